Background: an optimization exercise with open tools, aiming at small area. Do not read the settings as production practice.
The RTL was checked by simulation tests, not by an equivalence proof against the original design.
Order is by start time. A run may have started before the one above it ended, and the first run may already hold edits.
Not every run is shown, and edits may drop behaviour that the tests do not exercise.
Power and IR drop assume default switching activity. No driver is modelled on the clock port, so clocking that relies on it looks cheaper here than on a real chip.

==> flow/design.v <==
`timescale 1ns/10ps
package otp_cmd_pkg;
  typedef enum logic [3:0] {
    NOP           = 4'h0,
    FAULT_CORR    = 4'h1,
    FAULT_UNCORR  = 4'h2,
    FAULT_RELEASE = 4'h3,
    LC_RESET      = 4'h4,
    CLK_SEL       = 4'h5,
    ESC_SET       = 4'h6,
    ESC_CLR       = 4'h7
  } otp_opcode_e;
  typedef struct packed {
    otp_opcode_e opcode;
    logic [11:0] mhz;
  } otp_cmd_clk_t;
  typedef struct packed {
    otp_opcode_e opcode;
    logic [10:0] rsvd;
    logic        esc_line;
  } otp_cmd_esc_t;
  typedef union packed {
    otp_cmd_clk_t clk_view;
    otp_cmd_esc_t esc_view;
  } otp_cmd_u;
endpackage
`timescale 1ns/10ps
package otp_part_pkg;
  typedef enum logic {
    CORRECTABLE   = 1'b0,
    UNCORRECTABLE = 1'b1
  } otp_fault_e;
  typedef logic [2:0] otp_part_idx_t;
  typedef logic [1:0] otp_word_idx_t;
endpackage
`timescale 1ns/10ps
module otp_svc_decoder (
  input  logic                        clk,
  input  logic                        cptra_rst_b,
  input  logic                        cmd_valid_i,
  input  otp_cmd_pkg::otp_cmd_u       cmd_i,
  input  logic                        prog_we_i,
  input  logic [4:0]                  prog_addr_i,
  input  logic [16-1:0]      prog_data_i,
  input  logic                        clk_byp_ack_i,
  output logic                        lc_rst_b_o,
  output logic [11:0]                 clk_sel_o,
  output logic                        ext_clk_req_o,
  output logic                        clk_switch_o,
  output logic [1:0]                  esc_o,
  output logic [7-1:0]    part_prog_we_o,
  output otp_part_pkg::otp_word_idx_t part_prog_word_o,
  output logic [16-1:0]      part_prog_data_o,
  output logic                        part_inject_o,
  output otp_part_pkg::otp_fault_e    part_inject_kind_o,
  output logic                        part_fault_release_o
);
  localparam logic [11:0] CLK_RST_MHZ = 12'd1000;
  otp_cmd_pkg::otp_opcode_e   cmd_op;
  otp_part_pkg::otp_part_idx_t prog_part;
  otp_part_pkg::otp_word_idx_t prog_word;
  logic          fault_cmd;
  logic          release_cmd;
  logic          fault_active_q;
  logic          inject_q;
  logic          release_q;
  otp_part_pkg::otp_fault_e    inject_kind_q;
  logic          rst_active_q;
  logic [3:0]    rst_cnt_q;
  logic [11:0]   clk_sel_q;
  logic          ext_clk_req_q;
  logic [1:0]    esc_q;
  assign cmd_op      = cmd_i.clk_view.opcode;
  assign fault_cmd   = cmd_valid_i && (cmd_op == otp_cmd_pkg::FAULT_CORR || cmd_op == otp_cmd_pkg::FAULT_UNCORR);
  assign release_cmd = cmd_valid_i && (cmd_op == otp_cmd_pkg::FAULT_RELEASE);
  assign prog_part = prog_addr_i[4:2];
  assign prog_word = prog_addr_i[1:0];
  always_ff @(posedge clk or negedge cptra_rst_b) begin
    if (!cptra_rst_b) begin
      fault_active_q <= 1'b0;
      inject_q       <= 1'b0;
      release_q      <= 1'b0;
    end else begin
      inject_q  <= 1'b0;
      release_q <= 1'b0;
      if (fault_cmd && !fault_active_q) begin
        inject_q       <= 1'b1;
        fault_active_q <= 1'b1;
      end else if (release_cmd) begin
        release_q      <= 1'b1;
        fault_active_q <= 1'b0;
      end
    end
  end
  always_ff @(posedge clk) begin
    if (fault_cmd) begin
      inject_kind_q <= (cmd_op == otp_cmd_pkg::FAULT_CORR) ? otp_part_pkg::CORRECTABLE : otp_part_pkg::UNCORRECTABLE;
    end
  end
  for (genvar i = 0; i < 7; i++) begin : g_part_ctrl
    assign part_prog_we_o[i] = prog_we_i && (prog_part == otp_part_pkg::otp_part_idx_t'(i));
  end
  assign part_prog_word_o     = prog_word;
  assign part_prog_data_o     = prog_data_i;
  assign part_inject_o        = inject_q;
  assign part_inject_kind_o   = inject_kind_q;
  assign part_fault_release_o = release_q;
  always_ff @(posedge clk or negedge cptra_rst_b) begin
    if (!cptra_rst_b) begin
      rst_active_q <= 1'b0;
      rst_cnt_q    <= '0;
    end else if (cmd_valid_i && cmd_op == otp_cmd_pkg::LC_RESET && !rst_active_q) begin
      rst_active_q <= 1'b1;
      rst_cnt_q    <= '0;
    end else if (rst_active_q) begin
      if (rst_cnt_q == 4'(10)) begin
        rst_active_q <= 1'b0;
        rst_cnt_q    <= '0;
      end else begin
        rst_cnt_q <= rst_cnt_q + 4'd1;
      end
    end
  end
  always_ff @(posedge clk or negedge cptra_rst_b) begin
    if (!cptra_rst_b) begin
      clk_sel_q     <= CLK_RST_MHZ;
      ext_clk_req_q <= 1'b0;
      esc_q         <= '0;
    end else begin
      if (clk_switch_o) begin
        ext_clk_req_q <= 1'b0;
      end
      if (cmd_valid_i && cmd_op == otp_cmd_pkg::CLK_SEL) begin
        clk_sel_q     <= cmd_i.clk_view.mhz;
        ext_clk_req_q <= 1'b1;
      end
      if (cmd_valid_i && cmd_op == otp_cmd_pkg::ESC_SET) begin
        esc_q[cmd_i.esc_view.esc_line] <= 1'b1;
      end else if (cmd_valid_i && cmd_op == otp_cmd_pkg::ESC_CLR) begin
        esc_q[cmd_i.esc_view.esc_line] <= 1'b0;
      end
    end
  end
  assign lc_rst_b_o    = !rst_active_q;
  assign clk_sel_o     = clk_sel_q;
  assign ext_clk_req_o = ext_clk_req_q;
  assign clk_switch_o  = clk_byp_ack_i & ext_clk_req_q;
  assign esc_o         = esc_q;
endmodule
`timescale 1ns/10ps
module otp_part_slice (
  input  logic                        clk,
  input  logic                        cptra_rst_b,
  input  logic                        prog_we_i,
  input  otp_part_pkg::otp_word_idx_t prog_word_i,
  input  logic [16-1:0]      prog_data_i,
  input  logic                        inject_i,
  input  otp_part_pkg::otp_fault_e    inject_kind_i,
  input  logic                        fault_release_i,
  input  otp_part_pkg::otp_word_idx_t rd_word_i,
  output logic [16-1:0]      rd_data_o,
  output logic                        locked_o,
  output logic                        faulted_o
);
  localparam otp_part_pkg::otp_word_idx_t DIGEST_IDX = otp_part_pkg::otp_word_idx_t'(4 - 1);
  logic [16-1:0] data_mem [4-1];
  logic [16-1:0] digest_q;
  logic                   fault_q;
  logic [16-1:0] fault_word_q;
  logic [16-1:0] stored_word;
  always_ff @(posedge clk) begin
    if (prog_we_i && prog_word_i != DIGEST_IDX) begin
      data_mem[prog_word_i] <= prog_data_i;
    end
  end
  always_ff @(posedge clk or negedge cptra_rst_b) begin
    if (!cptra_rst_b) begin
      digest_q <= '0;
    end else if (prog_we_i && prog_word_i == DIGEST_IDX) begin
      digest_q <= prog_data_i;
    end
  end
  assign locked_o = |digest_q;
  always_ff @(posedge clk or negedge cptra_rst_b) begin
    if (!cptra_rst_b) begin
      fault_q <= 1'b0;
    end else if (fault_release_i) begin
      fault_q <= 1'b0;
    end else if (inject_i && locked_o) begin
      fault_q <= 1'b1;
    end
  end
  always_ff @(posedge clk) begin
    if (inject_i && locked_o) begin
      if (inject_kind_i == otp_part_pkg::CORRECTABLE) begin
        fault_word_q <= data_mem[0] ^ 16'(1);
      end else begin
        fault_word_q <= ~data_mem[0];
      end
    end
  end
  assign faulted_o = fault_q;
  always_comb begin
    if (rd_word_i == DIGEST_IDX) begin
      stored_word = digest_q;
    end else begin
      stored_word = data_mem[rd_word_i];
    end
  end
  assign rd_data_o = (fault_q && rd_word_i == '0) ? fault_word_q : stored_word;
endmodule
`timescale 1ns/10ps
module otp_read_mux (
  input  logic                                      clk,
  input  logic                                      cptra_rst_b,
  input  otp_part_pkg::otp_part_idx_t               rd_part_i,
  input  logic [7-1:0][16-1:0] word_data_i,
  input  logic [7-1:0]                  locked_i,
  input  logic [7-1:0]                  faulted_i,
  output logic [16-1:0]                    rd_data_o,
  output logic [7-1:0]                  locked_map_o,
  output logic [7-1:0]                  fault_map_o
);
  logic [16-1:0] sel_data;
  always_comb begin
    sel_data = '0;
    if (rd_part_i < otp_part_pkg::otp_part_idx_t'(7)) begin
      sel_data = word_data_i[rd_part_i];
    end
  end
  always_ff @(posedge clk) begin
    rd_data_o <= sel_data;
  end
  always_ff @(posedge clk or negedge cptra_rst_b) begin
    if (!cptra_rst_b) begin
      locked_map_o <= '0;
      fault_map_o  <= '0;
    end else begin
      locked_map_o <= locked_i;
      fault_map_o  <= faulted_i;
    end
  end
endmodule
`timescale 1ns/10ps
module otp_svc_top (
  input  logic                     clk,
  input  logic                     cptra_rst_b,
  input  logic                     cmd_valid_i,
  input  logic [15:0]              cmd_i,
  input  logic                     prog_we_i,
  input  logic [4:0]               prog_addr_i,
  input  logic [16-1:0]   prog_data_i,
  input  logic [4:0]               rd_addr_i,
  input  logic                     clk_byp_ack_i,
  output logic [16-1:0]   rd_data_o,
  output logic [7-1:0] locked_map_o,
  output logic [7-1:0] fault_map_o,
  output logic                     lc_rst_b_o,
  output logic [11:0]              clk_sel_o,
  output logic                     ext_clk_req_o,
  output logic                     clk_switch_o,
  output logic [1:0]               esc_o
);
  otp_part_pkg::otp_part_idx_t                             rd_part;
  otp_part_pkg::otp_word_idx_t                             rd_word;
  logic [7-1:0][16-1:0] word_data;
  logic [7-1:0]                  locked;
  logic [7-1:0]                  faulted;
  logic [7-1:0] part_prog_we;
  otp_part_pkg::otp_word_idx_t            part_prog_word;
  logic [16-1:0]   part_prog_data;
  logic                     part_inject;
  otp_part_pkg::otp_fault_e               part_inject_kind;
  logic                     part_fault_release;
  assign rd_part = rd_addr_i[4:2];
  assign rd_word = rd_addr_i[1:0];
  otp_svc_decoder u_decoder (
    .clk                  (clk),
    .cptra_rst_b          (cptra_rst_b),
    .cmd_valid_i          (cmd_valid_i),
    .cmd_i                (cmd_i),
    .prog_we_i            (prog_we_i),
    .prog_addr_i          (prog_addr_i),
    .prog_data_i          (prog_data_i),
    .clk_byp_ack_i        (clk_byp_ack_i),
    .lc_rst_b_o           (lc_rst_b_o),
    .clk_sel_o            (clk_sel_o),
    .ext_clk_req_o        (ext_clk_req_o),
    .clk_switch_o         (clk_switch_o),
    .esc_o                (esc_o),
    .part_prog_we_o       (part_prog_we),
    .part_prog_word_o     (part_prog_word),
    .part_prog_data_o     (part_prog_data),
    .part_inject_o        (part_inject),
    .part_inject_kind_o   (part_inject_kind),
    .part_fault_release_o (part_fault_release)
  );
  for (genvar g = 0; g < 7; g++) begin : g_slice
    otp_part_slice u_slice (
      .clk             (clk),
      .cptra_rst_b     (cptra_rst_b),
      .prog_we_i       (part_prog_we[g]),
      .prog_word_i     (part_prog_word),
      .prog_data_i     (part_prog_data),
      .inject_i        (part_inject),
      .inject_kind_i   (part_inject_kind),
      .fault_release_i (part_fault_release),
      .rd_word_i       (rd_word),
      .rd_data_o       (word_data[g]),
      .locked_o        (locked[g]),
      .faulted_o       (faulted[g])
    );
  end
  otp_read_mux u_read_mux (
    .clk          (clk),
    .cptra_rst_b  (cptra_rst_b),
    .rd_part_i    (rd_part),
    .word_data_i  (word_data),
    .locked_i     (locked),
    .faulted_i    (faulted),
    .rd_data_o    (rd_data_o),
    .locked_map_o (locked_map_o),
    .fault_map_o  (fault_map_o)
  );
endmodule
==> flow/run.sh <==
#!/bin/bash
# synth_recipe.tcl (not shown) runs the flow's synth.tcl, then flattens the netlist and writes it again
# the make line also repeats each setting of config.mk as NAME=value (left out here)
make -C /OpenROAD-flow-scripts/flow DESIGN_CONFIG=/design/flow/config.mk WORK_HOME=/design/flow/orfs CLKGATE_MAP_FILE= SYNTH_SCRIPT=/design/flow/synth_recipe.tcl finish
==> flow/config.mk <==
export PLATFORM = sky130hd
export DESIGN_NAME = otp_svc_top
export DESIGN_NICKNAME = otp_svc_top
export VERILOG_FILES = /design/flow/design.v
export SDC_FILE = /design/flow/constraint.sdc
export NUM_CORES = 4
export LEC_CHECK = 0
export CAP_MARGIN = 20
export CORE_MARGIN = 2
export CORE_UTILIZATION = 40
export SLEW_MARGIN = 20
==> flow/constraint.sdc <==
create_clock -name core_clock -period 5.0 [get_ports {clk}]
set_input_delay 1.0000 -clock core_clock [delete_from_list [all_inputs] [get_ports {clk}]]
set_output_delay 1.0000 -clock core_clock [all_outputs]
set_load 0.01 [all_outputs]
==> results of run 1 <==
==> metrics by stage <==
| stage | setup slack (ns) | total power [mW] | util (%) |
|---|---|---|---|
| after CTS | 1.87 | 12.8 | 46.7 |
| after floorplan | 2.45 | 7.18 | - |
| final | 1.88 | 12.7 | 46.7 |
| after detailed placement | 1.40 | 7.90 | 43.4 |
| after global placement | 1.13 | 7.86 | 43.4 |
| after global routing | 1.84 | 13.1 | 46.7 |
==> final cells by class <==
class	instances	area [µm²]	share of cell area, %
antenna	1	2.50	0.00829
clock buffer	93	1900	6.29
clock inverter	28	238	0.788
inverter	17	63.8	0.211
multi-input combinational	894	7770	25.7
sequential	621	17700	58.7
tap	855	1070	3.54
timing repair buffer	152	1420	4.72
==> sequential cells by signal, summed over array words and instances, names as in the netlist, named ones only <==
signal,flops
g_slice.u_slice.data_mem,336
g_slice.u_slice.digest_q,112
g_slice.u_slice.fault_word_q,112
u_read_mux.rd_data_o,16
u_decoder.clk_sel_q,12
g_slice.u_slice.fault_q,7
u_read_mux.fault_map_o,7
u_read_mux.locked_map_o,7
u_decoder.rst_cnt_q,4
u_decoder.ext_clk_req_q,1
u_decoder.fault_active_q,1
u_decoder.inject_kind_q,1
u_decoder.inject_q,1
u_decoder.release_q,1
u_decoder.rst_active_q,1
==> power by group <==
group	internal [mW]	leakage (nW)	switching [mW]
clock network	2.86	1.05	2.01
registers	5.88	6.13	0.329
logic	0.754	3.70	0.843
==> cell families after synthesis <==
group                    Yosys count  synth area share, %
AO/OA/AOI/OAI                    218                 6.31
XOR/XNOR                         106                 3.54
adder cells (fa/ha/maj)            2               0.0955
buffers and inverters            116                 2.79
flip-flops                       621                 67.6
multiplexers                     272                 13.7
AND/OR/NAND/NOR                  296                 6.01
==> worst max-delay path by stage <==
stage                     slack (ns)           start                                end  cells past startpoint
after global routing            1.84   clk_byp_ack_i                       clk_switch_o                      3
final                           1.88   clk_byp_ack_i                       clk_switch_o                      3
after CTS                       1.87   clk_byp_ack_i                       clk_switch_o                      3
after global placement          1.13    rd_addr_i[0]            u_read_mux.rd_data_o[9]                      7
after floorplan                 2.45  prog_addr_i[1]  g_slice[3].u_slice.data_mem[0][0]                      3
after detailed placement        1.40    rd_addr_i[1]            u_read_mux.rd_data_o[8]                      6
==> synth_stat cells, types with 30 or more instances <==
master,count,area (µm²)
dfrtp_1,150,3750
mux2_2,152,1710
buf_2,33,165
mux4_2,38,856
nor2_1,77,289
nor4_1,31,194
mux2i_1,65,651
edfxtp_1,449,13500
xor2_1,105,920
nand2_1,47,176
nor2b_1,33,206
o21ai_0,30,150
==> routing by layer <==
metal  vias up  track usage (%)  part of all wire, %
met5         -                0                0.018
met4         2             6.48                  2.6
met3       109             5.35                  7.5
li1       6578                -                    -
met1      8032             30.4                   44
met2       564             33.8                   46
==> critical path: stages <==
cell and delay, ns:
clkdlybuf4s50_1 0.47, and2_1 0.12, clkdlybuf4s50_1 0.53
==> summary.md, run 1 <==
| Metric | Value |
|---|---|
| CTS max path bufs | `3` |
| First-pass GRT wire length | `107000 µm` |
| Synth unique cells | `78` |
| H-tree levels | `3` |
| PortBufs | `93` |
| VDD IR max | `0.000223 V` |
| Share of layout cells above drive strength 1 | `22.9%` |
| Setup violators final | `0` |
| Residual DRC | `0` |
| Max_cap viols | `0` |
| Hold depth | `1` |
| Critical R2R Launch | `g_slice[2].u_slice.fault_q` |
| CP max FO | `2` |
| Die Ht | `260 µm` |
| Post-Route WL | `72800 µm` |
| Initial Util | `40.6%` |
| Fin Setup TNS | `0 ns` |
| RSZ-0062 raised after global routing | `false` |
| Final worst path period share | `62.4%` |
| Clock slew at reported path FFs | `0.06 ns` |
| Worst Path Required | `4.00 ns` |
| Ys async rst share | `25.1%` |
| R2R Setup Slk | `2.09 ns` |
| Most common cell after layout, fill and taps aside | `edfxtp_1` |
| PD cells | `420 nW/µm²` |
| Vias per cell | `5.74` |
| Clk latency of the worst-skew pair | `0.60 ns` |
| Io pins | `94` |
| Synthesized instance count | `1631` |
| Dominant synthesized flop cell | `edfxtp_1` |
| Setup CP Type | `in2out` |
| Synth Net Count | `1680` |
| Most frequent cells in the layout | `edfxtp_1, mux2_2, dfrtp_1` |
| Crit start category | `primary input` |
| Hold EP | `u_decoder.inject_q` |
| Yosys Warn Count | `3` |
| Resized Gates After CTS | `0` |
| CTS Buf Count | `67` |
| FP Rows | `93` |
| GP Congestion | `0.841` |
| Top achievable clock speed | `321 MHz` |
| Die area | `67600 µm²` |
| Mean Syn Cell Area | `16.1 µm²` |
| Final cell count without fillers | `2661` |
| Filler cell count | `5599` |
| Setup Buffers After CTS | `0` |
| Status | `timing/DRC/antenna clean` |
| 1st-pass router iterations | `5` |
| Clock Skew | `0.0296 ns` |
| CTS Sinks | `621` |
| Antenna violations before repair | `2` |
| P&R area growth vs syn | `15.2%` |
| Routed length per instance | `27.4 µm` |
| Final Max Tran Viols | `0` |
| Final Hold Violating Endpoints | `0` |
| Initial DRC count | `1251` |
| Final Cell Area | `30200 µm²` |
| Hold path start | `u_decoder.fault_active_q` |
| Mapped cell area | `26200 µm²` |
| WP data arrival | `2.12 ns` |
| Vias | `15285` |
| Die width | `260 µm` |
| Worst slew pin tran | `1.07 ns` |
| Max-Slew Margin vs Limit | `28.9%` |
| Total GRT Usage | `21.8%` |
| CP endpoint kind | `output port` |
| TritonCTS clock tree | `done` |
| Fin Hold WS | `0.473 ns` |
| Post-layout minimum cycle time | `3.12 ns` |
| Post-DP HPWL | `43500 µm` |
| GRT Residual Overflow | `0` |
| Hold Buf Count CTS | `0` |
| Placeable core area | `64600 µm²` |
| Root Buffer | `clkbuf_16` |
| Leak pwr | `10.9 nW` |
| FF-to-FF End | `u_read_mux.rd_data_o[4]` |
| R2R cell count | `5` |
| Min-delay worst type | `reg2reg` |
| Post-route ant nets | `0` |
| Nets | `1802` |
| Sequential fraction of the synthesis area | `67.6%` |
| EDFF count, synth | `449` |
| Largest net degree at the start of global routing | `106` |
| Seq cells post-synth | `621` |
| Placed Area | `28000 µm²` |
| Cells after DPL | `2539` |
| Vias in the first global route | `15702` |
==> run 2: changes to the inputs <==
==> flow/design.v (replaced) <==
`timescale 1ns/10ps
package otp_cmd_pkg;
  typedef enum logic [3:0] {
    NOP           = 4'h0,
    FAULT_CORR    = 4'h1,
    FAULT_UNCORR  = 4'h2,
    FAULT_RELEASE = 4'h3,
    LC_RESET      = 4'h4,
    CLK_SEL       = 4'h5,
    ESC_SET       = 4'h6,
    ESC_CLR       = 4'h7
  } otp_opcode_e;
  typedef struct packed {
    otp_opcode_e opcode;
    logic [11:0] mhz;
  } otp_cmd_clk_t;
  typedef struct packed {
    otp_opcode_e opcode;
    logic [10:0] rsvd;
    logic        esc_line;
  } otp_cmd_esc_t;
  typedef union packed {
    otp_cmd_clk_t clk_view;
    otp_cmd_esc_t esc_view;
  } otp_cmd_u;
endpackage
`timescale 1ns/10ps
package otp_part_pkg;
  typedef enum logic {
    CORRECTABLE   = 1'b0,
    UNCORRECTABLE = 1'b1
  } otp_fault_e;
  typedef logic [2:0] otp_part_idx_t;
  typedef logic [1:0] otp_word_idx_t;
endpackage
`timescale 1ns/10ps
module otp_svc_top (
  input  logic                     clk,
  input  logic                     cptra_rst_b,
  input  logic                     cmd_valid_i,
  input  logic [15:0]              cmd_i,
  input  logic                     prog_we_i,
  input  logic [4:0]               prog_addr_i,
  input  logic [16-1:0]   prog_data_i,
  input  logic [4:0]               rd_addr_i,
  input  logic                     clk_byp_ack_i,
  output logic [16-1:0]   rd_data_o,
  output logic [7-1:0] locked_map_o,
  output logic [7-1:0] fault_map_o,
  output logic                     lc_rst_b_o,
  output logic [11:0]              clk_sel_o,
  output logic                     ext_clk_req_o,
  output logic                     clk_switch_o,
  output logic [1:0]               esc_o
);
  localparam int NP = 7;
  localparam int W  = 16;
  logic [3:0] op;
  logic       fault_cmd, accept, release_cmd;
  assign op          = cmd_i[15:12];
  assign fault_cmd   = cmd_valid_i && (op == 4'h1 || op == 4'h2);
  assign release_cmd = cmd_valid_i && (op == 4'h3);
  logic fault_active_q, inject_q, release_q, inject_d_q, release_d_q;
  logic kind_q;
  assign accept = fault_cmd && !fault_active_q;
  always_ff @(posedge clk or negedge cptra_rst_b) begin
    if (!cptra_rst_b) begin
      fault_active_q <= 1'b0;
      inject_q       <= 1'b0;
      release_q      <= 1'b0;
      inject_d_q     <= 1'b0;
      release_d_q    <= 1'b0;
    end else begin
      fault_active_q <= accept || (fault_active_q && !release_cmd);
      inject_q       <= accept;
      release_q      <= release_cmd;
      inject_d_q     <= inject_q;
      release_d_q    <= release_q;
    end
  end
  always_ff @(posedge clk) begin
    if (accept) kind_q <= op[1];
  end
  logic [W-1:0] w0_q  [NP];
  logic [W-1:0] w1_q  [NP];
  logic [W-1:0] w2_q  [NP];
  logic [W-1:0] dig_q [NP];
  logic [W-1:0] fw_q  [NP];
  logic [NP-1:0] dig_vld_q;
  logic [NP-1:0] locked, faulted;
  logic [2:0] wp;
  logic [1:0] ww;
  assign wp = prog_addr_i[4:2];
  assign ww = prog_addr_i[1:0];
  for (genvar p = 0; p < NP; p++) begin : g_part
    logic pwe;
    assign pwe = prog_we_i && (wp == 3'(p));
    always_ff @(posedge clk) begin
      if (pwe && ww == 2'd0) w0_q[p]  <= prog_data_i;
      if (pwe && ww == 2'd1) w1_q[p]  <= prog_data_i;
      if (pwe && ww == 2'd2) w2_q[p]  <= prog_data_i;
      if (pwe && ww == 2'd3) dig_q[p] <= prog_data_i;
      if (inject_q && locked[p]) fw_q[p] <= w0_q[p];
    end
    always_ff @(posedge clk or negedge cptra_rst_b) begin
      if (!cptra_rst_b) begin
        dig_vld_q[p] <= 1'b0;
      end else if (pwe && ww == 2'd3) begin
        dig_vld_q[p] <= 1'b1;
      end
    end
    assign locked[p]  = dig_vld_q[p] && (|dig_q[p]);
    assign faulted[p] = !release_d_q && (fault_map_o[p] || (inject_d_q && locked_map_o[p]));
  end
  always_ff @(posedge clk or negedge cptra_rst_b) begin
    if (!cptra_rst_b) begin
      locked_map_o <= '0;
      fault_map_o  <= '0;
    end else begin
      locked_map_o <= locked;
      fault_map_o  <= faulted;
    end
  end
  logic [2:0] rp;
  logic [1:0] rw;
  assign rp = rd_addr_i[4:2];
  assign rw = rd_addr_i[1:0];
  logic [5*NP-1:0] rsel;
  logic [W-1:0]    rsrc [5*NP];
  logic [W-1:0]    rd_raw;
  logic            rd_fault;
  for (genvar p = 0; p < NP; p++) begin : g_rsel
    logic hit;
    assign hit = (rp == 3'(p));
    assign rsel[5*p+0] = hit && rw == 2'd0 && !faulted[p];
    assign rsel[5*p+1] = hit && rw == 2'd0 &&  faulted[p];
    assign rsel[5*p+2] = hit && rw == 2'd1;
    assign rsel[5*p+3] = hit && rw == 2'd2;
    assign rsel[5*p+4] = hit && rw == 2'd3 && dig_vld_q[p];
    assign rsrc[5*p+0] = w0_q[p];
    assign rsrc[5*p+1] = fw_q[p];
    assign rsrc[5*p+2] = w1_q[p];
    assign rsrc[5*p+3] = w2_q[p];
    assign rsrc[5*p+4] = dig_q[p];
  end
  always_comb begin
    rd_raw   = '0;
    rd_fault = 1'b0;
    for (int i = 0; i < 5*NP; i++) begin
      rd_raw = rd_raw | ({W{rsel[i]}} & rsrc[i]);
      if (i % 5 == 1) rd_fault = rd_fault | rsel[i];
    end
  end
  always_ff @(posedge clk) begin
    rd_data_o <= rd_raw ^ {{(W-1){rd_fault && kind_q}}, rd_fault};
  end
  logic [3:0] rst_cnt_q;
  always_ff @(posedge clk or negedge cptra_rst_b) begin
    if (!cptra_rst_b) begin
      rst_cnt_q <= '0;
    end else if (rst_cnt_q != 4'd0) begin
      rst_cnt_q <= rst_cnt_q - 4'd1;
    end else if (cmd_valid_i && op == 4'h4) begin
      rst_cnt_q <= 4'(10 + 1);
    end
  end
  assign lc_rst_b_o = (rst_cnt_q == 4'd0);
  logic [11:0] clk_sel_q;
  logic        ext_clk_req_q;
  logic [1:0]  esc_q;
  always_ff @(posedge clk or negedge cptra_rst_b) begin
    if (!cptra_rst_b) begin
      clk_sel_q     <= 12'd1000;
      ext_clk_req_q <= 1'b0;
      esc_q         <= '0;
    end else begin
      if (cmd_valid_i && op == 4'h5) begin
        clk_sel_q <= cmd_i[11:0];
      end
      ext_clk_req_q <= (cmd_valid_i && op == 4'h5) || (ext_clk_req_q && !clk_byp_ack_i);
      if (cmd_valid_i && op == 4'h6) begin
        esc_q[cmd_i[0]] <= 1'b1;
      end else if (cmd_valid_i && op == 4'h7) begin
        esc_q[cmd_i[0]] <= 1'b0;
      end
    end
  end
  assign clk_sel_o     = clk_sel_q;
  assign ext_clk_req_o = ext_clk_req_q;
  assign clk_switch_o  = clk_byp_ack_i & ext_clk_req_q;
  assign esc_o         = esc_q;
endmodule
==> run 2 against run 1 <==
Net effect: fmax fell by 28%; register-to-register slack got worse by 0.48 ns; critical endpoint is now rd_data_o[0]; sequential cell count rose by 1; sequential share of layout area rose by 4.1 points.
==> summary.md, run 2 <==
| Metric | Value |
|---|---|
| Final Cell Area | `29100 µm²` |
| RSZ-0062 raised after global routing | `false` |
| Yosys Warn Count | `7` |
| Setup CP Type | `in2reg` |
| Die width | `252 µm` |
| PD cells | `414 nW/µm²` |
| Antenna violations before repair | `7` |
| Hold Buf Count CTS | `0` |
| CP Cell Sequence | `clkdlybuf4s50_1, and3b_1, buf_4, and3_1, a2111oi_0, o2111ai_1, nor4_1, xnor2_1` |
| Resized Gates After CTS | `0` |
| PortBufs | `93` |
| Most common cell in the netlist | `edfxtp_1` |
| Final worst path period share | `87.0%` |
| Ys async rst share | `7.23%` |
| Final Max Tran Viols | `0` |
| Fin Hold WS | `0.351 ns` |
| Max-Slew Margin vs Limit | `18.4%` |
| Placed Area | `27100 µm²` |
| Vias | `16222` |
| H-tree levels | `3` |
| Vias per cell | `6.27` |
| Slowest CP cell | `a2111oi_0` |
| First-pass GRT wire length | `123000 µm` |
| Routed length per instance | `34.8 µm` |
| Io pins | `94` |
| P&R area growth vs syn | `18.8%` |
| Adder-cell share of the synthesized area | `0.0510%` |
| Mux share of post-synthesis cell area | `3.95%` |
| FP Rows | `90` |
| Worst slew pin tran | `1.19 ns` |
| Leak pwr | `10.2 nW` |
| Synthesized instance count | `1553` |
| Post-synth top area share | `68.7%` |
| Share of layout cells above drive strength 1 | `15.5%` |
| Most common cell after layout, fill and taps aside | `edfxtp_1` |
| WP data arrival | `4.87 ns` |
| Initial Util | `40.5%` |
| Fin Setup TNS | `0 ns` |
| CTS Buf Count | `67` |
| Largest family of logic cells by synthesized area | `simple AND/OR/NAND/NOR gates` |
| Final Hold Violating Endpoints | `0` |
| Residual DRC | `0` |
| Setup ws final | `0.649 ns` |
| Status | `timing/DRC/antenna clean` |
| CP max FO | `21` |
| CTS Sinks | `622` |
| Area leader, netlist | `edfxtp_1` |
| Vias in the first global route | `15721` |
| Setup Buffers After CTS | `0` |
| Mapped cell area | `24500 µm²` |
| Worst Path Required | `5.52 ns` |
| Complex-gate fraction of the synthesized area | `7.66%` |
| CTS max path bufs | `3` |
| TritonCTS clock tree | `done` |
| Buf/Inv on CP | `2` |
| Clock slew at reported path FFs | `0.06 ns` |
| Post-layout minimum cycle time | `4.35 ns` |
| Die Ht | `252 µm` |
| Dominant synthesized flop cell | `edfxtp_1` |
| EDFF count, synth | `561` |
| GP Congestion | `0.950` |
| Max_cap viols | `0` |
| Post-Route WL | `90000 µm` |
| Mean Syn Cell Area | `15.8 µm²` |
| Post-DP HPWL | `59500 µm` |
| VDD IR max | `0.000277 V` |
| Seq cells post-synth | `622` |
| Synth Net Count | `1601` |
| Largest net degree at the start of global routing | `46` |
| Sequential fraction of the synthesis area | `74.6%` |
| Clk latency of the worst-skew pair | `0.60 ns` |
| Post-synthesis xor/xnor area fraction | `0.607%` |
| Post-synth top cells | `edfxtp_1, and3_1, nand3_1, mux2i_1, clkbuf_1` |
| Nets | `1801` |
| Min-delay worst type | `reg2reg` |
| Filler cell count | `5137` |
| Placeable core area | `60500 µm²` |
| Post-route ant nets | `0` |
| Initial DRC count | `2444` |
| Dpl ws | `0.354 ns` |
| Top achievable clock speed | `230 MHz` |
| GRT Residual Overflow | `0` |
| Setup violators final | `0` |
| Die area | `63300 µm²` |
| Total GRT Usage | `28.3%` |
| Clock Skew | `0.0121 ns` |
| Root Buffer | `clkbuf_16` |
| Most frequent cells in the layout | `edfxtp_1, and3_1, buf_4` |
| Synth area leaders | `edfxtp_1, dfrtp_1, and3_1` |
| Max stage delay on crit path | `1.02 ns` |
| CP endpoint kind | `flip-flop` |
| Crit start category | `primary input` |
| Simple-Gate Fraction of Synth Area | `11.3%` |
| Top delay family on crit path | `compound AO/OA/AOI/OAI gates` |
| 1st-pass router iterations | `7` |
| Synth unique cells | `76` |
| Util after Layout | `48.2%` |
[run 2: cells by family after synthesis]
logic type,after synthesis
fa+ha+maj,1
flops,622
mux,94
compound gates,253
buf+inv,103
xor+xnor,17
simple gates,463
[run 2: routing by layer]
| metal | part of all wire (%) | up-vias | GRT usage, % |
|---|---|---|---|
| li1 | - | 6710 | - |
| met2 | 46 | 1013 | 44.4 |
| met5 | 0.049 | - | 0 |
| met1 | 39 | 8292 | 37.7 |
| met4 | 4.8 | 8 | 11.8 |
| met3 | 10 | 199 | 6.95 |
[run 2: worst reg2reg max path, stage by stage (launching register included)]
cell       delay [ns]
dfrtp_1          0.49
nor3b_1          0.20
buf_4            0.21
and3_1           0.23
a2111oi_0        1.00
o2111ai_1        0.62
nor4_1           0.40
xnor2_1          0.17
[run 2: area by class of cell]
cell class | count | area (µm²) | share of cell area [%]
clock buffer | 92 | 1900 | 6.51
multi-input combinational | 828 | 5850 | 20.1
inverter | 16 | 60.1 | 0.206
antenna | 1 | 2.50 | 0.00859
timing repair buffer | 218 | 1870 | 6.40
sequential | 622 | 18300 | 62.8
tap | 782 | 978 | 3.36
clock inverter | 27 | 184 | 0.631
[run 2: through the flow]
| stage | cells | total power [mW] |
|---|---|---|
| after CTS | 2585 | 12.1 |
| after global placement | 2465 | 7.40 |
| after detailed placement | 2466 | 7.42 |
| after floorplan | 1553 | 6.68 |
| after global routing | 2585 | 12.4 |
| final | 2586 | 12.1 |
[run 2: report_power, final]
part           internal [mW]  total (mW)  leakage (nW)  switching [mW]
logic                  0.531        1.39          3.50           0.864
clock network           2.75        4.74          1.02            1.99
registers               5.83        5.93          5.69          0.0975
total                   9.12        12.1          10.2            2.95
[run 2: worst paths after layout]
kind	startpoint	endpoint	slack (ns)	cells past startpoint
setup / recovery	rd_addr_i[1]	rd_data_o[0]	0.65	8
hold / removal	release_q	release_d_q	0.35	0
setup reg to reg	dig_vld_q[0]	rd_data_o[0]	1.61	7
hold reg to reg	release_q	release_d_q	0.35	0
max in group asynchronous	cptra_rst_b	dig_vld_q[1]	3.84	2
min in group asynchronous	cptra_rst_b	rst_cnt_q[0]	0.57	2
==> run 3: changes to the inputs <==
--- a/flow/config.mk
+++ b/flow/config.mk
@@ -8,4 +8,5 @@
 export CAP_MARGIN = 20
 export CORE_MARGIN = 2
 export CORE_UTILIZATION = 40
+export CTS_BUF_LIST = sky130_fd_sc_hd__clkbuf_4 sky130_fd_sc_hd__clkbuf_8
 export SLEW_MARGIN = 20
==> run 3 against run 2 <==
Net effect: still clean on timing, DRC and antenna; synthesized cell count did not move; sequential cell count unchanged; synthesized area unchanged; cell area barely moved; die area stayed put; register-to-register slack better by 0.02 ns; via count is 2.2% higher; first-iteration DRC count decreased by 3.2%; utilization barely moved; fmax up 5.8%.
==> summary.md, run 3 <==
| Metric | Value |
|---|---|
| Status | `timing/DRC/antenna clean` |
| Post-synth top cells | `edfxtp_1, and3_1, nand3_1, mux2i_1, clkbuf_1` |
| Simple-Gate Fraction of Synth Area | `11.3%` |
| Synth unique cells | `76` |
| Fin Hold WS | `0.352 ns` |
| Initial Util | `40.5%` |
| RSZ-0062 raised after global routing | `false` |
| Footprint of the multi-input gates | `5850 µm²` |
| PD cells | `407 nW/µm²` |
| Setup Buffers After CTS | `0` |
| Clock Skew | `0.0333 ns` |
| Yosys Warn Count | `7` |
| Synthesized instance count | `1553` |
| Initial DRC count | `2366` |
| Clk latency of the worst-skew pair | `0.72 ns` |
| Final Max Tran Viols | `0` |
| Max_cap viols | `0` |
| Power Total | `11.9 mW` |
| Most common cell after layout, fill and taps aside | `edfxtp_1` |
| Worst slew pin tran | `1.13 ns` |
| Largest family of logic cells by synthesized area | `simple AND/OR/NAND/NOR gates` |
| Final Hold Violating Endpoints | `0` |
| EDFF count, synth | `561` |
| Share of layout cells above drive strength 1 | `19.2%` |
| Sequential fraction of the synthesis area | `74.6%` |
| Vias per cell | `6.24` |
| GP Congestion | `0.950` |
| Total GRT Usage | `28.6%` |
| FP Rows | `90` |
| Mux share of post-synthesis cell area | `3.95%` |
| Post-Route WL | `91100 µm` |
| Top achievable clock speed | `243 MHz` |
| Mean Syn Cell Area | `15.8 µm²` |
| Synth Net Count | `1601` |
| Crit start category | `primary input` |
| Complex-gate fraction of the synthesized area | `7.66%` |
| Adder-cell share of the synthesized area | `0.0510%` |
| Worst Path Required | `5.64 ns` |
| 1st-pass router iterations | `6` |
| Leak pwr | `10.3 nW` |
| Vias in the first global route | `16067` |
| Synth area leaders | `edfxtp_1, dfrtp_1, and3_1` |
| Antenna cell count | `0` |
| Residual DRC | `0` |
| Hold Buf Count CTS | `0` |
| Final worst path period share | `82.3%` |
| VDD IR max | `0.000207 V` |
| GRT Residual Overflow | `0` |
| Fin Setup TNS | `0 ns` |
| PortBufs | `93` |
| CP max FO | `21` |
| Resized Gates After CTS | `0` |
| TritonCTS clock tree | `done` |
| Die width | `252 µm` |
| Area leader, netlist | `edfxtp_1` |
| Setup CP Type | `in2reg` |
| Die Ht | `252 µm` |
| Post-synth top area share | `68.7%` |
| Post-route ant nets | `0` |
| Dominant synthesized flop cell | `edfxtp_1` |
| Most common cell in the netlist | `edfxtp_1` |
| Seq cells post-synth | `622` |
| Ys async rst share | `7.23%` |
| First-pass GRT wire length | `125000 µm` |
| Setup violators final | `0` |
| Largest net degree at the start of global routing | `46` |
| Min-delay worst type | `reg2reg` |
| H-tree levels | `3` |
| Post-layout minimum cycle time | `4.11 ns` |
| Die area | `63300 µm²` |
| Most frequent cells in the layout | `edfxtp_1, and3_1, buf_4` |
| Routed length per instance | `34.3 µm` |
| WP data arrival | `4.75 ns` |
| P&R area growth vs syn | `18.8%` |
| Nets | `1835` |
| CTS Buf Count | `101` |
| Clock slew at reported path FFs | `0.06 ns` |
| CTS Sinks | `622` |
| Post-DP HPWL | `59500 µm` |
| CTS max path bufs | `3` |
| Root Buffer | `clkbuf_8` |
| Max-Slew Margin vs Limit | `24.1%` |
| Post-synthesis xor/xnor area fraction | `0.607%` |
| Register area | `18300 µm²` |
| Filler cell count | `5191` |
| Antenna violations before repair | `3` |
| Vias | `16584` |
| CP endpoint kind | `flip-flop` |
| Placeable core area | `60500 µm²` |
| Mapped cell area | `24500 µm²` |
| Io pins | `94` |
## run 3: logic make-up (layout without fill, tap and decap cells)
family | count (synthesis) | in the layout
buf+inv | 103 | 426
flops | 622 | 622
simple gates | 463 | 463
compound gates | 253 | 253
fa+ha+maj | 1 | 1
xor+xnor | 17 | 17
mux | 94 | 94
## run 3: per-stage QoR
| stage | instance area (µm²) | utilization, % | setup WS [ns] | cells |
|---|---|---|---|---|
| after floorplan | 24500 | - | 1.94 | 1553 |
| after global placement | 27100 | 44.7 | 0.157 | 2465 |
| after detailed placement | 27100 | 44.7 | 0.354 | 2466 |
| after CTS | 29100 | 48.2 | 1.11 | 2658 |
| after global routing | 29100 | 48.2 | 0.917 | 2658 |
| final | 29100 | 48.2 | 0.886 | 2658 |
## run 3: final timing paths
path / start / endpoint / slack, ns / cells after the start
worst min-delay path: release_q / release_d_q / 0.35 / 0
worst max-delay path: rd_addr_i[1] / rd_data_o[0] / 0.89 / 8
max in group asynchronous: cptra_rst_b / locked_map_o[5] / 3.97 / 2
min in group asynchronous: cptra_rst_b / rst_cnt_q[0] / 0.46 / 2
worst max register to register: inject_d_q / rd_data_o[9] / 1.63 / 6
worst min register to register: release_q / release_d_q / 0.35 / 0
## run 3: report_power, final
group	total (mW)	switching, mW	internal [mW]
logic	1.40	0.871	0.531
clock network	4.52	2.10	2.41
registers	5.93	0.0967	5.83
## run 3: final cells by class
class / instances / area share (%)
timing repair buffer: 218 / 6.41
tap: 782 / 3.36
multi-input combinational: 828 / 20.1
clock buffer: 152 / 6.30
inverter: 16 / 0.206
clock inverter: 40 / 0.791
sequential: 622 / 62.8
## run 3: metal layers
| metal | track usage (%) | share of wire (%) | vias to the layer above |
|---|---|---|---|
| li1 | - | - | 6797 |
| met1 | 37.8 | 39 | 8432 |
| met2 | 44.6 | 46 | 1126 |
| met3 | 7.32 | 11 | 227 |
| met4 | 12.4 | 4.9 | 2 |
| met5 | 0 | 0.0077 | - |
## run 3: worst max-delay path: stages
cell and delay [ns]:
clkdlybuf4s50_1 0.67, and3b_1 0.50, buf_4 0.31, and3_1 0.19, a2111oi_0 0.93, o2111ai_1 0.59, nor4_1 0.39, xnor2_1 0.16
==> run 4: changes to the inputs <==
--- a/flow/design.v
+++ b/flow/design.v
@@ -86,12 +86,14 @@
   logic [W-1:0] w2_q  [NP];
   logic [W-1:0] dig_q [NP];
   logic [W-1:0] fw_q  [NP];
-  logic [NP-1:0] dig_vld_q;
+  logic [NP-1:0] lock_q;
   logic [NP-1:0] locked, faulted;
+  logic          prog_nz;
   logic [2:0] wp;
   logic [1:0] ww;
   assign wp = prog_addr_i[4:2];
   assign ww = prog_addr_i[1:0];
+  assign prog_nz = |prog_data_i;
   for (genvar p = 0; p < NP; p++) begin : g_part
     logic pwe;
     assign pwe = prog_we_i && (wp == 3'(p));
@@ -104,12 +106,12 @@
     end
     always_ff @(posedge clk or negedge cptra_rst_b) begin
       if (!cptra_rst_b) begin
-        dig_vld_q[p] <= 1'b0;
+        lock_q[p] <= 1'b0;
       end else if (pwe && ww == 2'd3) begin
-        dig_vld_q[p] <= 1'b1;
+        lock_q[p] <= prog_nz;
       end
     end
-    assign locked[p]  = dig_vld_q[p] && (|dig_q[p]);
+    assign locked[p]  = lock_q[p];
     assign faulted[p] = !release_d_q && (fault_map_o[p] || (inject_d_q && locked_map_o[p]));
   end
   always_ff @(posedge clk or negedge cptra_rst_b) begin
@@ -136,7 +138,7 @@
     assign rsel[5*p+1] = hit && rw == 2'd0 &&  faulted[p];
     assign rsel[5*p+2] = hit && rw == 2'd1;
     assign rsel[5*p+3] = hit && rw == 2'd2;
-    assign rsel[5*p+4] = hit && rw == 2'd3 && dig_vld_q[p];
+    assign rsel[5*p+4] = hit && rw == 2'd3 && lock_q[p];
     assign rsrc[5*p+0] = w0_q[p];
     assign rsrc[5*p+1] = fw_q[p];
     assign rsrc[5*p+2] = w1_q[p];
@@ -178,10 +180,12 @@
         clk_sel_q <= cmd_i[11:0];
       end
       ext_clk_req_q <= (cmd_valid_i && op == 4'h5) || (ext_clk_req_q && !clk_byp_ack_i);
-      if (cmd_valid_i && op == 4'h6) begin
-        esc_q[cmd_i[0]] <= 1'b1;
-      end else if (cmd_valid_i && op == 4'h7) begin
-        esc_q[cmd_i[0]] <= 1'b0;
+      for (int i = 0; i < 2; i++) begin
+        if (cmd_valid_i && op == 4'h6 && cmd_i[0] == 1'(i)) begin
+          esc_q[i] <= 1'b1;
+        end else if (cmd_valid_i && op == 4'h7 && cmd_i[0] == 1'(i)) begin
+          esc_q[i] <= 1'b0;
+        end
       end
     end
   end
==> flow/flow/run.sh (new file) <==
#!/bin/bash
# The standard layout (standard.sh) with these changes:
#  - synthesis maps the logic with an area-oriented ABC script (flow/area.abc),
#    through flow/synth_area.tcl (synth_recipe.tcl with only ABC's script swapped)
#  - ports are buffered with the smallest buffer
#  - CTS uses small clock buffers and no dummy loads
# Every tool's output goes to flow.log here; ORFS keeps per-step logs in orfs/logs.
set -euo pipefail
W=$(pwd)
export AREA_ABC_SCRIPT=$W/flow/area.abc
EXTRA="AREA_ABC_SCRIPT=$W/flow/area.abc"
EXTRA+=" BUFFER_PORTS_ARGS='-buffer_cell sky130_fd_sc_hd__buf_1'"
EXTRA+=" CTS_ARGS='-sink_clustering_enable -repair_clock_nets -dont_use_dummy_load -sink_clustering_size 14 -sink_clustering_max_diameter 70 -buf_list {sky130_fd_sc_hd__clkbuf_8}'"
sed -e "s|SYNTH_SCRIPT=[^ ]*|SYNTH_SCRIPT=$W/flow/synth_area.tcl|" \
    -e "s|\"\${@:-finish}\"|$EXTRA \"\${@:-finish}\"|" standard.sh > standard_area.sh
cat standard_area.sh > standard_area.log
bash standard_area.sh "${FLOW_TARGET:-finish}" > flow.log 2>&1
==> flow/flow/area.abc (new file) <==
&get -n
&st
&dc2
&dch
&nf -R 1000
&put
topo
stime -c
buffer -c
upsize -c
dnsize -c
==> flow/flow/synth_area.tcl (new file) <==
# synth_recipe.tcl with ABC's mapping script replaced by an area-oriented one
proc synth {args} { yosys synth -nofsm -noshare {*}$args }
proc abc {args} {
  set i [lsearch -exact $args -script]
  if { $i >= 0 } { lset args [expr {$i + 1}] $::env(AREA_ABC_SCRIPT) }
  yosys abc {*}$args
}
source $::env(SCRIPTS_DIR)/synth.tcl
# left out here: clear keep_hierarchy, flatten, clean up, hide names made inside functions, write 1_2_yosys.v
==> flow/standard.sh (new file) <==
#!/bin/bash
# synth_recipe.tcl (not shown) runs the flow's synth.tcl, then flattens the netlist and writes it again
# the make line also repeats each setting of config.mk as NAME=value (left out here)
make -C /OpenROAD-flow-scripts/flow DESIGN_CONFIG=/design/flow/config.mk WORK_HOME=/design/flow/orfs CLKGATE_MAP_FILE= SYNTH_SCRIPT=/design/flow/synth_recipe.tcl "${@:-finish}"
==> flow/config.mk (replaced) <==
export PLATFORM = sky130hd
export DESIGN_NAME = otp_svc_top
export DESIGN_NICKNAME = otp_svc_top
export VERILOG_FILES = /design/flow/design.v
export SDC_FILE = /design/flow/constraint.sdc
export NUM_CORES = 4
export LEC_CHECK = 0
export CAP_MARGIN = 5
export CORE_MARGIN = 2
export CORE_UTILIZATION = 60
export GPL_TIMING_DRIVEN = 0
export SLEW_MARGIN = 5
removed: flow/run.sh
==> run 4 against run 3 <==
Net effect: via count shrank 22%; sequential cell count is the same; worst setup slack better by 0.63 ns; synthesized area fell by 7.8%; sequential power is essentially flat; combinational power fell by 55%; first-iteration DRC count decreased by 17%; sequential share of layout area rose by 11 points; count of clock-buffer cells in the layout decreased by 102; critical endpoint is now rd_data_o[14].
==> summary.md, run 4 <==
| Metric | Value |
|---|---|
| Post-DP HPWL | `41100 µm` |
| Hold Buf Count CTS | `0` |
| Post-synth top cells | `edfxtp_1, a22oi_1, a22o_1, a221oi_1, nor2_1` |
| RSZ-0062 raised after global routing | `false` |
| Yosys Warn Count | `7` |
| Post-route ant nets | `0` |
| Final worst path period share | `69.6%` |
| Power Total | `9.00 mW` |
| Root Buffer | `clkbuf_8` |
| CTS max path bufs | `3` |
| Min-delay worst type | `in2async` |
| Resized Gates After CTS | `0` |
| Post-synth top area share | `74.5%` |
| Clock slew at reported path FFs | `0.09 ns` |
| Worst Path Required | `5.54 ns` |
| Mean Syn Cell Area | `18.9 µm²` |
| Critical R2R Launch | `inject_d_q` |
| Sequential fraction of the synthesis area | `81.0%` |
| Top achievable clock speed | `287 MHz` |
| Post-Route WL | `63700 µm` |
| Max-Slew Margin vs Limit | `10.4%` |
| Most common cell after layout, fill and taps aside | `edfxtp_1` |
| Post-layout minimum cycle time | `3.48 ns` |
| Status | `timing/DRC/antenna clean` |
| WP data arrival | `4.02 ns` |
| Synth area leaders | `edfxtp_1, dfrtp_1, a22oi_1` |
| Critical path origin | `rd_addr_i[3]` |
| Area leader, netlist | `edfxtp_1` |
| Synth Net Count | `1247` |
| Leak pwr | `7.81 nW` |
| GP Congestion | `0.841` |
| Io pins | `94` |
| Vias | `12964` |
| EDFF count, synth | `561` |
| GRT Residual Overflow | `0` |
| Largest net degree at the start of global routing | `38` |
| Routed length per instance | `33.9 µm` |
| PD cells | `362 nW/µm²` |
| TritonCTS clock tree | `done` |
| Initial DRC count | `1972` |
| Clk latency of the worst-skew pair | `0.67 ns` |
| Crit start category | `primary input` |
| VDD IR max | `0.000260 V` |
| Setup violators final | `0` |
| CTS Buf Count | `50` |
| Vias per cell | `6.90` |
| Setup Buffers After CTS | `0` |
| Setup CP Type | `in2reg` |
| Mapped cell area | `22600 µm²` |
| Die Ht | `198 µm` |
| Clock Skew | `0.0329 ns` |
| 1st-pass router iterations | `7` |
| Synthesized instance count | `1199` |
| Most frequent cells in the layout | `edfxtp_1, a22oi_1, buf_1` |
| First-pass GRT wire length | `89900 µm` |
| Final Hold Violating Endpoints | `0` |
| R2R Setup Slk | `1.61 ns` |
| Placeable core area | `37400 µm²` |
| Share of layout cells above drive strength 1 | `15.4%` |
| Residual DRC | `0` |
| Dominant synthesized flop cell | `edfxtp_1` |
| Die width | `198 µm` |
| FP Rows | `71` |
| H-tree levels | `2` |
| Initial Util | `60.4%` |
| Seq cells post-synth | `622` |
| Total GRT Usage | `33.4%` |
| Antenna cell count | `0` |
| Nets | `1417` |
| Vias in the first global route | `12438` |
| CTS Sinks | `622` |
| FF-to-FF End | `rd_data_o[5]` |
| Synth unique cells | `52` |
| Worst slew pin tran | `1.34 ns` |
| R2R cell count | `8` |
| Final Max Tran Viols | `0` |
| Max_cap viols | `0` |
| Ys async rst share | `7.23%` |
| Die area | `39200 µm²` |
| Antenna violations before repair | `0` |
| P&R area growth vs syn | `10.0%` |
| CP max FO | `10` |
| CP endpoint kind | `flip-flop` |
| Most common cell in the netlist | `edfxtp_1` |
| Fin Setup TNS | `0 ns` |
| PortBufs | `91` |
[run 4: changes by cell type in the layout (fill, tap and decap cells not counted), moves of 71 or more]
cell / previous run / this run
clkdlybuf4s50_1: 88 / 0
mux2i_1: 72 / 0
and3_1: 135 / 13
a22oi_1: 9 / 80
buf_4: 122 / 4
buf_1: 1 / 80
[run 4: final cells by class]
class / count / area (µm²)
flip-flops and latches: 622 / 18300
fillers: 2581 / 12500
multi-input cells: 514 / 4070
repair buffers: 118 / 841
clock buffers: 50 / 688
well taps: 511 / 639
plain buffers: 57 / 308
inverters: 6 / 22.5
[run 4: where the power goes]
| part | switching [mW] | internal [mW] |
|---|---|---|
| Clock | 1.54 | 0.894 |
| Sequential | 0.0939 | 5.84 |
| Combinational | 0.426 | 0.200 |
[run 4: logic make-up (layout without fill, tap and decap cells)]
logic type / Yosys count / in the layout / synth area share (%)
flops: 622 / 622 / 81.0
compound gates: 275 / 275 / 10.3
buf+inv: 63 / 231 / 1.46
simple gates: 202 / 202 / 5.64
mux: 18 / 18 / 0.897
xor+xnor: 18 / 18 / 0.698
fa+ha+maj: 1 / 1 / 0.0553
[run 4: how the worst max path moves through the flow]
| stage | end | slack, ns | cells after the start |
|---|---|---|---|
| detailed placement | rd_data_o[11] | 0.81 | 8 |
| finish | rd_data_o[14] | 1.52 | 11 |
| global placement | rd_data_o[11] | 0.84 | 8 |
| floorplan | rd_data_o[12] | 2.33 | 8 |
| CTS | rd_data_o[11] | 1.50 | 8 |
| global route | rd_data_o[14] | 1.43 | 11 |
[run 4: critical path, cell delays in order]
cell      delay [ns]
buf_1           0.16
buf_4           0.22
nand2_1         0.08
nor2_1          0.18
and3_1          0.18
clkbuf_1        0.49
clkbuf_1        0.81
a221oi_1        0.35
nand4_1         0.23
nor3_2          0.06
xor2_1          0.25
[run 4: metrics by stage]
stage | area (µm²) | hold WS, ns | instances | utilization (%) | setup WS (ns)
after floorplan | 22600 | 0.331 | 1199 | - | 2.33
after global placement | 23600 | 0.334 | 1801 | 63.1 | 0.844
after detailed placement | 24100 | 0.339 | 1827 | 64.5 | 0.810
after CTS | 24800 | 0.144 | 1877 | 66.4 | 1.50
after global routing | 24900 | 0.176 | 1878 | 66.5 | 1.43
final | 24900 | 0.178 | 1878 | 66.5 | 1.52
[run 4: layer usage]
metal  global-route usage [%]  routed length, µm  vias to the layer above
met2                     52.5              30000                      873
met4                     10.2               1820                        0
met5                        0                  0                        -
li1                         -                  -                     5360
met3                     6.46               6750                      111
met1                     48.2              25200                     6620
==> run 5: changes to the inputs <==
--- a/flow/design.v
+++ b/flow/design.v
@@ -145,13 +145,27 @@
     assign rsrc[5*p+3] = w2_q[p];
     assign rsrc[5*p+4] = dig_q[p];
   end
+  localparam int NG = (5*NP) / 3;
+  for (genvar b = 0; b < W; b++) begin : g_rbit
+    logic [NG:0] grp_n;
+    for (genvar g = 0; g < NG; g++) begin : g_grp
+      otp_ao222 u_ao (
+        .a1 (rsel[3*g]),   .a2 (rsrc[3*g][b]),
+        .b1 (rsel[3*g+1]), .b2 (rsrc[3*g+1][b]),
+        .c1 (rsel[3*g+2]), .c2 (rsrc[3*g+2][b]),
+        .y_n(grp_n[g])
+      );
+    end
+    otp_ao22 u_ao_last (
+      .a1 (rsel[3*NG]),   .a2 (rsrc[3*NG][b]),
+      .b1 (rsel[3*NG+1]), .b2 (rsrc[3*NG+1][b]),
+      .y_n(grp_n[NG])
+    );
+    assign rd_raw[b] = ~&grp_n;
+  end
   always_comb begin
-    rd_raw   = '0;
     rd_fault = 1'b0;
-    for (int i = 0; i < 5*NP; i++) begin
-      rd_raw = rd_raw | ({W{rsel[i]}} & rsrc[i]);
-      if (i % 5 == 1) rd_fault = rd_fault | rsel[i];
-    end
+    for (int p = 0; p < NP; p++) rd_fault = rd_fault | rsel[5*p+1];
   end
   always_ff @(posedge clk) begin
     rd_data_o <= rd_raw ^ {{(W-1){rd_fault && kind_q}}, rd_fault};
@@ -194,3 +208,15 @@
   assign clk_switch_o  = clk_byp_ack_i & ext_clk_req_q;
   assign esc_o         = esc_q;
 endmodule
+module otp_ao222 (
+  input  logic a1, a2, b1, b2, c1, c2,
+  output logic y_n
+);
+  assign y_n = ~((a1 & a2) | (b1 & b2) | (c1 & c2));
+endmodule
+module otp_ao22 (
+  input  logic a1, a2, b1, b2,
+  output logic y_n
+);
+  assign y_n = ~((a1 & a2) | (b1 & b2));
+endmodule
--- a/flow/flow/run.sh
+++ b/flow/flow/run.sh
@@ -2,13 +2,15 @@
 # The standard layout (standard.sh) with these changes:
 #  - synthesis maps the logic with an area-oriented ABC script (flow/area.abc),
 #    through flow/synth_area.tcl (synth_recipe.tcl with only ABC's script swapped)
+#  - the read mux AND-OR-invert groups (modules otp_ao222, otp_ao22) are mapped on their own
+#    (SYNTH_KEEP_MODULES), then flattened by the script as in synth_recipe.tcl
 #  - ports are buffered with the smallest buffer
 #  - CTS uses small clock buffers and no dummy loads
 # Every tool's output goes to flow.log here; ORFS keeps per-step logs in orfs/logs.
 set -euo pipefail
 W=$(pwd)
 export AREA_ABC_SCRIPT=$W/flow/area.abc
-EXTRA="AREA_ABC_SCRIPT=$W/flow/area.abc"
+EXTRA="AREA_ABC_SCRIPT=$W/flow/area.abc SYNTH_KEEP_MODULES='otp_ao222 otp_ao22'"
 EXTRA+=" BUFFER_PORTS_ARGS='-buffer_cell sky130_fd_sc_hd__buf_1'"
 EXTRA+=" CTS_ARGS='-sink_clustering_enable -repair_clock_nets -dont_use_dummy_load -sink_clustering_size 14 -sink_clustering_max_diameter 70 -buf_list {sky130_fd_sc_hd__clkbuf_8}'"
 sed -e "s|SYNTH_SCRIPT=[^ ]*|SYNTH_SCRIPT=$W/flow/synth_area.tcl|" \
==> run 5 against run 4 <==
Net effect: register-to-register slack improved by 0.33 ns; count of clock-buffer cells in the layout is the same; die area down 2.5%; still clean on timing, DRC and antenna; sequential power is essentially flat; worst setup slack improved by 0.039 ns; total power is 0.38% lower; synthesized cell count decreased by 9.3%; final cell count fell by 7.0%; combinational power hardly changed.
==> summary.md, run 5 <==
| Metric | Value |
|---|---|
| Setup CP Type | `in2reg` |
| First-pass GRT wire length | `82100 µm` |
| Clock power frac | `26.6%` |
| 1st-pass router iterations | `8` |
| Met1 wire length | `21800 µm` |
| Slowest CP cell | `nor3_2` |
| Clock Skew | `0.0361 ns` |
| Most common cell after layout, fill and taps aside | `edfxtp_1` |
| Final Max Tran Viols | `0` |
| Initial Util | `60.6%` |
| Routed wl met2 | `27500 µm` |
| FP Rows | `70` |
| Leak pwr | `7.65 nW` |
| Post-DP HPWL | `37400 µm` |
| Max_cap viols | `0` |
| Psw | `2.03 mW` |
| Setup violators final | `0` |
| Final cell count without fillers | `1747` |
| Synth area leaders | `edfxtp_1, a222oi_1, dfrtp_1` |
| R2R Setup Slk | `1.94 ns` |
| PortBufs | `91` |
| Top delay family on crit path | `simple AND/OR/NAND/NOR gates` |
| Most frequent cells in the layout | `edfxtp_1, a222oi_1, buf_1` |
| Clock slew at reported path FFs | `0.09 ns` |
| Post-synth top cells | `edfxtp_1, a222oi_1, nor2_1, nand4_1, dfrtp_1` |
| GP Congestion | `0.939` |
| Max stage delay on crit path | `1.01 ns` |
| Final worst path period share | `68.9%` |
| Sw frac | `22.6%` |
| Clk latency of the worst-skew pair | `0.63 ns` |
| Critical path endpoint | `rd_data_o[3]` |
| Die Ht | `196 µm` |
| Cells after DPL | `1695` |
| EDFF count, synth | `561` |
| Post-Route WL | `57400 µm` |
| Resized Gates After CTS | `0` |
| FF-to-FF End | `rd_data_o[3]` |
| Util after Layout | `67.2%` |
| Share of layout cells above drive strength 1 | `18.5%` |
| Residual DRC | `0` |
| WP data arrival | `3.95 ns` |
| Nets | `1327` |
| Status | `timing/DRC/antenna clean` |
| P&R area growth vs syn | `10.8%` |
| CTS max path bufs | `3` |
| Ys async rst share | `7.23%` |
| Critical path origin | `rd_addr_i[1]` |
| Die width | `196 µm` |
| Worst Path Required | `5.51 ns` |
| Area leader, netlist | `edfxtp_1` |
| Most common cell in the netlist | `edfxtp_1` |
| Top achievable clock speed | `290 MHz` |
| Final Hold Violating Endpoints | `0` |
| Met3 WL post-DR | `6090 µm` |
| Power share of the combinational group | `7.0%` |
| CTS Buf Count | `50` |
| Seq cells post-synth | `622` |
| Die area | `38300 µm²` |
| Synth Net Count | `1135` |
| Setup ws final | `1.56 ns` |
| Vias | `12252` |
| Routed length per instance | `32.8 µm` |
| Internal power | `6.93 mW` |
| Dpl ws | `0.874 ns` |
| Min-delay worst type | `in2async` |
| Post-synth top area share | `76.5%` |
| Placeable core area | `36300 µm²` |
| R2R cell count | `7` |
| Hold Buf Count CTS | `0` |
| Sequential Power Share | `66.4%` |
| Total GRT Usage | `30.7%` |
| Worst slew pin tran | `1.30 ns` |
| Synth unique cells | `46` |
| Filler cell count | `2456` |
| Antenna violations before repair | `5` |
| CP Cell Sequence | `buf_2, nor2_1, nand2_1, nor3_2, a222oi_1, nand4_1, nor3_1, xnor2_1` |
| PD cells | `367 nW/µm²` |
| Dominant synthesized flop cell | `edfxtp_1` |
| Crit start category | `primary input` |
| Mapped cell area | `22000 µm²` |
| VDD IR max | `0.000280 V` |
| Max Used Layer | `met5` |
| Mean Syn Cell Area | `20.3 µm²` |
| Largest net degree at the start of global routing | `30` |
| Path length in cells of the critical path | `8` |
| Io pins | `94` |
| Vias per cell | `7.01` |
| Post-route ant nets | `0` |
| CP endpoint kind | `flip-flop` |
| Setup Buffers After CTS | `0` |
| Max-Slew Margin vs Limit | `12.8%` |
| TritonCTS clock tree | `done` |
| Vias in the first global route | `11932` |
| Initial DRC count | `1933` |
| Root Buffer | `clkbuf_8` |
| Synthesized instance count | `1087` |
| Sequential fraction of the synthesis area | `83.1%` |
| CP max FO | `17` |
| Yosys Warn Count | `13` |
| CTS Sinks | `622` |
| Post-layout minimum cycle time | `3.44 ns` |
| H-tree levels | `2` |
| RSZ-0062 raised after global routing | `false` |
| Critical R2R Launch | `inject_d_q` |
| Buf/Inv on CP | `1` |
| GRT Residual Overflow | `0` |
## run 5: cell types whose count changed after synthesis, moves of 24 or more
cell and change:
clkbuf_1 -24, a221oi_1 -63, a222oi_1 +128, a22oi_1 -80, a22o_1 -64
## run 5: cell type report
type	instances	area, µm²	share of cell area (%)
Antenna cell	2	5.00	0.0205
Buffer	10	72.6	0.297
Clock buffer	50	688	2.82
Inverter	5	18.8	0.0769
Multi-Input combinational cell	450	3790	15.5
Sequential cell	622	18300	74.9
Tap cell	468	586	2.40
Timing Repair Buffer	140	961	3.94
## run 5: logic make-up (layout without fill, tap and decap cells)
kind of cell    Yosys count  after routing  synth area share (%)
fa+ha+maj                 1              1                0.0568
simple gates            203            203                  5.11
compound gates          210            210                  9.37
buf+inv                  15            205                 0.415
other cells               0              2                     0
flops                   622            622                  83.1
xor+xnor                 18             18                  1.06
mux                      18             18                 0.920
## run 5: per-module statistics from Yosys (local to each module, per instance)
module       cells inside  area (µm²)  flops+latches  times used
otp_svc_top           895       20100            622           1
otp_ao222               1        10.0              0         176
otp_ao22                1        12.5              0          16
## run 5: worst min path at each step
stage	slack (ns)	from	cells past startpoint	endpoint
after floorplan	0.33	release_q	0	release_d_q
after global placement	0.33	release_q	0	release_d_q
after detailed placement	0.35	release_q	0	release_d_q
after CTS	0.34	cptra_rst_b	1	rst_cnt_q[1]
after global routing	0.37	cptra_rst_b	1	rst_cnt_q[3]
final	0.36	cptra_rst_b	1	rst_cnt_q[3]
## run 5: power groups by stage
stage	clock (mW)	sequential, mW	combinational (mW)
2_1_floorplan	0	6.06	0.271
3_3_place_gp	0	6.06	0.581
3_5_place_dp	0	6.06	0.620
4_1_cts	2.43	5.95	0.621
5_1_grt	2.59	5.97	0.676
6_report	2.39	5.95	0.624
## run 5: metrics by stage
step	hold slack (ns)	TNS, ns	area, µm²	power, mW
3_5_place_dp	0.346	0	23700	6.68
5_1_grt	0.372	0	24400	9.24
3_3_place_gp	0.334	-10.87	23000	6.64
4_1_cts	0.338	0	24400	9.00
2_1_floorplan	0.331	0	22000	6.33
6_report	0.355	0	24400	8.96
## run 5: routing by layer
metal / global-route usage [%] / vias up
met5: 0 / -
met4: 10.2 / 6
met3: 7.65 / 125
met2: 48.7 / 680
met1: 42.3 / 6278
li1: - / 5163
==> run 6: changes to the inputs <==
--- a/flow/flow/run.sh
+++ b/flow/flow/run.sh
@@ -4,6 +4,8 @@
 #    through flow/synth_area.tcl (synth_recipe.tcl with only ABC's script swapped)
 #  - the read mux AND-OR-invert groups (modules otp_ao222, otp_ao22) are mapped on their own
 #    (SYNTH_KEEP_MODULES), then flattened by the script as in synth_recipe.tcl
+#  - before repair_design, gates whose outputs break the slew limit are upsized
+#    within their family (flow/upsize.tcl), instead of being buffered
 #  - ports are buffered with the smallest buffer
 #  - CTS uses small clock buffers and no dummy loads
 # Every tool's output goes to flow.log here; ORFS keeps per-step logs in orfs/logs.
@@ -11,6 +13,7 @@
 W=$(pwd)
 export AREA_ABC_SCRIPT=$W/flow/area.abc
 EXTRA="AREA_ABC_SCRIPT=$W/flow/area.abc SYNTH_KEEP_MODULES='otp_ao222 otp_ao22'"
+EXTRA+=" PRE_RESIZE_TCL=$W/flow/upsize.tcl"
 EXTRA+=" BUFFER_PORTS_ARGS='-buffer_cell sky130_fd_sc_hd__buf_1'"
 EXTRA+=" CTS_ARGS='-sink_clustering_enable -repair_clock_nets -dont_use_dummy_load -sink_clustering_size 14 -sink_clustering_max_diameter 70 -buf_list {sky130_fd_sc_hd__clkbuf_8}'"
 sed -e "s|SYNTH_SCRIPT=[^ ]*|SYNTH_SCRIPT=$W/flow/synth_area.tcl|" \
==> flow/flow/area.abc (replaced) <==
&get -n
&st
&dc2
&dch
&nf -R 1000
&put
topo
stime -c
buffer -c
==> flow/flow/upsize.tcl (new file) <==
proc upsize_violating_drivers { {margin 0.95} } {
  set db [ord::get_db]
  set n 0
  for {set pass 0} {$pass < 4} {incr pass} {
    set changed 0
    foreach inst [[ord::get_db_block] getInsts] {
      set m [[$inst getMaster] getName]
      if {![regexp {^(sky130_fd_sc_hd__[a-z0-9]+)_([0-9]+)$} $m -> base sz]} continue
      if {[regexp {clkbuf|clkinv|df|conb|tap|fill|decap|dly|probe|lpflow} $base]} continue
      set sinst [sta::find_instance [$inst getName]]
      foreach it [$inst getITerms] {
        if {![$it isOutputSignal] || [$it getNet] == "NULL"} continue
        set pin [get_pins -of_objects [get_cells [$inst getName]] -filter "direction == output"]
        set bad 0
        foreach p $pin {
          set s [expr {max([get_property $p slew_max_rise],[get_property $p slew_max_fall])}]
          if {$s > 1.5 * $margin} { set bad 1 }
        }
        if {!$bad} continue
        foreach s {2 4 6 8} {
          if {$s <= $sz} continue
          set nm [$db findMaster ${base}_$s]
          if {$nm != "NULL"} { $inst swapMaster $nm; incr n; set changed 1; break }
        }
        break
      }
    }
    if {!$changed} break
  }
  puts "upsized $n drivers"
}

estimate_parasitics -placement
upsize_violating_drivers
==> run 6 against run 5 <==
Net effect: still clean on timing, DRC and antenna; via count decreased by 1.5%; fmax is 5.3% higher; non-clock buffer count fell by 47; register-to-register slack better by 0.13 ns; synthesized area down 0.16%; clock skew fell by 0.0037 ns.
==> summary.md, run 6 <==
| Metric | Value |
|---|---|
| Setup Buffers After CTS | `0` |
| Max_cap viols | `0` |
| Area leader, netlist | `edfxtp_1` |
| Routed wl met2 | `26200 µm` |
| Setup ws final | `1.73 ns` |
| Max stage delay on crit path | `0.96 ns` |
| Vias in the first global route | `11654` |
| GP Congestion | `0.933` |
| CTS Buf Count | `50` |
| R2R cell count | `7` |
| Io pins | `94` |
| Max-Slew Margin vs Limit | `13.2%` |
| First-pass GRT wire length | `80300 µm` |
| Most frequent cells in the layout | `edfxtp_1, a222oi_1, buf_1` |
| WP data arrival | `3.80 ns` |
| Yosys Warn Count | `13` |
| Initial Util | `60.5%` |
| Min-delay worst type | `reg2reg` |
| Setup violators final | `0` |
| CP endpoint kind | `flip-flop` |
| Filler cell count | `2482` |
| Resized Gates After CTS | `0` |
| Vias | `12074` |
| Status | `timing/DRC/antenna clean` |
| CTS Sinks | `622` |
| Critical path origin | `rd_addr_i[4]` |
| H-tree levels | `2` |
| Post-route ant nets | `0` |
| Final worst path period share | `65.4%` |
| Synth unique cells | `38` |
| Most common cell after layout, fill and taps aside | `edfxtp_1` |
| RSZ-0062 raised after global routing | `false` |
| P&R area growth vs syn | `8.61%` |
| Buf/Inv on CP | `2` |
| Post-layout minimum cycle time | `3.27 ns` |
| Mean Syn Cell Area | `20.2 µm²` |
| Final Cell Area | `23900 µm²` |
| Total GRT Usage | `30.0%` |
| Final Hold Violating Endpoints | `0` |
| Post-synth top cells | `edfxtp_1, a222oi_1, nor2_1, nand4_1, dfrtp_1` |
| Critical R2R Launch | `inject_d_q` |
| Root Buffer | `clkbuf_8` |
| Placed Area | `23200 µm²` |
| Clock Skew | `0.0324 ns` |
| Path length in cells of the critical path | `8` |
| Nets | `1280` |
| Sequential fraction of the synthesis area | `83.2%` |
| Synth Net Count | `1135` |
| Clk latency of the worst-skew pair | `0.64 ns` |
| Max Used Layer | `met4` |
| 1st-pass router iterations | `7` |
| Clock slew at reported path FFs | `0.09 ns` |
| Critical path endpoint | `rd_data_o[0]` |
| Dpl ws | `1.10 ns` |
| Hold Buf Count CTS | `0` |
| EDFF count, synth | `561` |
| Most common cell in the netlist | `edfxtp_1` |
| Placeable core area | `36300 µm²` |
| CTS max path bufs | `3` |
| Vias per cell | `7.10` |
| Slowest CP cell | `nor4_4` |
| CP Cell Sequence | `buf_1, clkbuf_8, or3b_2, nor4_4, a222oi_1, nand4_1, nor3_1, xnor2_1` |
| Met1 wire length | `22100 µm` |
| Top delay family on crit path | `simple AND/OR/NAND/NOR gates` |
| Mapped cell area | `22000 µm²` |
| Setup CP Type | `in2reg` |
| Die width | `195 µm` |
| Post-synth top area share | `76.6%` |
| PortBufs | `91` |
| Antenna violations before repair | `2` |
| TritonCTS clock tree | `done` |
| Share of layout cells above drive strength 1 | `15.9%` |
| Routed length per instance | `33.2 µm` |
| Initial DRC count | `2185` |
| Die area | `38200 µm²` |
| Dominant synthesized flop cell | `edfxtp_1` |
| Synth area leaders | `edfxtp_1, a222oi_1, dfrtp_1` |
| Final Max Tran Viols | `0` |
| Post-Route WL | `56400 µm` |
| Top achievable clock speed | `306 MHz` |
| Crit start category | `primary input` |
| Util after Layout | `65.7%` |
| Synthesized instance count | `1087` |
| Seq cells post-synth | `622` |
| VDD IR max | `0.000294 V` |
| Worst slew pin tran | `1.29 ns` |
| PD cells | `375 nW/µm²` |
| GRT Residual Overflow | `0` |
| Residual DRC | `0` |
| Leak pwr | `7.34 nW` |
| Die Ht | `195 µm` |
| Ys async rst share | `7.23%` |
| CP max FO | `16` |
| Met3 WL post-DR | `6150 µm` |
| Post-DP HPWL | `32200 µm` |
| Worst Path Required | `5.53 ns` |
| FF-to-FF End | `rd_data_o[0]` |
| FP Rows | `70` |
| Largest net degree at the start of global routing | `46` |
| R2R Setup Slk | `2.07 ns` |
==> run 6: cell count changes after synthesis, sizes merged <==
cell,previous run,this run
clkbuf,2,8
nand2b,5,0
nor2b,6,0
bufbuf,0,1
or2b,0,5
and2b,0,6
buf,8,1
==> run 6: per-module statistics from Yosys (local to each module, per instance) <==
module,area (µm²),times used
otp_ao22,7.51,16
otp_ao222,10.0,176
otp_svc_top,20100,1
==> run 6: stage by stage <==
stage	TNS [ns]	power [mW]	cells	hold WS (ns)
after floorplan	0	6.32	1087	0.331
after global placement	-9.52	6.63	1646	0.335
after detailed placement	0	6.67	1647	0.336
after CTS	0	9.00	1697	0.370
after global routing	0	9.22	1698	0.380
final	0	8.95	1701	0.364
==> run 6: metal layers <==
layer / global-route usage, % / up-vias
met5: 0 / -
met4: 10.2 / 0
met3: 6.04 / 101
met2: 46.7 / 705
met1: 43.4 / 6194
li1: - / 5074
==> run 6: worst min path at each step <==
stage | endpoint | from | depth (start not counted)
2_1_floorplan | release_d_q | release_q | 0
3_3_place_gp | release_d_q | release_q | 0
3_5_place_dp | release_d_q | release_q | 0
4_1_cts | release_d_q | release_q | 0
5_1_grt | release_d_q | release_q | 0
6_report | release_d_q | release_q | 0
==> run 6: logic make-up (layout without fill, tap and decap cells) <==
group	after synthesis	after routing	synth area share, %
fa+ha+maj	1	1	0.0569
flops	622	622	83.2
other cells	0	3	0
simple gates	203	203	5.30
xor+xnor	18	18	0.717
buf+inv	15	158	0.757
compound gates	210	210	9.03
mux	18	18	0.922
==> run 6: final cells by class <==
type	count	area, µm²	share of cell area, %
well taps	468	586	2.45
multi-input cells	450	3750	15.7
plain buffers	10	148	0.618
flip-flops and latches	622	18300	76.6
diodes	3	7.51	0.0314
inverters	5	18.8	0.0786
repair buffers	93	385	1.61
clock buffers	50	688	2.88
==> run 6: report_power, final <==
group	total, mW	internal [mW]	switching (mW)
clock	2.40	0.894	1.50
sequential	5.94	5.84	0.106
combinational	0.609	0.194	0.415
total	8.95	6.92	2.02
==> run 6: worst reg2reg max path: cells and delay by family (launching register included) <==
family,cells,cell delay [ns]
AOI/OAI and AO/OA,2,0.52
and+or+nand+nor,4,1.50
DFF,1,0.54
xor gates and xnor gates,1,0.28
==> run 7: changes to the inputs <==
==> flow/flow/area.abc (replaced) <==
&get -n
&st
&dc2
&dch
&nf -R 1000
&put
--- a/flow/flow/upsize.tcl
+++ b/flow/flow/upsize.tcl
@@ -1,4 +1,4 @@
-proc upsize_violating_drivers { {margin 0.95} } {
+proc upsize_violating_drivers { {margin 0.95} {maxgrow 1e9} } {
   set db [ord::get_db]
   set n 0
   for {set pass 0} {$pass < 4} {incr pass} {
@@ -20,7 +20,10 @@
         foreach s {2 4 6 8} {
           if {$s <= $sz} continue
           set nm [$db findMaster ${base}_$s]
-          if {$nm != "NULL"} { $inst swapMaster $nm; incr n; set changed 1; break }
+          if {$nm == "NULL"} continue
+          set om [$inst getMaster]
+          if {[expr {([$nm getWidth] - [$om getWidth]) * [$nm getHeight] / 1e6}] > $maxgrow} break
+          $inst swapMaster $nm; incr n; set changed 1; break
         }
         break
       }
@@ -31,4 +34,4 @@
 }
 
 estimate_parasitics -placement
-upsize_violating_drivers
+upsize_violating_drivers 0.85
==> run 7 against run 6 <==
Net effect: clock power about the same; final cell count down 1.1%; count of clock-buffer cells in the layout unchanged; critical endpoint is now rd_data_o[12].
==> summary.md, run 7 <==
| Metric | Value |
|---|---|
| Share of layout cells above drive strength 1 | `10.6%` |
| Status | `timing/DRC/antenna clean` |
| First-pass GRT wire length | `79700 µm` |
| Yosys Warn Count | `13` |
| Die width | `194 µm` |
| Io pins | `94` |
| Vias in the first global route | `11776` |
| Post-Route WL | `55200 µm` |
| 1st-pass router iterations | `8` |
| CTS Sinks | `622` |
| Residual DRC | `0` |
| Psw | `2.02 mW` |
| Placeable core area | `35700 µm²` |
| Final worst path period share | `77.5%` |
| Post-layout minimum cycle time | `3.87 ns` |
| Post-DP HPWL | `32100 µm` |
| Clock slew at reported path FFs | `0.08 ns` |
| Top achievable clock speed | `258 MHz` |
| Final Hold Violating Endpoints | `0` |
| Hold Buf Count CTS | `0` |
| Synth Net Count | `1125` |
| Clock Skew | `0.0548 ns` |
| Vias | `12046` |
| PD cells | `377 nW/µm²` |
| Min-delay worst type | `reg2reg` |
| FP Rows | `69` |
| Hold EP | `release_d_q` |
| Final Cell Area | `23700 µm²` |
| Synthesized instance count | `1077` |
| Final Max Tran Viols | `0` |
| Power share of the combinational group | `6.5%` |
| Post-synth top area share | `77.4%` |
| Ys async rst share | `7.23%` |
| Worst slew pin tran | `1.29 ns` |
| Crit start category | `primary input` |
| Critical R2R Launch | `release_d_q` |
| Setup CP Type | `in2reg` |
| Hold path start | `release_q` |
| Nets | `1270` |
| Placed Area | `23000 µm²` |
| Hold depth | `0` |
| Sw frac | `22.6%` |
| CP max FO | `16` |
| Largest net degree at the start of global routing | `46` |
| Most common cell after layout, fill and taps aside | `edfxtp_1` |
| Synth area leaders | `edfxtp_1, a222oi_1, dfrtp_1` |
| Area leader, netlist | `edfxtp_1` |
| Most frequent cells in the layout | `edfxtp_1, a222oi_1, buf_1` |
| Die area | `37800 µm²` |
| Max stage delay on crit path | `1.10 ns` |
| Setup violators final | `0` |
| Resized Gates After CTS | `0` |
| Sequential fraction of the synthesis area | `84.1%` |
| Initial DRC count | `2174` |
| Clk latency of the worst-skew pair | `0.66 ns` |
| Top delay family on crit path | `simple AND/OR/NAND/NOR gates` |
| Dominant synthesized flop cell | `edfxtp_1` |
| Root Buffer | `clkbuf_8` |
| Mapped cell area | `21800 µm²` |
| WP data arrival | `4.37 ns` |
| Max-Slew Margin vs Limit | `13.6%` |
| Antenna violations before repair | `1` |
| CP endpoint kind | `flip-flop` |
| Util after Layout | `66.3%` |
| R2R cell count | `6` |
| Max_cap viols | `0` |
| Clock power frac | `26.9%` |
| Internal power | `6.90 mW` |
| Leak pwr | `7.22 nW` |
| Most common cell in the netlist | `edfxtp_1` |
| Power Total | `8.92 mW` |
| CTS Buf Count | `50` |
| TritonCTS clock tree | `done` |
| Vias per cell | `7.16` |
| Total GRT Usage | `29.6%` |
| Buf/Inv on CP | `1` |
| VDD IR max | `0.000250 V` |
| EDFF count, synth | `561` |
| Worst Path Required | `5.50 ns` |
| Post-synth top cells | `edfxtp_1, a222oi_1, nor2_1, nand4_1, dfrtp_1` |
| R2R Setup Slk | `1.85 ns` |
| Critical path origin | `rd_addr_i[1]` |
| CP Cell Sequence | `buf_1, nand2b_1, nor2_1, a222oi_1, nand4_1, nor3_1, xnor2_1` |
| Setup Buffers After CTS | `0` |
| FF-to-FF End | `rd_data_o[5]` |
| Mean Syn Cell Area | `20.2 µm²` |
| PortBufs | `93` |
| H-tree levels | `2` |
| Slowest CP cell | `nor2_1` |
| GRT Residual Overflow | `0` |
| RSZ-0062 raised after global routing | `false` |
| Routed length per instance | `32.8 µm` |
| CTS max path bufs | `3` |
| Synth unique cells | `33` |
| Die Ht | `194 µm` |
| Post-route ant nets | `0` |
| Initial Util | `61.1%` |
| Seq cells post-synth | `622` |
| Filler cell count | `2426` |
| P&R area growth vs syn | `8.65%` |
| GP Congestion | `0.870` |
| Sequential Power Share | `66.6%` |
## run 7: changes by cell type after synthesis, moves of 11 or more
cell / before / now
and3_2: 13 / 0
and3_1: 0 / 13
mux2_1: 0 / 18
mux2_2: 18 / 0
and2_2: 11 / 0
and2_0: 0 / 11
## run 7: modules after synthesis (local to each module, per instance)
module / copies in the design / flops+latches / cell area [µm²] / cells inside
otp_svc_top: 1 / 622 / 19900 / 885
otp_ao222: 176 / 0 / 10.0 / 1
otp_ao22: 16 / 0 / 7.51 / 1
## run 7: through the flow
step / std cells / TNS (ns) / setup slack [ns] / hold WS [ns]
floorplan: 1077 / 0 / 1.54 / 0.331
global placement: 1631 / -15.55 / -1.00 / 0.333
detailed placement: 1631 / 0 / 0.523 / 0.343
CTS: 1681 / 0 / 1.23 / 0.362
global route: 1682 / 0 / 1.02 / 0.376
finish: 1683 / 0 / 1.13 / 0.357
## run 7: routing by layer
layer | track usage, % | up-vias | wire [µm]
met5 | 0 | - | 0
met4 | 10.1 | 0 | 1780
met3 | 7.17 | 97 | 6240
met2 | 45.5 | 751 | 25700
met1 | 42.2 | 6147 | 21400
li1 | - | 5051 | -
## run 7: power by group through the flow
stage	Clock [mW]	Combinational [mW]	Sequential, mW
floorplan	0	0.236	6.06
global placement	0	0.543	6.05
detailed placement	0	0.581	6.05
CTS	2.44	0.581	5.93
global route	2.61	0.629	5.96
finish	2.40	0.579	5.94
## run 7: area by class of cell
class	instances	area [µm²]	area share [%]
well taps	461	577	2.44
repair buffers	93	370	1.57
flip-flops and latches	622	18300	77.4
inverters	5	18.8	0.0794
multi-input cells	450	3690	15.6
diodes	2	5.00	0.0212
clock buffers	50	688	2.91
## run 7: cells by family (layout without fill, tap and decap cells)
kind of cell / Yosys count / in the layout / share of synthesized area (%)
AOI/OAI and AO/OA: 210 / 210 / 9.11
xor gates and xnor gates: 18 / 18 / 0.724
adders and majority gates: 1 / 1 / 0.0575
buffers and inverters: 5 / 148 / 0.0862
DFF: 622 / 622 / 84.1
muxes: 18 / 18 / 0.931
other: 0 / 2 / 0
and+or+nand+nor: 203 / 203 / 5.02
## run 7: worst max path at each step
stage	end	slack [ns]	cells past startpoint
CTS	rd_data_o[4]	1.23	7
detailed placement	rd_data_o[4]	0.52	7
floorplan	rd_data_o[10]	1.54	7
finish	rd_data_o[12]	1.13	7
global placement	rd_data_o[11]	-1.00	8
global route	rd_data_o[1]	1.02	7
==> run 8: changes to the inputs <==
--- a/flow/flow/run.sh
+++ b/flow/flow/run.sh
@@ -15,7 +15,7 @@
 EXTRA="AREA_ABC_SCRIPT=$W/flow/area.abc SYNTH_KEEP_MODULES='otp_ao222 otp_ao22'"
 EXTRA+=" PRE_RESIZE_TCL=$W/flow/upsize.tcl"
 EXTRA+=" BUFFER_PORTS_ARGS='-buffer_cell sky130_fd_sc_hd__buf_1'"
-EXTRA+=" CTS_ARGS='-sink_clustering_enable -repair_clock_nets -dont_use_dummy_load -sink_clustering_size 14 -sink_clustering_max_diameter 70 -buf_list {sky130_fd_sc_hd__clkbuf_8}'"
+EXTRA+=" CTS_ARGS='-sink_clustering_enable -repair_clock_nets -dont_use_dummy_load -sink_clustering_size 30 -sink_clustering_max_diameter 100 -buf_list {sky130_fd_sc_hd__clkbuf_16}'"
 sed -e "s|SYNTH_SCRIPT=[^ ]*|SYNTH_SCRIPT=$W/flow/synth_area.tcl|" \
     -e "s|\"\${@:-finish}\"|$EXTRA \"\${@:-finish}\"|" standard.sh > standard_area.sh
 cat standard_area.sh > standard_area.log
==> run 8 against run 7 <==
Net effect: still clean on timing, DRC and antenna; sequential cell count unchanged; global-route usage decreased by 0.62 points; hold slack improved by 0.0069 ns; via count decreased by 0.90%; non-clock buffer count unchanged; sequential power about the same; sequential share of layout area increased by 0.29 points.
==> summary.md, run 8 <==
| Metric | Value |
|---|---|
| Synth unique cells | `33` |
| Post-Route WL | `54600 µm` |
| Synthesized instance count | `1077` |
| GP Congestion | `0.870` |
| Dominant synthesized flop cell | `edfxtp_1` |
| Most common cell in the netlist | `edfxtp_1` |
| Ys async rst share | `7.23%` |
| CTS max path bufs | `3` |
| Routed length per instance | `32.9 µm` |
| FP Rows | `69` |
| Hold depth | `0` |
| Yosys Warn Count | `13` |
| VDD IR max | `0.000293 V` |
| Worst slew pin tran | `1.30 ns` |
| Status | `timing/DRC/antenna clean` |
| Initial Util | `61.1%` |
| Root Buffer | `clkbuf_16` |
| Synth Net Count | `1125` |
| Mapped cell area | `21800 µm²` |
| Post-synth top area share | `77.4%` |
| Vias per cell | `7.20` |
| Hold Buf Count CTS | `0` |
| Crit start category | `primary input` |
| Hold path start | `release_q` |
| Largest net degree at the start of global routing | `46` |
| Filler cell count | `2417` |
| Initial DRC count | `2436` |
| Clock power frac | `26.0%` |
| Min-delay worst type | `reg2reg` |
| Critical path origin | `rd_addr_i[1]` |
| Leak pwr | `7.16 nW` |
| Vias in the first global route | `11546` |
| Max-Slew Margin vs Limit | `12.4%` |
| Max_cap viols | `0` |
| Die area | `37800 µm²` |
| Final Hold Violating Endpoints | `0` |
| R2R cell count | `7` |
| Die Ht | `194 µm` |
| TritonCTS clock tree | `done` |
| GRT Residual Overflow | `0` |
| Mean Syn Cell Area | `20.2 µm²` |
| Setup Buffers After CTS | `0` |
| Fin Hold WS | `0.364 ns` |
| Placeable core area | `35700 µm²` |
| Die width | `194 µm` |
| Final Max Tran Viols | `0` |
| Cells after DPL | `1631` |
| Seq cells post-synth | `622` |
| Clk latency of the worst-skew pair | `0.59 ns` |
| Worst Path Required | `5.45 ns` |
| Clock Skew | `0.0447 ns` |
| PD cells | `374 nW/µm²` |
| Critical R2R Launch | `inject_d_q` |
| Setup CP Type | `in2reg` |
| Antenna violations before repair | `2` |
| Power share of the combinational group | `6.6%` |
| Post-synth top cells | `edfxtp_1, a222oi_1, nor2_1, nand4_1, dfrtp_1` |
| Resized Gates After CTS | `0` |
| WP data arrival | `4.38 ns` |
| Total GRT Usage | `29.0%` |
| Most frequent cells in the layout | `edfxtp_1, a222oi_1, buf_1` |
| Internal power | `6.88 mW` |
| Top achievable clock speed | `254 MHz` |
| EDFF count, synth | `561` |
| Final cell count without fillers | `1657` |
| Final worst path period share | `78.6%` |
| H-tree levels | `1` |
| Setup violators final | `0` |
| Sequential Power Share | `67.4%` |
| Synth area leaders | `edfxtp_1, a222oi_1, dfrtp_1` |
| Setup ws final | `1.07 ns` |
| Sw frac | `21.9%` |
| PortBufs | `93` |
| Post-route ant nets | `0` |
| Post-DP HPWL | `32100 µm` |
| CTS Sinks | `622` |
| Vias | `11937` |
| Psw | `1.93 mW` |
| Residual DRC | `0` |
| 1st-pass router iterations | `7` |
| RSZ-0062 raised after global routing | `false` |
| CP max FO | `17` |
| CTS Buf Count | `24` |
| Io pins | `94` |
| Dpl ws | `0.523 ns` |
| Post-layout minimum cycle time | `3.93 ns` |
| Area leader, netlist | `edfxtp_1` |
| CP endpoint kind | `flip-flop` |
| P&R area growth vs syn | `8.25%` |
| First-pass GRT wire length | `78800 µm` |
| Clock slew at reported path FFs | `0.11 ns` |
| Nets | `1244` |
| Most common cell after layout, fill and taps aside | `edfxtp_1` |
| Sequential fraction of the synthesis area | `84.1%` |
| Share of layout cells above drive strength 1 | `8.63%` |
## run 8: cell counts after synthesis
No cell type changed its count.
## run 8: cell families after synthesis
kind of cell	synth area share (%)
compound gates	9.11
fa+ha+maj	0.0575
mux	0.931
flops	84.1
buf+inv	0.0862
xor+xnor	0.724
simple gates	5.02
## run 8: final cells by class
type / count / area, µm² / area share, %
Sequential cell: 622 / 18300 / 77.7
Multi-Input combinational cell: 450 / 3690 / 15.7
Clock buffer: 24 / 601 / 2.55
Tap cell: 461 / 577 / 2.45
Timing Repair Buffer: 93 / 370 / 1.57
Inverter: 5 / 18.8 / 0.0796
Antenna cell: 2 / 5.00 / 0.0212
## run 8: metrics by stage
| stage | instance area (µm²) | util (%) | setup TNS [ns] | total power, mW |
|---|---|---|---|---|
| after global placement | 22700 | 63.6 | -15.55 | 6.59 |
| final | 23600 | 66.1 | 0 | 8.81 |
| after CTS | 23600 | 66.1 | 0 | 8.83 |
| after floorplan | 21800 | - | 0 | 6.30 |
| after detailed placement | 23000 | 64.4 | 0 | 6.63 |
| after global routing | 23600 | 66.1 | 0 | 9.07 |
## run 8: final timing paths
check                                 to  slack [ns]
max in group asynchronous   clk_sel_q[4]        3.62
min in group asynchronous      lock_q[4]        0.64
setup / recovery            rd_data_o[1]        1.07
hold / removal               release_d_q        0.36
setup reg to reg           rd_data_o[11]        1.84
hold reg to reg              release_d_q        0.36
## run 8: Yosys stat by module, one instance, submodules excluded
module,area [µm²],cells inside,flops+latches,copies in the design
otp_svc_top,19900,885,622,1
otp_ao222,10.0,1,0,176
otp_ao22,7.51,1,0,16
## run 8: critical path: stages
cell,delay [ns]
buf_1,0.78
nor2_1,0.42
and3_1,0.51
a222oi_1,0.78
nand4_1,0.31
nor3_1,0.44
xnor2_1,0.12
## run 8: per-layer routing
| layer | global-route usage [%] | vias to the layer above | part of all wire [%] |
|---|---|---|---|
| met5 | 0 | - | 0 |
| met4 | 7.01 | 0 | 2.7 |
| met1 | 42.2 | 6145 | 39 |
| met2 | 46.0 | 714 | 48 |
| met3 | 5.66 | 71 | 11 |
| li1 | - | 5007 | - |
## run 8: power groups by stage
stage	Combinational (mW)	Clock, mW	Sequential, mW
floorplan	0.236	0	6.06
global placement	0.543	0	6.05
detailed placement	0.581	0	6.05
CTS	0.581	2.32	5.93
global route	0.629	2.48	5.96
finish	0.578	2.29	5.94

afterwards: timing with drivers on the ports:
The results above use ideal ports. As a check the final layouts listed here were re-extracted and re-timed, cells and wires unchanged.
Step 1 (the two cells are an assumption about what drives the block):
set clk [get_ports {clk}]
set_driving_cell -lib_cell sky130_fd_sc_hd__clkbuf_16 $clk
set_driving_cell -lib_cell sky130_fd_sc_hd__buf_2 [delete_from_list [all_inputs] $clk]
Step 2 moves the port delays by t, midway between the first and last clock arrival at a register: inputs arrive t later, outputs are due t later. That takes back most of the time a late clock gives input paths.
Three values: ideal, step 1, step 2; two values: the first two.
run | t, ns | slack for setup (ns) | slew at the worst register clock pin (ns)
run 1 | 0.648 | 1.880 / 1.853 / 1.305 | 0.07 / 0.07
run 2 | 0.651 | 0.649 / 0.677 / 0.026 | 0.07 / 0.07
run 3 | 0.754 | 0.886 / 0.911 / 0.157 | 0.07 / 0.07
run 4 | 0.698 | 1.518 / 1.545 / 0.847 | 0.10 / 0.10
run 5 | 0.675 | 1.557 / 1.546 / 0.871 | 0.10 / 0.10
run 6 | 0.685 | 1.732 / 1.688 / 1.003 | 0.10 / 0.10
run 7 | 0.675 | 1.126 / 1.150 / 0.475 | 0.10 / 0.10
run 8 | 0.615 | 1.069 / 1.093 / 0.478 | 0.11 / 0.11
After both steps every run listed still meets setup and hold.
